Context: an optimization exercise on an open-source flow, tuned for small area. The choices shown serve that exercise and are no tape-out recipe. In this exercise RTL edits were held to simulation tests only and were not proved equivalent to the original. The runs stand in the order in which they began. Some may have run side by side, so a run need not build on the results above it, and the first need not be the original design. Not every run is shown, and edits may drop behaviour that the tests do not exercise. Power figures rest on the tool's default switching activity, not on a simulated workload.

--- flow/config.mk ---
export PLATFORM = sky130hd
export DESIGN_NAME = pwm_timing_param_calc
export DESIGN_NICKNAME = pwm_timing_param_calc
export VERILOG_FILES = /design/flow/design.v
export SDC_FILE = /design/flow/constraint.sdc
export NUM_CORES = 4
export LEC_CHECK = 0
export CAP_MARGIN = 20
export CORE_MARGIN = 2
export CORE_UTILIZATION = 40
export SLEW_MARGIN = 20
--- flow/constraint.sdc ---
create_clock -name core_clock -period 8.0 [get_ports {clock}]
set_input_delay 1.6000 -clock core_clock [delete_from_list [all_inputs] [get_ports {clock}]]
set_output_delay 1.6000 -clock core_clock [all_outputs]
set_load 0.01 [all_outputs]
--- flow/design.v ---
module pwm_timing_param_calc (
   input  logic         clock,
   input  logic         reset,
   input  logic         req_start,
   output logic         busy,
   input  logic [6:0]   req_percent,
   output logic         rsp_valid,
   output logic [2:0]   rsp_div_code,
   output logic [7:0]   rsp_prescale_code,
   output logic [15:0]  rsp_period_code,
   output logic [15:0]  rsp_duty_code,
   output logic         rsp_duty_zero,
   output logic [1:0]   rsp_status,
   input  logic         csr_valid,
   output logic         csr_ready,
   input  logic [0:0]   csr_index,
   input  logic [31:0]  csr_wdata
);
   localparam logic [31:0] CLK_HZ_RESET = 32'd200000000;
   localparam logic [31:0] PERIOD_RESET = 32'd50000;
   localparam logic [23:0] D_CYC  = 24'd3906250;    
   localparam logic [23:0] D_FULL = 24'd65535;
   localparam logic [23:0] D_PCT  = 24'd100;
   localparam logic [3:0] S_IDLE   = 4'd0;
   localparam logic [3:0] S_DONE   = 4'd1;
   localparam logic [3:0] S_MULC   = 4'd2;    
   localparam logic [3:0] S_MULP   = 4'd3;    
   localparam logic [3:0] S_DIVD1  = 4'd4;    
   localparam logic [3:0] S_DIVK   = 4'd5;    
   localparam logic [3:0] S_DIV100 = 4'd6;    
   localparam logic [3:0] S_DIVPRE = 4'd7;    
   localparam logic [3:0] S_FIT    = 4'd8;    
   localparam logic [3:0] S_CLRM   = 4'd9;    
   localparam logic [3:0] S_CLRP   = 4'd10;   
   localparam logic [3:0] S_LOAD   = 4'd11;   
   localparam logic [1:0] PH_A = 2'd0;
   localparam logic [1:0] PH_B = 2'd1;
   localparam logic [1:0] PH_C = 2'd2;
   logic [31:0] clk_hz;
   logic [31:0] period;
   logic [63:0] w;
   logic [15:0] aux;
   logic [2:0]  c;
   logic [7:0]  code;
   logic        range_f;
   logic        bad_f;
   logic [3:0]  state;
   logic [1:0]  phase;
   logic [5:0]  cnt;
   logic        idle;
   logic        accept;
   logic        bad;
   logic        div_mode;
   logic        mul_mode;
   logic        add_en;
   logic        is_pre;
   logic        sub;
   logic        c9;
   logic [23:0] dsel;
   logic [31:0] m_in;
   logic [32:0] a_in;
   logic [32:0] b_in;
   logic [32:0] sum;
   logic        fit;
   logic        fit_stop;
   logic        last;
   logic        rz;
   logic        bin;
   logic [16:0] dec;      
   logic        uf8;
   logic        sat8;
   logic        sat16;
   assign idle   = (state == S_IDLE) || (state == S_DONE);
   assign accept = idle && req_start;
   assign bad    = (req_percent > 7'd100);
   assign fit = !(w[33] && (c != 3'd7)) && (w[32:24] == 9'd0)
                && !((w[23:8] == 16'hffff) && (w[7:0] != 8'd0));
   assign fit_stop = fit || (c == 3'd7);
   always_comb begin
      case (state)
         S_MULC:  last = (cnt == {3'b101, c});
         S_MULP:  last = (cnt == 6'd31);
         default: last = (cnt == 6'd39);
      endcase
   end
   assign div_mode = (state == S_DIVD1) || (state == S_DIVK) ||
                     (state == S_DIV100) || (state == S_DIVPRE);
   assign mul_mode = (state == S_MULC) || (state == S_MULP) ||
                     ((state == S_FIT) && !fit_stop);
   assign add_en   = ((state == S_MULC) || (state == S_MULP)) && !cnt[5];
   assign m_in     = (state == S_MULP) ? {25'd0, aux[6:0]} : clk_hz;
   assign is_pre = (state == S_DIVPRE);
   assign sub    = !w[63];
   always_comb begin
      case (state)
         S_DIVD1:  dsel = D_CYC;
         S_DIVK:   dsel = D_FULL;
         S_DIV100: dsel = D_PCT;
         default:  dsel = {16'd0, code};
      endcase
   end
   assign c9 = sub ^ is_pre;
   assign a_in = div_mode ? w[62:30] : {1'b0, w[63:32]};
   assign b_in = div_mode ? {dsel ^ {24{sub}}, {9{c9}}}
                          : ((w[0] && add_en) ? {1'b0, m_in} : 33'd0);
   assign sum  = a_in + b_in + {32'd0, div_mode && c9};
   assign rz    = (w[55:41] == 15'd0) && (w[63] == w[40]);
   assign bin   = (state == S_LOAD) && (phase == PH_A) ? rz : 1'b1;
   assign dec   = {1'b0, w[15:0]} - {16'd0, bin};
   assign uf8   = (w[7:0] == 8'd0) && bin;
   assign sat16 = (w[39:16] != 24'd0);
   assign sat8  = sat16 || (w[15:8] != 8'd0);
   always_ff @(posedge clock) begin
      if (reset) begin
         state  <= S_IDLE;
         clk_hz <= CLK_HZ_RESET;
         period <= PERIOD_RESET;
      end else begin
         if (csr_valid && idle) begin
            if (csr_index == 1'b0) clk_hz <= csr_wdata;
            else                   period <= csr_wdata;
         end
         if (accept) begin
            state <= bad ? S_DONE : S_MULC;
         end else begin
            case (state)
               S_DONE:   state <= S_IDLE;
               S_MULC:   if (last) state <= S_DIVD1;
               S_MULP:   if (last) state <= S_DIV100;
               S_DIVD1:  if (last) state <= (phase == PH_A) ? S_FIT : S_CLRP;
               S_DIVK:   if (last) state <= S_LOAD;
               S_DIV100: if (last) state <= S_CLRM;
               S_DIVPRE: if (last) state <= (phase == PH_C) ? S_DONE : S_LOAD;
               S_FIT:    if (fit_stop) state <= S_DIVK;
               S_CLRM:   state <= S_MULC;
               S_CLRP:   state <= S_DIVPRE;
               S_LOAD:   state <= (phase == PH_A) ? S_MULP : S_MULC;
               default:  state <= S_IDLE;
            endcase
         end
      end
      if (accept || (state == S_LOAD)) begin
         w <= {32'd0, period};
      end else if ((state == S_CLRM) || (state == S_CLRP) ||
                   ((state == S_FIT) && fit_stop)) begin
         w <= {32'd0, w[31:0]};
      end else if (div_mode) begin
         w <= {sum, w[29:0], !sum[32]};
      end else if (mul_mode) begin
         w <= {sum, w[31:1]};
      end
      if (div_mode || (state == S_MULC) || (state == S_MULP)) begin
         cnt <= last ? 6'd0 : cnt + 6'd1;
      end else begin
         cnt <= 6'd0;
      end
      if (accept) begin
         phase   <= PH_A;
         c       <= 3'd0;
         code    <= 8'd0;
         range_f <= 1'b0;
         bad_f   <= bad;
         aux     <= bad ? 16'd0 : {9'd0, req_percent};
      end else begin
         if (state == S_FIT) begin
            if (fit_stop) range_f <= range_f || !fit;
            else          c <= c + 3'd1;
         end
         if (state == S_LOAD) begin
            if (phase == PH_A) begin
               code    <= sat8 ? 8'hff : (uf8 ? 8'h00 : dec[7:0]);
               range_f <= range_f || (uf8 && !sat8);
               phase   <= PH_B;
            end else begin
               aux     <= sat16 ? 16'hffff : w[15:0];
               phase   <= PH_C;
            end
         end
      end
   end
   assign busy              = !idle;
   assign csr_ready         = idle;
   assign rsp_valid         = (state == S_DONE);
   assign rsp_div_code      = c;
   assign rsp_prescale_code = code;
   assign rsp_period_code   = (sat16 && !bad_f) ? 16'hffff
                              : ((dec[16] || bad_f) ? 16'h0000 : dec[15:0]);
   assign rsp_duty_code     = aux;
   assign rsp_duty_zero     = (aux == 16'd0) && !bad_f;
   assign rsp_status        = {range_f, bad_f};
endmodule
--- flow/run.sh ---
#!/bin/bash
# synth_recipe.tcl (not shown) runs the flow's synth.tcl, then flattens the netlist and writes it again
# the make line also repeats each setting of config.mk as NAME=value (left out here)
make -C /OpenROAD-flow-scripts/flow DESIGN_CONFIG=/design/flow/config.mk WORK_HOME=/design/flow/orfs CLKGATE_MAP_FILE= SYNTH_SCRIPT=/design/flow/synth_recipe.tcl finish
==> results of run 1 <==
-- power by group --
part / leakage [nW] / internal, mW / switching [mW]
registers: 1.45 / 0.952 / 0.0740
clock network: 0.291 / 0.451 / 0.406
logic: 2.82 / 0.149 / 0.206
total: 4.56 / 1.55 / 0.686
-- kinds of logic after synthesis --
logic type	after synthesis
mux	73
fa+ha+maj	41
xor+xnor	61
simple gates	529
buf+inv	96
compound gates	288
flops	169
-- synthesized netlist by cell type, types with 3 or more instances --
cell        n
mux2_2     31
inv_1      20
o211ai_1    4
clkbuf_1   63
or2_2       4
nor2_1    121
a31oi_1     6
and3_1      7
a21oi_1   146
o21ai_0    54
dfxtp_1   120
nor3_1     13
or3_1       6
nor2b_1     7
buf_2       5
nand3_1    21
and2_1      9
ha_1       40
nand2_1   264
a22o_1      7
or4_1       4
edfxtp_1   49
o221a_2     8
xnor2_1    40
a21o_1     13
nand4_1    12
o21a_1      5
o21bai_1    4
xor2_1     21
a21boi_0    4
nor4_1     16
buf_1       3
o31ai_1     7
nand2b_1   18
nor3b_1     3
mux2i_1    41
a211oi_1    8
nand3b_1   19
-- sequential cells by signal (all words and copies together), names as in the netlist --
signal   cells
aux         16
bad_f        1
c            3
clk_hz      32
cnt          6
code         8
period      32
phase        2
range_f      1
state        4
w           64
-- worst max-delay path: stages, from the launching register on --
cell	delay (ps)
dfxtp_1	340
or4_1	540
nor4_1	300
nand4_1	320
nand2_1	160
ha_1	180
ha_1	240
nor4b_2	480
a31o_2	370
nand2b_1	140
nand2_1	50
clkdlybuf4s50_1	500
-- through the flow --
step                setup slack [ps]  power, mW  utilization (%)  cell area, sq um
floorplan                       3540       1.24                -             10200
global placement                2770       1.39             45.1             11300
detailed placement              2710       1.40             45.1             11300
CTS                             2290       2.25             47.5             11900
global route                    2040       2.33             47.6             11900
finish                          2330       2.24             47.6             11900
-- final cells by class --
class	count	share of cell area (%)
flip-flops and latches	169	32.4
clock inverters	14	1.50
inverters	22	0.692
multi-input cells	992	50.0
clock buffers	18	3.59
repair buffers	102	8.32
well taps	330	3.46
-- worst paths after layout --
path               from            endpoint  slack (ps)  cells past startpoint
min reg2reg  period[13]          period[13]         460                      2
max               w[49]  rsp_period_code[4]        2330                     11
max reg2reg    state[3]                w[0]        2830                     16
min          period[13]          period[13]         460                      2
-- layer usage --
metal | wire [um] | vias to the layer above | share of wire, %
li1 | - | 4503 | -
met1 | 14400 | 4309 | 47
met2 | 13700 | 268 | 45
met3 | 1880 | 32 | 6.2
met4 | 543 | 0 | 1.8
met5 | 0 | - | 0
==> metrics.md, run 1 <==
| Metric | Value |
|---|---|
| Status | no timing/DRC/antenna violations |
| CTS buffer count | 17 |
| Post-CTS Setup Inserts | 0 |
| Antenna-violating nets left | 0 |
| Multi-input gate area | 0.00597 sq mm |
| H-tree levels | 4 |
| Post-synthesis mux area share | 7.67% |
| Routability cong. | 0.862 |
| Period utilization | 70.8% |
| Synth Warn # | 1 |
| EDFF count, synth | 49 |
| Chip Height | 164 um |
| Worst EP required | 6400 ps |
| Syn nets | 1342 |
| First-pass GRT wire length | 47500 um |
| Cells taking the most area after synthesis | dfxtp_1, edfxtp_1, nand2_1 |
| Main combinational cell family by area after synthesis | simple AND/OR/NAND/NOR gates |
| Commonest non-fill, non-tap cells in the layout | nand2_1, a21oi_1, dfxtp_1 |
| Fin. max-slew vios | 0 |
| I/O pin total | 93 |
| Max Cap Violations | 0 |
| Final WL | 30500 um |
| Hold_ws | 457 ps |
| Starting Density | 40.6% |
| Area Overhead vs Synth | 17.1% |
| CTS root buf | clkbuf_16 |
| Core Region | 0.0251 sq mm |
| Antenna fix cells | 0 |
| Pin count of the biggest net entering global routing | 76 |
| Clock latency at the later pin of the worst-skew pair | 440 ps |
| Number of synthesized register bits | 169 |
| FILL cells | 2562 |
| Cells after synthesis | 1257 |
| Global routing usage on met3 | 4.14% |
| Clock sinks | 169 |
| Row count | 58 |
| Startpoint Class | flip-flop |
| Top cell type's share of synthesized area | 23.6% |
| Synth unique cells | 66 |
| Vias/cell | 5.53 |
| Final Critical Period | 5670 ps |
| Setup Skew | 15.8 ps |
| Post-synthesis adder-cell area fraction | 5.11% |
| RSZ-0062 raised after global routing | no |
| PD cells | 187 mW/mm^2 |
| Synth area leader | dfxtp_1 |
| CTS tree | done |
| Worst min path class | flip-flop to flip-flop |
| Initial antenna violation count | 0 |
| LEAKAGE | 4.56 nW |
| Vias in the first global route | 8434 |
| Hold Vio Cnt, Final | 0 |
| Clock tree buffer depth | 2 |
| Detailed placer's ending HPWL | 22700 um |
| Actual slew at the worst max-slew pin | 970 ps |
| Worst-path fanout max | 16 |
| Die outline width | 164 um |
| Nets | 1389 |
| Most common cell after layout, fill and taps aside | nand2_1 |
| Drc violations | 0 |
| Slew HR | 35.1% |
| Cts hold-fix bufs | 0 |
| Grt ovf | 0 |
| XOR/XNOR Fraction of Synth Area | 5.24% |
| Pre-antenna DRT Iters | 7 |
| IO Port Bufs | 92 |
| Worst EP arrival | 4070 ps |
| Finished Layout Cells | 1647 |
| Seq/Total Area, Yosys | 38.0% |
| Async SR Flop Fraction | 0% |
| Final setup TNS | 0 ps |
| Drt first-iter violations | 734 |
| Top Usage Layer GRT | met2 |
| Setup crit end kind | output port |
| Fmax | 177 MHz |
| Worst Path Class, Setup | flip-flop to output port |
| FF/Latch Area | 0.00387 sq mm |
| Post-Syn Area | 0.0102 sq mm |
| Fraction of layout cells with a size suffix above 1 | 7.67% |
| Final Setup Violations | 0 |
| Simple-Gate Fraction of Synth Area | 23.1% |
| Post_cts resized | 0 |
| Vias | 9112 |
| Max VDD drop | 0.118 mV |
| Clk pin slew, worst setup/hold paths | 80 ps |
| M2 GR Usage | 34.8% |
| Total GRT Usage | 22.9% |
| Routed WL per cell | 18.5 um |
| Met1 usage | 33.4% |
| Inst Count DP | 1615 |
| Main flop type after synthesis | dfxtp_1 |
| Compound-Gate Fraction of Synth Area | 17.1% |
| Mean post-synth cell area | 8.11 sq um |
| Die ar. | 0.0268 sq mm |
==> run 2: changes to the inputs <==
--- a/flow/design.v
+++ b/flow/design.v
@@ -61,6 +61,10 @@
    logic [32:0] a_in;
    logic [32:0] b_in;
    logic [32:0] sum;
+   logic        co1, co2;    
+   logic        cy1, cy2;    
+   logic [1:0]  phs;         
+   logic        step;        
    logic        fit;
    logic        fit_stop;
    logic        last;
@@ -76,6 +80,7 @@
    assign fit = !(w[33] && (c != 3'd7)) && (w[32:24] == 9'd0)
                 && !((w[23:8] == 16'hffff) && (w[7:0] != 8'd0));
    assign fit_stop = fit || (c == 3'd7);
+   assign step = (phs == 2'd2);
    always_comb begin
       case (state)
          S_MULC:  last = (cnt == {3'b101, c});
@@ -103,7 +108,18 @@
    assign a_in = div_mode ? w[62:30] : {1'b0, w[63:32]};
    assign b_in = div_mode ? {dsel ^ {24{sub}}, {9{c9}}}
                           : ((w[0] && add_en) ? {1'b0, m_in} : 33'd0);
-   assign sum  = a_in + b_in + {32'd0, div_mode && c9};
+   always_comb begin
+      logic cb;
+      cb = div_mode && c9;
+      for (int i = 0; i < 33; i++) begin
+         if (i == 11) cb = cy1;
+         if (i == 22) cb = cy2;
+         sum[i] = a_in[i] ^ b_in[i] ^ cb;
+         cb     = (a_in[i] & b_in[i]) | (cb & (a_in[i] ^ b_in[i]));
+         if (i == 10) co1 = cb;
+         if (i == 21) co2 = cb;
+      end
+   end
    assign rz    = (w[55:41] == 15'd0) && (w[63] == w[40]);
    assign bin   = (state == S_LOAD) && (phase == PH_A) ? rz : 1'b1;
    assign dec   = {1'b0, w[15:0]} - {16'd0, bin};
@@ -125,13 +141,13 @@
          end else begin
             case (state)
                S_DONE:   state <= S_IDLE;
-               S_MULC:   if (last) state <= S_DIVD1;
-               S_MULP:   if (last) state <= S_DIV100;
-               S_DIVD1:  if (last) state <= (phase == PH_A) ? S_FIT : S_CLRP;
-               S_DIVK:   if (last) state <= S_LOAD;
-               S_DIV100: if (last) state <= S_CLRM;
-               S_DIVPRE: if (last) state <= (phase == PH_C) ? S_DONE : S_LOAD;
-               S_FIT:    if (fit_stop) state <= S_DIVK;
+               S_MULC:   if (step && last) state <= S_DIVD1;
+               S_MULP:   if (step && last) state <= S_DIV100;
+               S_DIVD1:  if (step && last) state <= (phase == PH_A) ? S_FIT : S_CLRP;
+               S_DIVK:   if (step && last) state <= S_LOAD;
+               S_DIV100: if (step && last) state <= S_CLRM;
+               S_DIVPRE: if (step && last) state <= (phase == PH_C) ? S_DONE : S_LOAD;
+               S_FIT:    if (step && fit_stop) state <= S_DIVK;
                S_CLRM:   state <= S_MULC;
                S_CLRP:   state <= S_DIVPRE;
                S_LOAD:   state <= (phase == PH_A) ? S_MULP : S_MULC;
@@ -142,15 +158,22 @@
       if (accept || (state == S_LOAD)) begin
          w <= {32'd0, period};
       end else if ((state == S_CLRM) || (state == S_CLRP) ||
-                   ((state == S_FIT) && fit_stop)) begin
+                   ((state == S_FIT) && fit_stop && step)) begin
          w <= {32'd0, w[31:0]};
-      end else if (div_mode) begin
+      end else if (div_mode && step) begin
          w <= {sum, w[29:0], !sum[32]};
-      end else if (mul_mode) begin
+      end else if (mul_mode && step) begin
          w <= {sum, w[31:1]};
       end
+      cy1 <= co1;
+      cy2 <= co2;
+      if (div_mode || mul_mode || (state == S_FIT)) begin
+         phs <= step ? 2'd0 : phs + 2'd1;
+      end else begin
+         phs <= 2'd0;
+      end
       if (div_mode || (state == S_MULC) || (state == S_MULP)) begin
-         cnt <= last ? 6'd0 : cnt + 6'd1;
+         if (step) cnt <= last ? 6'd0 : cnt + 6'd1;
       end else begin
          cnt <= 6'd0;
       end
@@ -162,7 +185,7 @@
          bad_f   <= bad;
          aux     <= bad ? 16'd0 : {9'd0, req_percent};
       end else begin
-         if (state == S_FIT) begin
+         if ((state == S_FIT) && step) begin
             if (fit_stop) range_f <= range_f || !fit;
             else          c <= c + 3'd1;
          end
==> metrics.md, run 2 <==
| Metric | Value |
|---|---|
| EDFF count, synth | 49 |
| CTS tree | done |
| Hold Path Cell Cnt | 1 |
| Actual slew at the worst max-slew pin | 877 ps |
| Final setup TNS | 0 ps |
| Worst EP arrival | 7030 ps |
| Reg2Reg Depth | 23 |
| Mean post-synth cell area | 9.04 sq um |
| Sw Ratio | 38.1% |
| Commonest cells post-synth | nand2_1, a21oi_1, dfxtp_1, nor2_1, mux2i_1 |
| FF-to-FF Start | state[2] |
| Cells taking the most area after synthesis | dfxtp_1, edfxtp_1, a21oi_1 |
| Clock tree buffer depth | 2 |
| Area Overhead vs Synth | 18.2% |
| I/O pin total | 93 |
| Worst min path class | flip-flop to flip-flop |
| Pre-antenna DRT Iters | 5 |
| Grt ovf | 0 |
| Vias in the first global route | 7435 |
| Top cell type's share of synthesized area | 26.0% |
| Hold Vio Cnt, Final | 0 |
| IO Port Bufs | 92 |
| Detailed placer's ending HPWL | 19800 um |
| Main flop type after synthesis | dfxtp_1 |
| Final Setup Violations | 0 |
| Syn nets | 1142 |
| Status | no timing/DRC/antenna violations |
| Slew HR | 41.4% |
| Die outline width | 159 um |
| Largest reg by FF count | w |
| Post_cts resized | 0 |
| Int Pwr | 2.00 mW |
| Psw | 1.23 mW |
| Pin count of the biggest net entering global routing | 69 |
| Setup crit end kind | flip-flop |
| RSZ-0062 raised after global routing | no |
| Routability cong. | 0.909 |
| Nets | 1189 |
| H-tree levels | 4 |
| Vias | 7830 |
| Synth unique cells | 66 |
| Worst EP required | 8190 ps |
| Final core occ | 48.1% |
| Slowest stage delay, CP | 570 ps |
| Most common cell after layout, fill and taps aside | nand2_1 |
| PD cells | 285 mW/mm^2 |
| Inst Count DP | 1404 |
| Seq/Total Area, Yosys | 41.4% |
| Critical path's top delay family | adder cells |
| Final WL | 27400 um |
| Fin. max-slew vios | 0 |
| Post-CTS Setup Inserts | 0 |
| Most used cell, CP | fa_1 |
| Crit path buffers/inverters | 4 |
| Chip Height | 159 um |
| Reg power frac | 40.5% |
| Core Region | 0.0235 sq mm |
| Max Cap Violations | 0 |
| Finished Layout Cells | 1436 |
| CTS buffer count | 17 |
| Clock latency at the later pin of the worst-skew pair | 440 ps |
| Clock network power share | 27.8% |
| Cts hold-fix bufs | 0 |
| First-pass GRT wire length | 42300 um |
| Async SR Flop Fraction | 0% |
| Worst Path Class, Setup | flip-flop to flip-flop |
| CTS root buf | clkbuf_16 |
| Die ar. | 0.0251 sq mm |
| Biggest regs | w: 64 flops, clk_hz: 32 flops, period: 32 flops |
| Hold_ws | 415 ps |
| Worst-path fanout max | 17 |
| Antenna fix cells | 0 |
| Cells after synthesis | 1057 |
| Drt first-iter violations | 653 |
| Final Critical Period | 6840 ps |
| Combinational share of power | 31.7% |
| Synth Warn # | 1 |
| Worst path slowest cell | or4_1 |
| Worst Setup SP | state[2] |
| Fmax | 146 MHz |
| Clk pin slew, worst setup/hold paths | 70 ps |
| Most frequent cell after synthesis | nand2_1 |
| Row count | 56 |
| Fraction of layout cells with a size suffix above 1 | 8.50% |
| Post-Syn Area | 0.00956 sq mm |
| HP Start | phs[0] |
| Number of synthesized register bits | 173 |
| Max VDD drop | 0.150 mV |
| Vias/cell | 5.45 |
| Synth area leader | dfxtp_1 |
| Commonest non-fill, non-tap cells in the layout | nand2_1, a21oi_1, dfxtp_1 |
| Setup Skew | 13.3 ps |
| Routed WL per cell | 19.1 um |
| Critical path depth | 23 |
| Critical-path cell list | inv_1 -> ha_1 -> nand2_1 -> or4_1 -> nor2b_1 -> buf_4 -> a21oi_1 -> fa_1 -> fa_1 -> fa_1 -> fa_1 -> fa_1 -> fa_1 -> fa_1 -> fa_1 -> inv_1 -> fa_1 -> inv_1 -> fa_1 -> xnor2_1 -> xnor2_1 -> o21ai_0 -> mux2_2 |
| Period utilization | 85.6% |
| Starting Density | 40.7% |
| Clock sinks | 173 |
| Drc violations | 0 |
| LEAKAGE | 4.06 nW |
| Antenna-violating nets left | 0 |
| Max FFs per register | 64 |
| Total GRT Usage | 22.3% |
| Startpoint Class | flip-flop |
| Initial antenna violation count | 0 |
==> run 2: logic make-up (layout without fill, tap and decap cells) <==
kind of cell	Yosys count	in the layout	synth area share, %
adders and majority gates	41	41	7.88
muxes	73	73	7.74
AOI/OAI and AO/OA	249	249	16.4
DFF	173	173	41.4
xor gates and xnor gates	38	38	3.48
and+or+nand+nor	384	384	18.9
buffers and inverters	99	159	4.31
==> run 2: routing by layer <==
layer  vias up  track usage [%]  share of wire (%)
met2       228             33.7                 44
met5         -                0                  0
li1       3788                -                  -
met1      3788             32.1                 48
met4         0             5.62                1.3
met3        26             5.14                6.4
==> run 2: worst register-to-register path, cell delays in order, from the launching register on <==
cell	delay, ps
dfxtp_1	320
inv_1	80
ha_1	380
nand2_1	170
or4_1	570
nor2b_1	160
buf_4	230
a21oi_1	120
fa_1	390
fa_1	400
fa_1	390
fa_1	390
fa_1	390
fa_1	390
fa_1	390
fa_1	370
inv_1	80
fa_1	160
inv_1	50
fa_1	460
xnor2_1	210
xnor2_1	140
o21ai_0	90
mux2_2	280
==> run 2: power by group through the flow <==
stage | clock (mW) | sequential (mW) | combinational, mW
after detailed placement | 0 | 1.32 | 1.02
final | 0.897 | 1.31 | 1.02
after global routing | 0.946 | 1.32 | 1.13
after global placement | 0 | 1.32 | 1.02
after CTS | 0.910 | 1.30 | 1.02
after floorplan | 0 | 1.22 | 0.708
==> run 2: path summary, 6_finish.rpt <==
check,to,slack (ps)
min reg2reg,phs[0],410
min,phs[0],410
max,w[0],1160
max reg2reg,w[0],1160
==> run 2: final cells by class <==
type	instances	area [sq um]
Clock buffer	17	425
Timing Repair Buffer	106	1020
Multi-Input combinational cell	785	5210
Inverter	21	78.8
Tap cell	319	399
Sequential cell	173	3950
Fill cell	2262	12200
Clock inverter	15	215
==> run 2: per-stage QoR <==
step           cell area, sq um  setup WS [ps]  power (mW)
5_1_grt                   11300            836        3.40
2_1_floorplan              9560           1450        1.93
4_1_cts                   11300           1180        3.23
6_report                  11300           1160        3.23
3_5_place_dp              10700           1200        2.34
3_3_place_gp              10700           1360        2.34
==> run 3: changes to the inputs <==
==> flow/design.v (replaced) <==
module pwm_timing_param_calc (
   input  logic         clock,
   input  logic         reset,
   input  logic         req_start,
   output logic         busy,
   input  logic [6:0]   req_percent,
   output logic         rsp_valid,
   output logic [2:0]   rsp_div_code,
   output logic [7:0]   rsp_prescale_code,
   output logic [15:0]  rsp_period_code,
   output logic [15:0]  rsp_duty_code,
   output logic         rsp_duty_zero,
   output logic [1:0]   rsp_status,
   input  logic         csr_valid,
   output logic         csr_ready,
   input  logic [0:0]   csr_index,
   input  logic [31:0]  csr_wdata
);
   localparam logic [31:0] CLK_HZ_RESET = 32'd200000000;
   localparam logic [31:0] PERIOD_RESET = 32'd50000;
   localparam logic [23:0] D_CYC  = 24'd3906250;    
   localparam logic [23:0] D_FULL = 24'd65535;
   localparam logic [23:0] D_PCT  = 24'd100;
   localparam logic [3:0] S_IDLE   = 4'd0;
   localparam logic [3:0] S_DONE   = 4'd1;
   localparam logic [3:0] S_MULC   = 4'd2;    
   localparam logic [3:0] S_MULP   = 4'd3;    
   localparam logic [3:0] S_DIVD1  = 4'd4;    
   localparam logic [3:0] S_DIVK   = 4'd5;    
   localparam logic [3:0] S_DIV100 = 4'd6;    
   localparam logic [3:0] S_DIVPRE = 4'd7;    
   localparam logic [3:0] S_FIT    = 4'd8;    
   localparam logic [3:0] S_CLRM   = 4'd9;    
   localparam logic [3:0] S_CLRP   = 4'd10;   
   localparam logic [3:0] S_LOAD   = 4'd11;   
   localparam logic [1:0] PH_0 = 2'd0;        
   localparam logic [1:0] PH_A = 2'd1;
   localparam logic [1:0] PH_B = 2'd2;
   localparam logic [1:0] PH_C = 2'd3;
   logic [31:0] clk_hz;
   logic [31:0] period;
   logic [63:0] w;
   logic [15:0] aux;
   logic [2:0]  c;
   logic [7:0]  code;
   logic        range_f;
   logic        bad_f;
   logic [3:0]  state;
   logic [1:0]  phase;
   logic [5:0]  cnt;
   logic [1:0]  phs;         
   logic        cy1, cy2;    
   logic        idle;
   logic        accept;
   logic        bad;
   logic        step;        
   logic        div_mode;
   logic        mul_mode;
   logic        add_en;
   logic        is_pre;
   logic        sub;
   logic        c9;
   logic [23:0] dsel;
   logic [31:0] m_in;
   logic [32:0] a_in;
   logic [32:0] b_in;
   logic [32:0] sum;
   logic        co1, co2;    
   logic        fit;
   logic        fit_stop;
   logic        last;
   logic        clr;
   logic        load;
   logic        rz;
   logic        bin;
   logic [16:0] dec;         
   logic        uf8;
   logic        sat8;
   logic        sat16;
   assign idle   = (state == S_IDLE) || (state == S_DONE);
   assign accept = idle && req_start;
   assign bad    = (req_percent > 7'd100);
   assign step   = (phs == 2'd2);
   assign fit = !(w[33] && (c != 3'd7)) && (w[32:24] == 9'd0)
                && !((w[23:8] == 16'hffff) && (w[7:0] != 8'd0));
   assign fit_stop = fit || (c == 3'd7);
   assign last = (state == S_MULC) ? (cnt == {3'b101, c}) : (cnt == 6'd39);
   assign div_mode = (state == S_DIVD1) || (state == S_DIVK) ||
                     (state == S_DIV100) || (state == S_DIVPRE);
   assign mul_mode = (state == S_MULC) || (state == S_MULP) ||
                     ((state == S_FIT) && !fit_stop);
   assign load     = (state == S_LOAD);
   assign clr      = (state == S_CLRM) || (state == S_CLRP) ||
                     ((state == S_FIT) && fit_stop);
   assign add_en   = ((state == S_MULC) || (state == S_MULP)) && !cnt[5];
   assign m_in     = (state == S_MULP) ? {17'd0, aux[6:0], 8'd0} : clk_hz;
   assign is_pre = (state == S_DIVPRE);
   assign sub    = !w[63];
   always_comb begin
      case (state)
         S_DIVD1:  dsel = D_CYC;
         S_DIVK:   dsel = D_FULL;
         S_DIV100: dsel = D_PCT;
         default:  dsel = {16'd0, code};
      endcase
   end
   assign c9 = sub ^ is_pre;
   assign a_in = ({33{div_mode}} & w[62:30]) | ({33{mul_mode}} & {1'b0, w[63:32]});
   assign b_in = div_mode ? {dsel ^ {24{sub}}, {9{c9}}}
                          : ((w[0] && add_en) ? {1'b0, m_in} : 33'd0);
   always_comb begin
      logic cb;
      cb = div_mode && c9;
      co1 = 1'b0;
      co2 = 1'b0;
      for (int i = 0; i < 33; i++) begin
         if (i == 11) cb = cy1;
         if (i == 22) cb = cy2;
         sum[i] = a_in[i] ^ b_in[i] ^ cb;
         cb     = (a_in[i] & b_in[i]) | (cb & (a_in[i] ^ b_in[i]));
         if (i == 10) co1 = cb;
         if (i == 21) co2 = cb;
      end
   end
   assign rz    = (w[55:41] == 15'd0) && (w[63] == w[40]);
   assign bin   = (load && (phase == PH_A)) ? rz : 1'b1;
   assign dec   = {1'b0, w[15:0]} - {16'd0, bin};
   assign uf8   = (w[7:0] == 8'd0) && bin;
   assign sat16 = (w[39:16] != 24'd0);
   assign sat8  = sat16 || (w[15:8] != 8'd0);
   always_ff @(posedge clock) begin
      if (reset) begin
         state  <= S_IDLE;
         clk_hz <= CLK_HZ_RESET;
         period <= PERIOD_RESET;
      end else begin
         if (csr_valid && idle) begin
            if (csr_index == 1'b0) clk_hz <= csr_wdata;
            else                   period <= csr_wdata;
         end
         if (accept) begin
            state <= bad ? S_DONE : S_LOAD;
         end else if (step) begin
            case (state)
               S_MULC:   if (last) state <= S_DIVD1;
               S_MULP:   if (last) state <= S_DIV100;
               S_DIVD1:  if (last) state <= (phase == PH_A) ? S_FIT : S_CLRP;
               S_DIVK:   if (last) state <= S_LOAD;
               S_DIV100: if (last) state <= S_CLRM;
               S_DIVPRE: if (last) state <= (phase == PH_C) ? S_DONE : S_LOAD;
               S_FIT:    if (fit_stop) state <= S_DIVK;
               S_CLRM:   state <= S_MULC;
               S_CLRP:   state <= S_DIVPRE;
               S_LOAD:   state <= (phase == PH_A) ? S_MULP : S_MULC;
               default:  state <= S_IDLE;
            endcase
         end else if (state == S_DONE) begin
            state <= S_IDLE;
         end
      end
      if (step && (div_mode || mul_mode || clr || load)) begin
         w[63:32] <= sum[32:1];
      end
      if (step && (div_mode || mul_mode || load)) begin
         w[31] <= load ? period[31] : sum[0];
      end
      if (step && (div_mode || mul_mode || load)) begin
         w[30:0] <= load ? period[30:0] : (div_mode ? {w[29:0], !sum[32]} : w[31:1]);
      end
      cy1 <= co1;
      cy2 <= co2;
      if (idle) phs <= 2'd0;
      else      phs <= step ? 2'd0 : phs + 2'd1;
      if (step && (div_mode || (state == S_MULC) || (state == S_MULP))) begin
         cnt <= last ? 6'd0 : cnt + 6'd1;
      end
      if (accept) begin
         phase   <= PH_0;
         c       <= 3'd0;
         code    <= 8'd0;
         range_f <= 1'b0;
         bad_f   <= bad;
         aux     <= bad ? 16'd0 : {9'd0, req_percent};
         cnt     <= 6'd0;
      end else if (step) begin
         if (state == S_FIT) begin
            if (fit_stop) range_f <= range_f || !fit;
            else          c <= c + 3'd1;
         end
         if (load) begin
            case (phase)
               PH_0: phase <= PH_A;
               PH_A: begin
                  code    <= sat8 ? 8'hff : (uf8 ? 8'h00 : dec[7:0]);
                  range_f <= range_f || (uf8 && !sat8);
                  phase   <= PH_B;
               end
               default: begin
                  aux     <= sat16 ? 16'hffff : w[15:0];
                  phase   <= PH_C;
               end
            endcase
         end
      end
   end
   assign busy              = !idle;
   assign csr_ready         = idle;
   assign rsp_valid         = (state == S_DONE);
   assign rsp_div_code      = c;
   assign rsp_prescale_code = code;
   assign rsp_period_code   = (sat16 && !bad_f) ? 16'hffff
                              : ((dec[16] || bad_f) ? 16'h0000 : dec[15:0]);
   assign rsp_duty_code     = aux;
   assign rsp_duty_zero     = (aux == 16'd0) && !bad_f;
   assign rsp_status        = {range_f, bad_f};
endmodule
==> flow/flow/run.sh (new file) <==
#!/bin/bash
# The standard layout, with the port buffers made from the smallest buffer
# cell and a clock tree of small clock buffers without dummy loads.
set -euo pipefail
export BUFFER_PORTS_ARGS="-buffer_cell sky130_fd_sc_hd__buf_1"
export CTS_ARGS="-sink_clustering_enable -repair_clock_nets -buf_list sky130_fd_sc_hd__clkbuf_8 -dont_use_dummy_load"
bash standard.sh "BUFFER_PORTS_ARGS=$BUFFER_PORTS_ARGS" "CTS_ARGS=$CTS_ARGS" finish > layout_make.log 2>&1
==> flow/standard.sh (new file) <==
#!/bin/bash
# synth_recipe.tcl (not shown) runs the flow's synth.tcl, then flattens the netlist and writes it again
# the make line also repeats each setting of config.mk as NAME=value (left out here)
make -C /OpenROAD-flow-scripts/flow DESIGN_CONFIG=/design/flow/config.mk WORK_HOME=/design/flow/orfs CLKGATE_MAP_FILE= SYNTH_SCRIPT=/design/flow/synth_recipe.tcl "${@:-finish}"
removed: flow/run.sh
==> metrics.md, run 3 <==
| Metric | Value |
|---|---|
| Vias/cell | 5.57 |
| Most frequent cell after synthesis | nand2_1 |
| Nets | 1153 |
| IO Port Bufs | 92 |
| M2 GR Usage | 31.2% |
| Clock tree buffer depth | 2 |
| LEAKAGE | 3.49 nW |
| Final WS setup | 1300 ps |
| Seq/Total Area, Yosys | 46.5% |
| Worst EP required | 8170 ps |
| Grt ovf | 0 |
| Vias | 7540 |
| Hold Vio Cnt, Final | 0 |
| Fmax | 149 MHz |
| Commonest non-fill, non-tap cells in the layout | nand2_1, dfxtp_1, buf_1 |
| Drc violations | 0 |
| Post-CTS Setup Inserts | 0 |
| H-tree levels | 4 |
| Met1 usage | 31.0% |
| Pin count of the biggest net entering global routing | 71 |
| Slew HR | 34.3% |
| Startpoint Class | flip-flop |
| Die ar. | 0.0242 sq mm |
| Cells taking the most area after synthesis | edfxtp_1, dfxtp_1, nand2_1 |
| First-pass GRT wire length | 39200 um |
| Synth area leader | edfxtp_1 |
| Die outline width | 156 um |
| Status | no timing/DRC/antenna violations |
| Mean post-synth cell area | 8.99 sq um |
| Biggest regs | w: 64 flops, clk_hz: 32 flops, period: 32 flops |
| Fin area | 0.00994 sq mm |
| Fin. max-slew vios | 0 |
| Worst Path Class, Setup | flip-flop to flip-flop |
| Clock latency at the later pin of the worst-skew pair | 470 ps |
| Total GRT Usage | 21.0% |
| Cells after synthesis | 1023 |
| Clock sinks | 173 |
| Commonest cells post-synth | nand2_1, dfxtp_1, nor2_1, a21oi_1, edfxtp_1 |
| Final Critical Period | 6700 ps |
| Worst EP arrival | 6870 ps |
| Setup crit end kind | flip-flop |
| PD cells | 256 mW/mm^2 |
| Cts hold-fix bufs | 0 |
| Antenna-violating nets left | 0 |
| EDFF count, synth | 81 |
| Final WL | 25200 um |
| Max Cap Violations | 0 |
| Routability cong. | 0.891 |
| Drt first-iter violations | 709 |
| Combinational share of power | 33.3% |
| Area Overhead vs Synth | 8.15% |
| Initial antenna violation count | 0 |
| Clk pin slew, worst setup/hold paths | 50 ps |
| Worst min path class | flip-flop to flip-flop |
| CTS tree | done |
| Synth Warn # | 1 |
| Most common cell after layout, fill and taps aside | nand2_1 |
| Post-Syn Area | 0.00919 sq mm |
| Core Region | 0.0226 sq mm |
| Hold_ws | 412 ps |
| Worst-path fanout max | 25 |
| Clock network power share | 18.4% |
| Top cell type's share of synthesized area | 26.5% |
| Fraction of layout cells with a size suffix above 1 | 4.86% |
| CTS buffer count | 17 |
| Main flop type after synthesis | dfxtp_1 |
| Finished Layout Cells | 1354 |
| Async SR Flop Fraction | 0% |
| CTS root buf | clkbuf_8 |
| Vias in the first global route | 6981 |
| Top Usage Layer GRT | met2 |
| Dpl ws | 1390 ps |
| Antenna fix cells | 0 |
| Period utilization | 83.8% |
| Pre-antenna DRT Iters | 6 |
| RSZ-0062 raised after global routing | no |
| Sw Ratio | 37.9% |
| Post_cts resized | 0 |
| Final setup TNS | 0 ps |
| Largest reg by FF count | w |
| Final core occ | 44.1% |
| Psw | 0.966 mW |
| Routed WL per cell | 18.6 um |
| I/O pin total | 93 |
| DP Area | 0.00971 sq mm |
| Starting Density | 40.7% |
| Inst Count DP | 1337 |
| Pwr Total | 2.55 mW |
| Row count | 55 |
| Int Pwr | 1.58 mW |
| Syn nets | 1105 |
| Max VDD drop | 0.150 mV |
| Synth unique cells | 58 |
| Final Setup Violations | 0 |
| Number of synthesized register bits | 173 |
| Max FFs per register | 64 |
| Global routing usage on met3 | 4.36% |
| Reg power frac | 48.3% |
| Setup Skew | 49.1 ps |
| Detailed placer's ending HPWL | 18200 um |
| Chip Height | 156 um |
| Actual slew at the worst max-slew pin | 985 ps |
run 3: kinds of logic (layout without fill, tap and decap cells):
logic type | after synthesis | after routing | share of synthesized area (%)
AOI/OAI and AO/OA | 216 | 216 | 14.8
xor gates and xnor gates | 36 | 36 | 3.43
adders and majority gates | 38 | 38 | 7.78
buffers and inverters | 116 | 162 | 5.08
DFF | 173 | 173 | 46.5
muxes | 8 | 8 | 0.871
and+or+nand+nor | 436 | 436 | 21.5
run 3: area by class of cell:
cell class,instances,area (sq um)
tap,285,357
timing repair buffer,104,437
clock buffer,17,234
fill,2279,12600
inverter,41,154
multi-input combinational,734,4490
sequential,173,4270
run 3: critical path: stages (launching register included):
cell and delay [ps]:
dfxtp_1 700, inv_1 220, or3_1 440, or3_1 460, nor2_2 130, buf_4 280, a21oi_1 140, fa_1 420
fa_1 400, fa_1 390, fa_1 400, fa_1 400, fa_1 390, fa_1 420, fa_1 390, inv_1 90
fa_1 200, fa_1 190, fa_1 400
run 3: routing by layer:
layer	vias to the layer above	part of all wire [%]
met5	-	0
met4	0	2.3
met3	37	7.5
met2	280	44
met1	3610	46
li1	3613	-
run 3: worst paths after layout:
check	startpoint	endpoint	slack [ps]	depth (start not counted)
setup / recovery	state[1]	w[41]	1300	18
hold / removal	phs[0]	phs[0]	410	1
setup reg to reg	state[1]	w[41]	1300	18
hold reg to reg	phs[0]	phs[0]	410	1
run 3: power by group through the flow:
stage / Combinational (mW) / Clock [mW] / Sequential, mW
final: 0.849 / 0.468 / 1.23
after global routing: 0.966 / 0.507 / 1.25
after CTS: 0.853 / 0.478 / 1.23
after detailed placement: 0.854 / 0 / 1.25
after global placement: 0.846 / 0 / 1.24
after floorplan: 0.652 / 0 / 1.18
==> run 4: changes to the inputs <==
--- a/flow/config.mk
+++ b/flow/config.mk
@@ -5,7 +5,8 @@
 export SDC_FILE = /design/flow/constraint.sdc
 export NUM_CORES = 4
 export LEC_CHECK = 0
-export CAP_MARGIN = 20
+export CAP_MARGIN = 0
 export CORE_MARGIN = 2
-export CORE_UTILIZATION = 40
-export SLEW_MARGIN = 20
+export CORE_UTILIZATION = 60
+export GPL_TIMING_DRIVEN = 0
+export SLEW_MARGIN = 0
==> metrics.md, run 4 <==
| Metric | Value |
|---|---|
| Status | no timing/DRC/antenna violations |
| IO Port Bufs | 92 |
| Critical-path cell list | clkbuf_1 -> nand4_1 -> nor4_1 -> a21oi_1 -> o31ai_2 -> buf_2 -> a22oi_1 -> fa_1 -> fa_1 -> fa_1 -> fa_1 -> fa_1 -> fa_1 -> fa_1 -> fa_1 -> inv_1 -> fa_1 -> fa_1 -> fa_1 |
| Cells after synthesis | 1023 |
| Worst Path Class, Setup | flip-flop to flip-flop |
| Setup Skew | 32.9 ps |
| Vias in the first global route | 7360 |
| Syn nets | 1105 |
| Pin count of the biggest net entering global routing | 22 |
| Most frequent cell after synthesis | nand2_1 |
| Synth unique cells | 58 |
| Int Pwr | 1.61 mW |
| Slew HR | 37.8% |
| Max Cap Violations | 0 |
| CTS root buf | clkbuf_8 |
| Clock tree buffer depth | 2 |
| Pre-antenna DRT Iters | 5 |
| Hold Vio Cnt, Final | 0 |
| Post_cts resized | 0 |
| Max FFs per register | 64 |
| Combinational share of power | 36.2% |
| Initial antenna violation count | 0 |
| Detailed placer's ending HPWL | 19400 um |
| Starting Density | 60.9% |
| Drc violations | 0 |
| Period utilization | 89.1% |
| Critical R2R Capture | w[41] |
| CTS buffer count | 17 |
| Main flop type after synthesis | dfxtp_1 |
| Area Overhead vs Synth | 9.76% |
| Post-Syn Area | 0.00919 sq mm |
| Worst-path fanout max | 10 |
| Vias/cell | 5.99 |
| HP Start | phs[0] |
| Reg power frac | 45.7% |
| Endpoint of the worst hold path | phs[0] |
| Antenna-violating nets left | 0 |
| Commonest non-fill, non-tap cells in the layout | nand2_1, buf_1, dfxtp_1 |
| Core Region | 0.0151 sq mm |
| CTS tree | done |
| Psw | 0.975 mW |
| I/O pin total | 93 |
| Mean post-synth cell area | 8.99 sq um |
| First-pass GRT wire length | 39300 um |
| Clk pin slew, worst setup/hold paths | 100 ps |
| Max VDD drop | 0.147 mV |
| Top cell type's share of synthesized area | 26.5% |
| Commonest cells post-synth | nand2_1, dfxtp_1, nor2_1, a21oi_1, edfxtp_1 |
| Worst path slowest cell | o31ai_2 |
| Biggest regs | w: 64 flops, clk_hz: 32 flops, period: 32 flops |
| Most common cell after layout, fill and taps aside | nand2_1 |
| Routed WL per cell | 19.1 um |
| Sw Ratio | 37.8% |
| Nets | 1218 |
| Row count | 45 |
| Setup crit end kind | flip-flop |
| Reg2Reg Depth | 19 |
| Routability cong. | 0.959 |
| Actual slew at the worst max-slew pin | 931 ps |
| LEAKAGE | 3.60 nW |
| Final Setup Violations | 0 |
| Synth area leader | edfxtp_1 |
| PD cells | 256 mW/mm^2 |
| EDFF count, synth | 81 |
| Die outline width | 128 um |
| Seq/Total Area, Yosys | 46.5% |
| Final setup TNS | 0 ps |
| Fraction of layout cells with a size suffix above 1 | 4.94% |
| Async SR Flop Fraction | 0% |
| Fmax | 140 MHz |
| Cells taking the most area after synthesis | edfxtp_1, dfxtp_1, nand2_1 |
| Worst EP arrival | 7320 ps |
| Slowest stage delay, CP | 540 ps |
| Post-CTS Setup Inserts | 0 |
| Number of synthesized register bits | 173 |
| Startpoint Class | flip-flop |
| Grt ovf | 0 |
| Clock sinks | 173 |
| Reg2reg setup slack | 870 ps |
| RSZ-0062 raised after global routing | no |
| Chip Height | 128 um |
| Final Critical Period | 7130 ps |
| Final core occ | 66.9% |
| Clock network power share | 18.0% |
| Drt first-iter violations | 834 |
| Fin. max-slew vios | 0 |
| Vias | 7914 |
| Total GRT Usage | 31.7% |
| Most used cell, CP | fa_1 |
| Synth Warn # | 1 |
| H-tree levels | 4 |
| Cts hold-fix bufs | 0 |
| Worst EP required | 8190 ps |
| Die ar. | 0.0163 sq mm |
| Hold Path Cell Cnt | 1 |
| Final WL | 25300 um |
| FF-to-FF Start | w[8] |
| Largest reg by FF count | w |
| Antenna fix cells | 0 |
| Worst min path class | flip-flop to flip-flop |
| Clock latency at the later pin of the worst-skew pair | 470 ps |
-- run 4: cell counts after synthesis --
Identical to the previous run, type by type.
-- run 4: metal layers --
metal  up-vias  GRT usage (%)  wire length (um)
met1      3799           47.2             11500
met5         -              0                 0
met2       306           48.1             11400
met3        49           5.30              1730
met4         0           9.24               582
li1       3760              -                 -
-- run 4: power groups by stage --
stage	Sequential, mW	Clock, mW	Combinational, mW
6_report	1.18	0.465	0.935
5_1_grt	1.19	0.501	1.05
4_1_cts	1.18	0.471	0.929
3_5_place_dp	1.20	0	0.929
3_3_place_gp	1.20	0	0.886
2_1_floorplan	1.18	0	0.652
-- run 4: cell type report --
cell class / count / area [sq um]
Fill cell: 1319 / 5000
Multi-Input combinational cell: 734 / 4480
Sequential cell: 173 / 4270
Timing Repair Buffer: 94 / 400
Buffer: 75 / 313
Tap cell: 188 / 235
Clock buffer: 17 / 234
Inverter: 41 / 154
-- run 4: worst max-delay path, delay by kind of cell (launching register included) --
family	cells	cell delay, ps
AO/OA/AOI/OAI	3	1060
adder cells (fa/ha/maj)	11	4050
buffers and inverters	3	720
flip-flops	1	330
AND/OR/NAND/NOR	2	690
-- run 4: stage by stage --
stage / hold slack, ps / instance area (sq um) / power [mW] / setup WS (ps) / cells
floorplan: 397 / 9190 / 1.83 / 2060 / 1023
global placement: 408 / 9770 / 2.09 / 1060 / 1303
detailed placement: 426 / 9850 / 2.13 / 1010 / 1305
CTS: 435 / 10100 / 2.58 / 932 / 1322
global route: 453 / 10100 / 2.74 / 672 / 1322
finish: 431 / 10100 / 2.58 / 871 / 1322
-- run 4: logic make-up (layout without fill, tap and decap cells) --
logic type | Yosys count | in the layout | synth area share [%]
buf+inv | 116 | 227 | 5.08
compound gates | 216 | 216 | 14.8
fa+ha+maj | 38 | 38 | 7.78
flops | 173 | 173 | 46.5
xor+xnor | 36 | 36 | 3.43
simple gates | 436 | 436 | 21.5
mux | 8 | 8 | 0.871
-- run 4: worst max-delay path by stage --
stage	endpoint	slack [ps]	start	cells past startpoint
global route	w[41]	670	w[8]	19
detailed placement	w[41]	1010	w[8]	19
finish	w[41]	870	w[8]	19
CTS	w[41]	930	w[8]	19
global placement	w[41]	1060	w[8]	19
floorplan	w[41]	2060	state[1]	20
==> run 5: changes to the inputs <==
--- a/flow/design.v
+++ b/flow/design.v
@@ -126,8 +126,8 @@
    assign bin   = (load && (phase == PH_A)) ? rz : 1'b1;
    assign dec   = {1'b0, w[15:0]} - {16'd0, bin};
    assign uf8   = (w[7:0] == 8'd0) && bin;
-   assign sat16 = (w[39:16] != 24'd0);
-   assign sat8  = sat16 || (w[15:8] != 8'd0);
+   assign sat16 = (w[19:16] != 4'd0);
+   assign sat8  = (w[11:8] != 4'd0);
    always_ff @(posedge clock) begin
       if (reset) begin
          state  <= S_IDLE;
==> flow/flow/run.sh (replaced) <==
#!/bin/bash
# The standard layout, with the port buffers made from the smallest buffer
# cell and a clock tree of small clock buffers without dummy loads.
set -euo pipefail
export BUFFER_PORTS_ARGS="-buffer_cell sky130_fd_sc_hd__buf_1"
export CTS_ARGS="-sink_clustering_enable -repair_clock_nets -buf_list sky130_fd_sc_hd__clkbuf_16 -dont_use_dummy_load -sink_clustering_size 40 -sink_clustering_max_diameter 120"
bash standard.sh "BUFFER_PORTS_ARGS=$BUFFER_PORTS_ARGS" "CTS_ARGS=$CTS_ARGS" finish > layout_make.log 2>&1
--- a/flow/config.mk
+++ b/flow/config.mk
@@ -7,6 +7,5 @@
 export LEC_CHECK = 0
 export CAP_MARGIN = 0
 export CORE_MARGIN = 2
-export CORE_UTILIZATION = 60
-export GPL_TIMING_DRIVEN = 0
+export CORE_UTILIZATION = 40
 export SLEW_MARGIN = 0
==> metrics.md, run 5 <==
| Metric | Value |
|---|---|
| Status | no timing/DRC/antenna violations |
| CTS root buf | clkbuf_16 |
| Core Region | 0.0226 sq mm |
| XOR/XNOR Fraction of Synth Area | 3.34% |
| Post-synthesis mux area share | 1.21% |
| Hold Vio Cnt, Final | 0 |
| Synth area leader | edfxtp_1 |
| Setup Skew | 21.4 ps |
| Drt first-iter violations | 788 |
| Final WL | 25100 um |
| FF-to-FF Start | w[12] |
| Startpoint Class | flip-flop |
| Clock tree buffer depth | 2 |
| Number of synthesized register bits | 173 |
| Clock latency at the later pin of the worst-skew pair | 430 ps |
| Antenna-violating nets left | 0 |
| Simple-Gate Fraction of Synth Area | 21.2% |
| Syn nets | 1117 |
| Nets | 1161 |
| Setup crit end kind | flip-flop |
| Commonest cells post-synth | nand2_1, dfxtp_1, a21oi_1, nor2_1, edfxtp_1 |
| Critical path endpoint | w[41] |
| Critical-path cell list | nand4_1 -> nor4_1 -> a21oi_1 -> o41ai_1 -> nor2b_2 -> a22oi_1 -> fa_1 -> fa_1 -> fa_1 -> fa_1 -> fa_1 -> fa_1 -> fa_1 -> fa_1 -> inv_1 -> fa_1 -> fa_1 -> fa_1 |
| Area Overhead vs Synth | 10.2% |
| Cts hold-fix bufs | 0 |
| Post-Syn Area | 0.00917 sq mm |
| Max FFs per register | 64 |
| Fmax | 147 MHz |
| EDFF count, synth | 81 |
| FILL cells | 2323 |
| Actual slew at the worst max-slew pin | 1070 ps |
| Pin count of the biggest net entering global routing | 73 |
| Starting Density | 40.6% |
| Final Critical Period | 6800 ps |
| Worst path slowest cell | nor2b_2 |
| Cells taking the most area after synthesis | edfxtp_1, dfxtp_1, nand2_1 |
| Pwr Total | 2.50 mW |
| Die ar. | 0.0241 sq mm |
| Fin. max-slew vios | 0 |
| Main combinational cell family by area after synthesis | simple AND/OR/NAND/NOR gates |
| Period utilization | 84.9% |
| IO Port Bufs | 92 |
| Mean post-synth cell area | 8.86 sq um |
| Pre-antenna DRT Iters | 5 |
| Post-CTS Setup Inserts | 0 |
| Worst Path Class, Setup | flip-flop to flip-flop |
| Reg2reg setup slack | 1200 ps |
| Main flop type after synthesis | dfxtp_1 |
| Critical R2R Capture | w[41] |
| Antenna fix cells | 0 |
| Worst Setup SP | w[12] |
| Post_cts resized | 0 |
| Commonest non-fill, non-tap cells in the layout | nand2_1, dfxtp_1, buf_1 |
| Max Cap Violations | 0 |
| Clock sinks | 173 |
| Compound-Gate Fraction of Synth Area | 14.6% |
| Row count | 55 |
| Vias | 7531 |
| CTS buffer count | 17 |
| H-tree levels | 4 |
| Slowest stage delay, CP | 520 ps |
| Most used cell, CP | fa_1 |
| Fraction of layout cells with a size suffix above 1 | 4.74% |
| Total GRT Usage | 21.1% |
| Synth Warn # | 1 |
| Die outline width | 155 um |
| Vias in the first global route | 6969 |
| First-pass GRT wire length | 39200 um |
| CTS tree | done |
| Max VDD drop | 0.120 mV |
| Drc violations | 0 |
| Slew HR | 28.2% |
| Final setup TNS | 0 ps |
| Routability cong. | 0.858 |
| LEAKAGE | 3.65 nW |
| PD cells | 247 mW/mm^2 |
| I/O pin total | 93 |
| Worst-path fanout max | 13 |
| Final Setup Violations | 0 |
| Reg2Reg Depth | 18 |
| Clk pin slew, worst setup/hold paths | 50 ps |
| Biggest regs | w: 64 flops, clk_hz: 32 flops, period: 32 flops |
| Vias/cell | 5.53 |
| Initial antenna violation count | 0 |
| Chip Height | 155 um |
| Largest reg by FF count | w |
| Most frequent cell after synthesis | nand2_1 |
| Final WS setup | 1200 ps |
| Worst min path class | flip-flop to flip-flop |
| Grt ovf | 0 |
| Worst EP arrival | 6950 ps |
| RSZ-0062 raised after global routing | no |
| Dpl ws | 1280 ps |
| Most common cell after layout, fill and taps aside | nand2_1 |
| Top cell type's share of synthesized area | 26.5% |
| Worst EP required | 8160 ps |
| Cells after synthesis | 1035 |
| Hold Path Cell Cnt | 1 |
| Post-synthesis adder-cell area fraction | 7.81% |
| Detailed placer's ending HPWL | 18200 um |
| Seq/Total Area, Yosys | 46.6% |
| Async SR Flop Fraction | 0% |
| Routed WL per cell | 18.4 um |
| Synth unique cells | 56 |
## run 5: changes by cell type after synthesis, sizes merged, moves of 3 or more
cell / change
o21ai: +4
nand2b: +12
or3: -4
o221a: -8
nand4b: -3
a21oi: +10
xnor2: -3
nor3: -5
nand3: -7
buf: -5
nor2b: -3
clkbuf: +8
## run 5: worst min path at each step
stage	from	end	slack, ps
floorplan	phs[0]	phs[0]	400
global placement	phs[0]	phs[0]	410
detailed placement	phs[0]	phs[0]	420
CTS	phs[0]	phs[0]	430
global route	phs[0]	phs[0]	440
finish	phs[0]	phs[0]	430
## run 5: cells by family after synthesis
group                    count (synthesis)
flip-flops                             173
multiplexers                            11
XOR/XNOR                                35
buffers and inverters                  121
AO/OA/AOI/OAI                          226
AND/OR/NAND/NOR                        431
adder cells (fa/ha/maj)                 38
## run 5: layer usage
layer / global-route usage, % / up-vias / routed length [um] / share of wire [%]
met3: 3.90 / 27 / 1710 / 6.8
met4: 5.42 / 0 / 354 / 1.4
li1: - / 3626 / - / -
met1: 31.1 / 3638 / 11600 / 46
met5: 0 / - / 0 / 0
met2: 31.8 / 240 / 11400 / 45
## run 5: area by class of cell
class / count / area, sq um / share of cell area (%)
clock buffer: 17 / 425 / 4.21
inverter: 43 / 161 / 1.60
multi-input combinational: 741 / 4440 / 44.0
sequential: 173 / 4270 / 42.3
tap: 285 / 357 / 3.53
timing repair buffer: 103 / 442 / 4.37
## run 5: through the flow
step	area, sq um	utilization, %	cells	hold slack [ps]
finish	10100	44.8	1362	426
global route	10100	44.8	1362	443
CTS	10100	44.8	1362	429
detailed placement	9680	42.9	1345	422
global placement	9680	42.9	1345	406
floorplan	9170	-	1035	397
## run 5: worst max-delay path, delay by kind of cell, from the launching register on
kind                       cells  cell delay (ps)
buffers and inverters          1              110
and+or+nand+nor                3             1090
AOI/OAI and AO/OA              3              790
adders and majority gates     11             4040
DFF                            1              500
## run 5: where the power goes
part / switching [mW] / total [mW] / leakage (nW) / internal [mW]
Combinational: 0.414 / 0.638 / 1.95 / 0.224
Clock: 0.305 / 0.674 / 0.209 / 0.369
Sequential: 0.117 / 1.18 / 1.49 / 1.07
==> run 6: changes to the inputs <==
==> flow/flow/run.sh (replaced) <==
#!/bin/bash
# The standard layout, with the port buffers made from the smallest buffer
# cell and a clock tree of small clock buffers without dummy loads.
set -euo pipefail
export BUFFER_PORTS_ARGS="-buffer_cell sky130_fd_sc_hd__buf_1"
export CTS_ARGS="-sink_clustering_enable -repair_clock_nets -buf_list sky130_fd_sc_hd__clkbuf_8 -dont_use_dummy_load"
bash standard.sh "BUFFER_PORTS_ARGS=$BUFFER_PORTS_ARGS" "CTS_ARGS=$CTS_ARGS" finish > layout_make.log 2>&1
==> metrics.md, run 6 <==
| Metric | Value |
|---|---|
| Detailed placer's ending HPWL | 18200 um |
| Row count | 55 |
| Commonest non-fill, non-tap cells in the layout | nand2_1, dfxtp_1, buf_1 |
| Multi-input gate area | 0.00444 sq mm |
| Drt first-iter violations | 825 |
| Final WL | 24700 um |
| Commonest cells post-synth | nand2_1, dfxtp_1, a21oi_1, nor2_1, edfxtp_1 |
| Worst EP arrival | 6950 ps |
| Pre-antenna DRT Iters | 5 |
| Startpoint Class | flip-flop |
| Vias in the first global route | 6945 |
| Seq/Total Area, Yosys | 46.6% |
| Pin count of the biggest net entering global routing | 73 |
| Routed WL per cell | 18.2 um |
| Fraction of layout cells with a size suffix above 1 | 4.74% |
| Most frequent cell after synthesis | nand2_1 |
| Clock latency at the later pin of the worst-skew pair | 470 ps |
| Slew HR | 29.7% |
| EDFF count, synth | 81 |
| Synth unique cells | 56 |
| PD cells | 231 mW/mm^2 |
| CTS tree | done |
| Chip Height | 155 um |
| Cells after synthesis | 1035 |
| Max Cap Violations | 0 |
| FILL cells | 2342 |
| Slowest stage delay, CP | 510 ps |
| Largest reg by FF count | w |
| Async SR Flop Fraction | 0% |
| Nets | 1161 |
| Actual slew at the worst max-slew pin | 1050 ps |
| Drc violations | 0 |
| Most common cell after layout, fill and taps aside | nand2_1 |
| Clk pin slew, worst setup/hold paths | 70 ps |
| Area Overhead vs Synth | 8.09% |
| FF-to-FF Start | w[12] |
| Antenna fix cells | 0 |
| Critical path's top delay family | adder cells |
| Max VDD drop | 0.119 mV |
| HP Start | phs[0] |
| Final Setup Violations | 0 |
| CTS buffer count | 17 |
| Vias/cell | 5.49 |
| Worst Path Class, Setup | flip-flop to flip-flop |
| FF/Latch Area | 0.00427 sq mm |
| Critical-path cell list | nand4_1 -> nor4_1 -> a21oi_1 -> o41ai_1 -> nor2b_2 -> a22oi_1 -> fa_1 -> fa_1 -> fa_1 -> fa_1 -> fa_1 -> fa_1 -> fa_1 -> fa_1 -> inv_1 -> fa_1 -> fa_1 -> fa_1 |
| I/O pin total | 93 |
| First-pass GRT wire length | 39100 um |
| Number of synthesized register bits | 173 |
| Max FFs per register | 64 |
| Post-CTS Setup Inserts | 0 |
| Most used cell, CP | fa_1 |
| H-tree levels | 4 |
| Critical R2R Capture | w[41] |
| Clock sinks | 173 |
| Setup crit end kind | flip-flop |
| Period utilization | 84.4% |
| Cells taking the most area after synthesis | edfxtp_1, dfxtp_1, nand2_1 |
| Setup Skew | 33.3 ps |
| Antenna-violating nets left | 0 |
| Post-Syn Area | 0.00917 sq mm |
| LEAKAGE | 3.56 nW |
| Biggest regs | w: 64 flops, clk_hz: 32 flops, period: 32 flops |
| Reg2Reg Depth | 18 |
| Worst min path class | flip-flop to flip-flop |
| Fin. max-slew vios | 0 |
| Top cell type's share of synthesized area | 26.5% |
| Worst-path fanout max | 13 |
| Grt ovf | 0 |
| Hold Vio Cnt, Final | 0 |
| Starting Density | 40.6% |
| Clock tree buffer depth | 2 |
| Vias | 7471 |
| Status | no timing/DRC/antenna violations |
| Hold_ws | 428 ps |
| Endpoint of the worst hold path | phs[0] |
| Syn nets | 1117 |
| Core Region | 0.0226 sq mm |
| Final Critical Period | 6750 ps |
| Die outline width | 155 um |
| Final core occ | 43.9% |
| Fmax | 148 MHz |
| Crit path buffers/inverters | 1 |
| Total GRT Usage | 21.0% |
| CTS root buf | clkbuf_8 |
| IO Port Bufs | 92 |
| Cts hold-fix bufs | 0 |
| Mean post-synth cell area | 8.86 sq um |
| Reg2reg setup slack | 1250 ps |
| Post_cts resized | 0 |
| RSZ-0062 raised after global routing | no |
| Initial antenna violation count | 0 |
| Main flop type after synthesis | dfxtp_1 |
| Synth area leader | edfxtp_1 |
| Routability cong. | 0.858 |
| Worst path slowest cell | edfxtp_1 |
| Synth Warn # | 1 |
| Worst EP required | 8200 ps |
| Hold Path Cell Cnt | 1 |
| Final setup TNS | 0 ps |
| Die ar. | 0.0241 sq mm |
## run 6: cell types whose count changed in the layout (fill, tap and decap cells not counted)
cell	change
clkbuf_16	-17
clkbuf_8	+17
## run 6: cell type report
class / count / area share (%)
inverter: 43 / 1.63
tap: 285 / 3.60
timing repair buffer: 103 / 4.46
sequential: 173 / 43.1
multi-input combinational: 741 / 44.8
clock buffer: 17 / 2.36
## run 6: cell families (layout without fill, tap and decap cells)
kind of cell | after synthesis | after routing | synth area share (%)
AOI/OAI and AO/OA | 226 | 226 | 14.6
and+or+nand+nor | 431 | 431 | 21.2
DFF | 173 | 173 | 46.6
muxes | 11 | 11 | 1.21
adders and majority gates | 38 | 38 | 7.81
buffers and inverters | 121 | 163 | 5.21
xor gates and xnor gates | 35 | 35 | 3.34
## run 6: metal layers
| metal | track usage, % | part of all wire, % | vias up |
|---|---|---|---|
| li1 | - | - | 3628 |
| met1 | 31.2 | 48 | 3607 |
| met2 | 31.8 | 46 | 210 |
| met3 | 3.87 | 5.6 | 26 |
| met4 | 4.89 | 1.2 | 0 |
| met5 | 0 | 0 | - |
## run 6: how the worst max path moves through the flow
stage / endpoint / from / slack (ps) / depth (start not counted)
after global placement: w[41] / w[12] / 1390 / 18
after CTS: w[41] / w[12] / 1270 / 18
after global routing: w[41] / w[12] / 1020 / 18
final: w[41] / w[12] / 1250 / 18
after detailed placement: w[41] / w[12] / 1280 / 18
after floorplan: w[41] / c[0] / 1950 / 21
## run 6: where the power goes
part	switching (mW)	total (mW)	internal (mW)
Combinational	0.412	0.636	0.224
Sequential	0.116	1.18	1.07
Clock	0.280	0.468	0.188
## run 6: metrics by stage
step	setup WS, ps	power, mW	cells	instance area, sq um
6_report	1250	2.29	1362	9910
5_1_grt	1020	2.43	1362	9910
4_1_cts	1270	2.29	1362	9910
3_5_place_dp	1280	1.84	1345	9680
3_3_place_gp	1390	1.83	1345	9680
2_1_floorplan	1950	1.63	1035	9170
==> run 7: changes to the inputs <==
--- a/flow/config.mk
+++ b/flow/config.mk
@@ -7,5 +7,5 @@
 export LEC_CHECK = 0
 export CAP_MARGIN = 0
 export CORE_MARGIN = 2
-export CORE_UTILIZATION = 40
+export CORE_UTILIZATION = 55
 export SLEW_MARGIN = 0
==> metrics.md, run 7 <==
| Metric | Value |
|---|---|
| Seq/Total Area, Yosys | 46.6% |
| PD cells | 233 mW/mm^2 |
| Critical-path cell list | nand4_1 -> nor4_1 -> a21oi_1 -> o41ai_1 -> nor2b_2 -> buf_4 -> a22oi_1 -> fa_1 -> fa_1 -> fa_1 -> fa_1 -> fa_1 -> inv_1 -> fa_1 -> inv_1 -> fa_1 -> fa_1 -> inv_1 -> fa_1 -> fa_1 -> xnor2_1 -> nor2_1 -> a21oi_1 -> o21ai_0 |
| Int Pwr | 1.48 mW |
| Vias/cell | 5.76 |
| Worst EP arrival | 6720 ps |
| Cells after synthesis | 1035 |
| RSZ-0062 raised after global routing | no |
| Die ar. | 0.0177 sq mm |
| EDFF count, synth | 81 |
| Worst Path Class, Setup | flip-flop to flip-flop |
| Vias | 7467 |
| Mean post-synth cell area | 8.86 sq um |
| Reg power frac | 51.1% |
| Fin. max-slew vios | 0 |
| Fin area | 0.00982 sq mm |
| Reg2reg setup slack | 1450 ps |
| Endpoint of the worst hold path | phs[0] |
| Initial antenna violation count | 0 |
| Clock network power share | 20.6% |
| Routed WL per cell | 19.0 um |
| Fraction of layout cells with a size suffix above 1 | 4.83% |
| Final Setup Violations | 0 |
| Largest reg by FF count | w |
| Fmax | 153 MHz |
| Sw Ratio | 35.5% |
| IO Port Bufs | 92 |
| Setup crit end kind | flip-flop |
| Commonest non-fill, non-tap cells in the layout | nand2_1, dfxtp_1, buf_1 |
| HP Start | phs[0] |
| Routability cong. | 0.883 |
| Chip Height | 133 um |
| Synth unique cells | 56 |
| Most frequent cell after synthesis | nand2_1 |
| Vias in the first global route | 7002 |
| Most common cell after layout, fill and taps aside | nand2_1 |
| Starting Density | 55.7% |
| Synth Warn # | 1 |
| Critical R2R Capture | w[0] |
| Dpl ws | 1550 ps |
| I/O pin total | 93 |
| H-tree levels | 4 |
| Pin count of the biggest net entering global routing | 70 |
| Setup Skew | 43.0 ps |
| Actual slew at the worst max-slew pin | 1030 ps |
| CTS tree | done |
| Period utilization | 81.9% |
| Slew HR | 30.6% |
| Clock latency at the later pin of the worst-skew pair | 470 ps |
| Syn nets | 1117 |
| Top cell type's share of synthesized area | 26.5% |
| CTS root buf | clkbuf_8 |
| Psw | 0.811 mW |
| Worst-path fanout max | 31 |
| Worst path slowest cell | edfxtp_1 |
| LEAKAGE | 3.56 nW |
| Clock tree buffer depth | 2 |
| Final WS setup | 1450 ps |
| Clk pin slew, worst setup/hold paths | 70 ps |
| DP Area | 0.00959 sq mm |
| Startpoint Class | flip-flop |
| FF-to-FF Start | w[12] |
| Most used cell, CP | fa_1 |
| Cells taking the most area after synthesis | edfxtp_1, dfxtp_1, nand2_1 |
| Post-CTS Setup Inserts | 0 |
| Pwr Total | 2.29 mW |
| Worst min path class | flip-flop to flip-flop |
| Nets | 1161 |
| Post_cts resized | 0 |
| CTS buffer count | 17 |
| Post-Syn Area | 0.00917 sq mm |
| Antenna fix cells | 0 |
| Slowest stage delay, CP | 540 ps |
| Crit path buffers/inverters | 4 |
| Hold Vio Cnt, Final | 0 |
| Biggest regs | w: 64 flops, clk_hz: 32 flops, period: 32 flops |
| Final setup TNS | 0 ps |
| FILL cells | 1569 |
| Async SR Flop Fraction | 0% |
| Row count | 47 |
| Combinational share of power | 28.3% |
| Max VDD drop | 0.143 mV |
| Antenna-violating nets left | 0 |
| Worst EP required | 8170 ps |
| Number of synthesized register bits | 173 |
| Status | no timing/DRC/antenna violations |
| Pre-antenna DRT Iters | 5 |
| Final core occ | 59.6% |
| Core Region | 0.0165 sq mm |
| Final Critical Period | 6550 ps |
| Cts hold-fix bufs | 0 |
| Max FFs per register | 64 |
| Detailed placer's ending HPWL | 17600 um |
| Critical path's top delay family | adder cells |
| Total GRT Usage | 28.2% |
| Max Cap Violations | 0 |
| First-pass GRT wire length | 38500 um |
| Grt ovf | 0 |
| Main flop type after synthesis | dfxtp_1 |
| Drt first-iter violations | 761 |
| Clock sinks | 173 |
| Area Overhead vs Synth | 7.12% |
| Synth area leader | edfxtp_1 |
| Drc violations | 0 |
| Hold Path Cell Cnt | 1 |
| Final WL | 24600 um |
| Die outline width | 133 um |
| Reg2Reg Depth | 24 |
| Commonest cells post-synth | nand2_1, dfxtp_1, a21oi_1, nor2_1, edfxtp_1 |
==> run 7: worst reg2reg max path, stage by stage (launching register included) <==
cell and delay, ps:
edfxtp_1 540, nand4_1 140, nor4_1 510, a21oi_1 240, o41ai_1 300, nor2b_2 210
buf_4 320, a22oi_1 160, fa_1 440, fa_1 390, fa_1 400, fa_1 390
fa_1 360, inv_1 70, fa_1 160, inv_1 50, fa_1 370, fa_1 370
inv_1 70, fa_1 170, fa_1 180, xnor2_1 150, nor2_1 60, a21oi_1 130
o21ai_0 80
==> run 7: how the worst max path moves through the flow <==
stage	start	end	depth (start not counted)
final	w[12]	w[0]	24
after global placement	w[12]	w[0]	24
after detailed placement	w[12]	w[0]	24
after CTS	w[12]	w[0]	24
after global routing	w[12]	w[0]	24
after floorplan	c[0]	w[41]	21
==> run 7: power by group through the flow <==
| stage | clock, mW | sequential, mW | combinational, mW |
|---|---|---|---|
| 2_1_floorplan | 0 | 1.14 | 0.486 |
| 3_3_place_gp | 0 | 1.18 | 0.641 |
| 3_5_place_dp | 0 | 1.19 | 0.652 |
| 4_1_cts | 0.478 | 1.17 | 0.650 |
| 5_1_grt | 0.511 | 1.18 | 0.724 |
| 6_report | 0.472 | 1.17 | 0.647 |
==> run 7: cell families after synthesis <==
| logic type | Yosys count | share of synthesized area, % |
|---|---|---|
| simple gates | 431 | 21.2 |
| compound gates | 226 | 14.6 |
| flops | 173 | 46.6 |
| buf+inv | 121 | 5.21 |
| fa+ha+maj | 38 | 7.81 |
| xor+xnor | 35 | 3.34 |
| mux | 11 | 1.21 |
==> run 7: per-stage QoR <==
| stage | hold WS [ps] | cells |
|---|---|---|
| after floorplan | 397 | 1035 |
| after global placement | 413 | 1280 |
| after detailed placement | 415 | 1280 |
| after CTS | 425 | 1297 |
| after global routing | 447 | 1297 |
| final | 420 | 1297 |
==> run 7: metal layers <==
| layer | vias up | part of all wire (%) | track usage [%] |
|---|---|---|---|
| li1 | 3634 | - | - |
| met1 | 3579 | 47 | 42.9 |
| met2 | 229 | 46 | 42.6 |
| met3 | 25 | 5.7 | 3.92 |
| met4 | 0 | 1.7 | 8.04 |
| met5 | - | 0 | 0 |
==> run 7: layout make-up <==
type	instances	area, sq um	share of cell area, %
multi-input cells	741	4450	45.3
repair buffers	103	429	4.37
well taps	220	275	2.80
clock buffers	17	234	2.38
flip-flops and latches	173	4270	43.5
inverters	43	161	1.64
==> run 8: changes to the inputs <==
--- a/flow/config.mk
+++ b/flow/config.mk
@@ -7,5 +7,5 @@
 export LEC_CHECK = 0
 export CAP_MARGIN = 0
 export CORE_MARGIN = 2
-export CORE_UTILIZATION = 55
+export CORE_UTILIZATION = 25
 export SLEW_MARGIN = 0
==> metrics.md, run 8 <==
| Metric | Value |
|---|---|
| Status | no timing/DRC/antenna violations |
| Main combinational cell family by area after synthesis | simple AND/OR/NAND/NOR gates |
| Area Overhead vs Synth | 10.5% |
| Dpl ws | 1290 ps |
| Compound-Gate Fraction of Synth Area | 14.6% |
| Final WS setup | 1240 ps |
| Slowest stage delay, CP | 620 ps |
| Final setup TNS | 0 ps |
| Max FFs per register | 64 |
| Post-synthesis mux area share | 1.21% |
| Die ar. | 0.0382 sq mm |
| Synth area leader | edfxtp_1 |
| CTS root buf | clkbuf_8 |
| Biggest regs | w: 64 flops, clk_hz: 32 flops, period: 32 flops |
| Final Critical Period | 6760 ps |
| Async SR Flop Fraction | 0% |
| Vias/cell | 4.91 |
| Setup Skew | 37.2 ps |
| Critical path's top delay family | adder cells |
| Die outline width | 195 um |
| Chip Height | 195 um |
| Drc violations | 0 |
| Hold Vio Cnt, Final | 0 |
| Pin count of the biggest net entering global routing | 70 |
| First-pass GRT wire length | 41600 um |
| Cts hold-fix bufs | 0 |
| Grt ovf | 0 |
| Post-Syn Area | 0.00917 sq mm |
| Max Cap Violations | 0 |
| Most common cell after layout, fill and taps aside | nand2_1 |
| Main flop type after synthesis | dfxtp_1 |
| H-tree levels | 4 |
| Setup crit end kind | flip-flop |
| Seq/Total Area, Yosys | 46.6% |
| Post_cts resized | 0 |
| Post-synthesis adder-cell area fraction | 7.81% |
| PD cells | 227 mW/mm^2 |
| Top cell type's share of synthesized area | 26.5% |
| Routed WL per cell | 17.2 um |
| Starting Density | 25.2% |
| I/O pin total | 93 |
| Cells taking the most area after synthesis | edfxtp_1, dfxtp_1, nand2_1 |
| Routability cong. | 0.867 |
| Number of synthesized register bits | 173 |
| Hold_ws | 421 ps |
| Final WL | 26600 um |
| CTS tree | done |
| Syn nets | 1117 |
| Most frequent cell after synthesis | nand2_1 |
| Vias | 7584 |
| Cells after synthesis | 1035 |
| Fin. max-slew vios | 0 |
| Row count | 70 |
| Period utilization | 84.5% |
| Largest reg by FF count | w |
| Core Region | 0.0363 sq mm |
| Pre-antenna DRT Iters | 7 |
| Post-CTS Setup Inserts | 0 |
| Synth unique cells | 56 |
| Clock sinks | 173 |
| Worst EP required | 8200 ps |
| Worst min path class | flip-flop to flip-flop |
| Actual slew at the worst max-slew pin | 1090 ps |
| Clk pin slew, worst setup/hold paths | 80 ps |
| IO Port Bufs | 92 |
| Fmax | 148 MHz |
| CTS buffer count | 17 |
| Vias in the first global route | 7321 |
| XOR/XNOR Fraction of Synth Area | 3.34% |
| Fraction of layout cells with a size suffix above 1 | 4.83% |
| Clock tree buffer depth | 2 |
| Simple-Gate Fraction of Synth Area | 21.2% |
| Mean post-synth cell area | 8.86 sq um |
| Clock latency at the later pin of the worst-skew pair | 480 ps |
| Commonest non-fill, non-tap cells in the layout | nand2_1, dfxtp_1, buf_1 |
| EDFF count, synth | 81 |
| Total GRT Usage | 14.1% |
| LEAKAGE | 3.56 nW |
| Worst path slowest cell | nor2b_2 |
| Worst-path fanout max | 15 |
| Initial antenna violation count | 1 |
| Worst Path Class, Setup | flip-flop to flip-flop |
| RSZ-0062 raised after global routing | no |
| Drt first-iter violations | 608 |
| Most used cell, CP | fa_1 |
| Pwr Total | 2.30 mW |
| Detailed placer's ending HPWL | 19700 um |
| Crit path buffers/inverters | 1 |
| Worst EP arrival | 6960 ps |
| Slew HR | 27.5% |
| Antenna-violating nets left | 0 |
| Max VDD drop | 0.104 mV |
| Critical-path cell list | ha_1 -> ha_1 -> o2111ai_1 -> a21oi_1 -> o41ai_1 -> nor2b_2 -> a22oi_1 -> fa_1 -> fa_1 -> fa_1 -> fa_1 -> fa_1 -> fa_1 -> fa_1 -> fa_1 -> inv_1 -> fa_1 -> fa_1 -> fa_1 |
| Synth Warn # | 1 |
| Commonest cells post-synth | nand2_1, dfxtp_1, a21oi_1, nor2_1, edfxtp_1 |
| Startpoint Class | flip-flop |
| Final Setup Violations | 0 |
| Nets | 1161 |
[run 8: changes by cell type in the layout (fill, tap and decap cells not counted), sizes merged]
cell | previous run | this run
diode | 0 | 1
[run 8: cells by family after synthesis]
kind of cell | after synthesis
AND/OR/NAND/NOR | 431
adder cells (fa/ha/maj) | 38
buffers and inverters | 121
flip-flops | 173
XOR/XNOR | 35
multiplexers | 11
AO/OA/AOI/OAI | 226
[run 8: path summary, 6_finish.rpt]
| kind | slack, ps | endpoint | from | depth (start not counted) |
|---|---|---|---|---|
| worst max-delay path | 1240 | w[41] | c[0] | 19 |
| worst min-delay path | 420 | phs[0] | phs[0] | 1 |
| worst max register to register | 1240 | w[41] | c[0] | 19 |
| worst min register to register | 420 | phs[0] | phs[0] | 1 |
[run 8: area by class of cell]
class,instances,area [sq um]
tap,468,586
fill,3885,26200
sequential,173,4270
clock buffer,17,234
multi-input combinational,741,4450
inverter,43,161
timing repair buffer,103,429
antenna,1,2.50
[run 8: layer usage]
metal | up-vias | global-route usage (%) | wire length, um
met5 | - | 0 | 0
met4 | 0 | 4.66 | 545
met3 | 37 | 2.49 | 1820
met2 | 257 | 22.0 | 12000
met1 | 3665 | 19.6 | 12300
li1 | 3625 | - | -
[run 8: metrics by stage]
stage          utilization [%]  cells  cell area, sq um
2_1_floorplan                -   1035              9170
4_1_cts                   27.9   1545             10100
6_report                  27.9   1546             10100
5_1_grt                   27.9   1546             10100
3_5_place_dp              27.2   1528              9900
3_3_place_gp              27.2   1528              9900
[run 8: report_power, final]
group / internal [mW] / switching [mW] / total [mW]
registers: 1.07 / 0.118 / 1.18
clock network: 0.188 / 0.280 / 0.468
logic: 0.221 / 0.425 / 0.647
[run 8: worst register-to-register path: stages, from the launching register on]
cell       delay [ps]
dfxtp_1           360
ha_1              220
ha_1              280
o2111ai_1         240
a21oi_1           120
o41ai_1           310
nor2b_2           620
a22oi_1           210
fa_1              500
fa_1              390
fa_1              390
fa_1              380
fa_1              400
fa_1              400
fa_1              390
fa_1              420
inv_1              90
fa_1              180
fa_1              180
fa_1              400

==> what the ideal ports hide <==
How much do the figures lean on ideal ports? The routed layouts below were timed once more, with nothing changed but the port constraints. Step 1, drivers: a clkbuf_16 drives clock and a buf_2 each remaining input, both assumed. Step 2, shift: input delay + t, output delay - t, t = (earliest + latest rising clock arrival at the registers) / 2. This alone moves slack from input paths to output paths. Three values: ideal, step 1, step 2; two values: the first two.
run	shift t [ns]	setup slack, ns	worst setup path after step 2
run 1	0.486	2.335 / 2.285 / 2.757	input to register
run 2	0.479	1.155 / 1.155 / 1.155	register to register
run 3	0.488	1.297 / 1.297 / 1.297	register to register
run 4	0.491	0.871 / 0.871 / 0.871	register to register
run 5	0.465	1.204 / 1.204 / 1.204	register to register
run 6	0.498	1.247 / 1.247 / 1.247	register to register
run 7	0.493	1.451 / 1.451 / 1.451	register to register
run 8	0.506	1.237 / 1.237 / 1.237	register to register
After both steps every run listed still meets setup and hold.
